From an optimization exercise on the open Yosys and OpenROAD flow, aimed at small area, a short achievable clock period and few clock cycles per item; shortcuts taken in it are not production practice.
Function was checked by simulation only, so behaviour that the tests miss may differ from the original.
Order is by start time. A run may have started before the one above it ended, and the first run may already hold edits.
Not every run is shown, and edits may drop behaviour that the tests do not exercise.

File: flow/config.mk
export PLATFORM = sky130hd
export DESIGN_NAME = keyed_packed_list_table_top
export DESIGN_NICKNAME = keyed_packed_list_table_top
export VERILOG_FILES = /design/flow/design.v
export SDC_FILE = /design/flow/constraint.sdc
export NUM_CORES = 8
export LEC_CHECK = 0
export CAP_MARGIN = 20
export CORE_MARGIN = 2
export CORE_UTILIZATION = 30
export PLACE_DENSITY = 0.45
export SLEW_MARGIN = 20
File: flow/run.sh
#!/bin/bash
# synth_recipe.tcl (not shown) runs the flow's synth.tcl, then flattens the netlist and writes it again
# the make line also repeats each setting of config.mk as NAME=value (left out here)
make -C /OpenROAD-flow-scripts/flow DESIGN_CONFIG=/design/flow/config.mk WORK_HOME=/design/flow/orfs CLKGATE_MAP_FILE= SYNTH_SCRIPT=/design/flow/synth_recipe.tcl finish
File: flow/constraint.sdc
create_clock -name core_clock -period 7.0 [get_ports {clk}]
set_input_delay 1.4000 -clock core_clock [delete_from_list [all_inputs] [get_ports {clk}]]
set_output_delay 1.4000 -clock core_clock [all_outputs]
set_load 0.01 [all_outputs]
File: flow/design.v
package kplt_pkg;
	localparam int DEPTH_DEF        = 64;
	localparam int PAYLOAD_BITS_DEF = 32;
	localparam int CMD_W  = 3;
	localparam int KEY_W  = 31;
	localparam int PAY_W  = 32;
	localparam int POS_W  = 6;
	localparam int STAT_W = 2;
	localparam int CNT_W  = 7;
	localparam logic [CMD_W-1:0] CMD_APPEND     = 3'd0;
	localparam logic [CMD_W-1:0] CMD_FIND       = 3'd1;
	localparam logic [CMD_W-1:0] CMD_REMOVE_KEY = 3'd2;
	localparam logic [CMD_W-1:0] CMD_REMOVE_IDX = 3'd3;
	localparam logic [CMD_W-1:0] CMD_READ_IDX   = 3'd4;
	localparam logic [STAT_W-1:0] STAT_OK        = 2'd0;
	localparam logic [STAT_W-1:0] STAT_NOT_FOUND = 2'd1;
	localparam logic [STAT_W-1:0] STAT_RANGE     = 2'd2;
	localparam logic [STAT_W-1:0] STAT_FULL      = 2'd3;
	typedef enum logic [1:0] {
		S_IDLE,
		S_MATCH,
		S_RESOLVE
	} state_t;
	typedef struct packed {
		logic             match_en;
		logic             by_key;
		logic             by_index;
		logic             append_en;
		logic             shift_en;
		logic [KEY_W-1:0] key;
		logic [POS_W-1:0] pos;
	} cell_ctl_t;
endpackage
module kplt_cell #(
	parameter int IDX = 0,
	parameter int CW  = 7,
	parameter int EW  = 6,
	parameter int SW  = 32
) (
	input  logic                       clk,
	input  logic                       arst_n,
	input  kplt_pkg::cell_ctl_t        ctl,
	input  logic [CW-1:0]              count,
	input  logic [SW-1:0]              new_pay,
	input  logic                       ge,
	input  logic [kplt_pkg::KEY_W-1:0] nb_key,
	input  logic [SW-1:0]              nb_pay,
	output logic [kplt_pkg::KEY_W-1:0] key,
	output logic [SW-1:0]              pay,
	output logic                       hit
);
	logic [kplt_pkg::KEY_W-1:0] key_q;
	logic [SW-1:0]              pay_q;
	logic                       hit_s2;
	logic                       below;
	logic                       at_end;
	logic                       pos_eq;
	logic                       hit_d;
	assign below  = CW'(IDX) < count;
	assign at_end = CW'(IDX) == count;
	assign pos_eq = EW'(ctl.pos) == EW'(IDX);
	assign hit_d  = below && ((ctl.by_key && (key_q == ctl.key)) || (ctl.by_index && pos_eq));
	always_ff @(posedge clk or negedge arst_n) begin
		if (!arst_n) begin
			hit_s2 <= 1'b0;
		end else if (ctl.match_en) begin
			hit_s2 <= hit_d;
		end
	end
	always_ff @(posedge clk) begin
		if (ctl.append_en && at_end) begin
			key_q <= ctl.key;
			pay_q <= new_pay;
		end else if (ctl.shift_en && ge) begin
			key_q <= nb_key;
			pay_q <= nb_pay;
		end
	end
	assign key = key_q;
	assign pay = pay_q;
	assign hit = hit_s2;
endmodule
module keyed_packed_list_table_top #(
	parameter int DEPTH        = kplt_pkg::DEPTH_DEF,
	parameter int PAYLOAD_BITS = kplt_pkg::PAYLOAD_BITS_DEF
) (
	input  logic                        clk,
	input  logic                        arst_n,
	input  logic                        req_valid,
	output logic                        req_ready,
	input  logic [kplt_pkg::CMD_W-1:0]  req_command,
	input  logic [kplt_pkg::KEY_W-1:0]  req_entry_key,
	input  logic [kplt_pkg::PAY_W-1:0]  req_entry_payload,
	input  logic [kplt_pkg::POS_W-1:0]  req_position,
	output logic                        rsp_valid,
	input  logic                        rsp_ready,
	output logic [kplt_pkg::STAT_W-1:0] rsp_status,
	output logic [kplt_pkg::POS_W-1:0]  rsp_found_position,
	output logic [kplt_pkg::KEY_W-1:0]  rsp_found_key,
	output logic [kplt_pkg::PAY_W-1:0]  rsp_found_payload,
	output logic [kplt_pkg::CNT_W-1:0]  rsp_entry_count
);
	localparam int AW  = $clog2(DEPTH);
	localparam int CW  = $clog2(DEPTH + 1);
	localparam int EW  = (AW > kplt_pkg::POS_W) ? AW : kplt_pkg::POS_W;
	localparam int CEW = (CW > kplt_pkg::CNT_W) ? CW : kplt_pkg::CNT_W;
	localparam int SW  = (PAYLOAD_BITS < kplt_pkg::PAY_W) ? PAYLOAD_BITS : kplt_pkg::PAY_W;
	kplt_pkg::state_t state_q, state_d;
	logic [kplt_pkg::CMD_W-1:0]  cmd_s1;
	logic [kplt_pkg::KEY_W-1:0]  key_s1;
	logic [SW-1:0]               pay_s1;
	logic [kplt_pkg::POS_W-1:0]  pos_s1;
	logic [CW-1:0]               count_q;
	logic [CW-1:0]               count_d;
	logic                        out_valid_q;
	logic [kplt_pkg::STAT_W-1:0] out_status_q;
	logic [kplt_pkg::POS_W-1:0]  out_pos_q;
	logic [kplt_pkg::KEY_W-1:0]  out_key_q;
	logic [kplt_pkg::PAY_W-1:0]  out_pay_q;
	logic [kplt_pkg::CNT_W-1:0]  out_count_q;
	logic                        req_fire;
	logic                        out_free;
	logic                        resolve_go;
	logic                        ready_c;
	logic                        by_key;
	logic                        by_index;
	logic                        is_remove;
	logic                        full;
	logic                        any_hit;
	logic                        report;
	logic [DEPTH-1:0]            v;
	logic [DEPTH-1:0]            oh;
	logic [DEPTH-1:0]            ge;
	logic [kplt_pkg::KEY_W-1:0]  cell_key [DEPTH];
	logic [SW-1:0]               cell_pay [DEPTH];
	logic [AW-1:0]               at;
	logic [EW-1:0]               at_ext;
	logic [CEW-1:0]              cnt_ext;
	logic [kplt_pkg::KEY_W-1:0]  sel_key;
	logic [SW-1:0]               sel_pay;
	logic [kplt_pkg::STAT_W-1:0] status_c;
	kplt_pkg::cell_ctl_t         ctl;
	assign req_fire   = req_valid && req_ready;
	assign out_free   = !out_valid_q || rsp_ready;
	assign resolve_go = (state_q == kplt_pkg::S_RESOLVE) && out_free;
	assign by_key    = (cmd_s1 == kplt_pkg::CMD_FIND) || (cmd_s1 == kplt_pkg::CMD_REMOVE_KEY);
	assign by_index  = (cmd_s1 == kplt_pkg::CMD_REMOVE_IDX) || (cmd_s1 == kplt_pkg::CMD_READ_IDX);
	assign is_remove = (cmd_s1 == kplt_pkg::CMD_REMOVE_KEY) || (cmd_s1 == kplt_pkg::CMD_REMOVE_IDX);
	assign full      = count_q == CW'(DEPTH);
	assign any_hit = |v;
	assign oh      = v & (~v + DEPTH'(1));
	assign ge      = ~(oh - DEPTH'(1));
	assign report  = (by_key || by_index) && any_hit;
	always_comb begin
		ctl.match_en  = state_q == kplt_pkg::S_MATCH;
		ctl.by_key    = by_key;
		ctl.by_index  = by_index;
		ctl.append_en = resolve_go && (cmd_s1 == kplt_pkg::CMD_APPEND) && !full;
		ctl.shift_en  = resolve_go && is_remove && any_hit;
		ctl.key       = key_s1;
		ctl.pos       = pos_s1;
	end
	for (genvar i = 0; i < DEPTH; i++) begin : g_cell
		logic [kplt_pkg::KEY_W-1:0] nb_key;
		logic [SW-1:0]              nb_pay;
		if (i == DEPTH - 1) begin : g_tail
			assign nb_key = '0;
			assign nb_pay = '0;
		end else begin : g_body
			assign nb_key = cell_key[i+1];
			assign nb_pay = cell_pay[i+1];
		end
		kplt_cell #(
			.IDX (i),
			.CW  (CW),
			.EW  (EW),
			.SW  (SW)
		) u_cell (
			.clk     (clk),
			.arst_n  (arst_n),
			.ctl     (ctl),
			.count   (count_q),
			.new_pay (pay_s1),
			.ge      (ge[i]),
			.nb_key  (nb_key),
			.nb_pay  (nb_pay),
			.key     (cell_key[i]),
			.pay     (cell_pay[i]),
			.hit     (v[i])
		);
	end
	always_comb begin
		at      = '0;
		sel_key = '0;
		sel_pay = '0;
		for (int i = 0; i < DEPTH; i++) begin
			if (oh[i]) begin
				at      = at | AW'(i);
				sel_key = sel_key | cell_key[i];
				sel_pay = sel_pay | cell_pay[i];
			end
		end
	end
	always_comb begin
		case (cmd_s1)
			kplt_pkg::CMD_APPEND:     status_c = full ? kplt_pkg::STAT_FULL : kplt_pkg::STAT_OK;
			kplt_pkg::CMD_FIND,
			kplt_pkg::CMD_REMOVE_KEY: status_c = any_hit ? kplt_pkg::STAT_OK
				: kplt_pkg::STAT_NOT_FOUND;
			kplt_pkg::CMD_REMOVE_IDX,
			kplt_pkg::CMD_READ_IDX:   status_c = any_hit ? kplt_pkg::STAT_OK
				: kplt_pkg::STAT_RANGE;
			default:                  status_c = kplt_pkg::STAT_OK;
		endcase
	end
	always_comb begin
		if (ctl.append_en) begin
			count_d = count_q + CW'(1);
		end else if (ctl.shift_en) begin
			count_d = count_q - CW'(1);
		end else begin
			count_d = count_q;
		end
	end
	assign at_ext  = EW'(at);
	assign cnt_ext = CEW'(count_d);
	always_comb begin
		state_d = state_q;
		ready_c = 1'b0;
		case (state_q)
			kplt_pkg::S_IDLE: begin
				ready_c = 1'b1;
				if (req_valid) begin
					state_d = kplt_pkg::S_MATCH;
				end
			end
			kplt_pkg::S_MATCH: begin
				state_d = kplt_pkg::S_RESOLVE;
			end
			kplt_pkg::S_RESOLVE: begin
				ready_c = out_free;
				if (out_free) begin
					state_d = req_valid ? kplt_pkg::S_MATCH : kplt_pkg::S_IDLE;
				end
			end
			default: begin
				state_d = kplt_pkg::S_IDLE;
			end
		endcase
	end
	assign req_ready = ready_c;
	always_ff @(posedge clk or negedge arst_n) begin
		if (!arst_n) begin
			state_q     <= kplt_pkg::S_IDLE;
			count_q     <= '0;
			out_valid_q <= 1'b0;
		end else begin
			state_q <= state_d;
			count_q <= count_d;
			if (resolve_go) begin
				out_valid_q <= 1'b1;
			end else if (rsp_ready) begin
				out_valid_q <= 1'b0;
			end
		end
	end
	always_ff @(posedge clk) begin
		if (req_fire) begin
			cmd_s1 <= req_command;
			key_s1 <= req_entry_key;
			pay_s1 <= req_entry_payload[SW-1:0];
			pos_s1 <= req_position;
		end
	end
	always_ff @(posedge clk) begin
		if (resolve_go) begin
			out_status_q <= status_c;
			out_pos_q    <= report ? at_ext[kplt_pkg::POS_W-1:0] : '0;
			out_key_q    <= report ? sel_key : '0;
			out_pay_q    <= report ? kplt_pkg::PAY_W'(sel_pay) : '0;
			out_count_q  <= cnt_ext[kplt_pkg::CNT_W-1:0];
		end
	end
	assign rsp_valid          = out_valid_q;
	assign rsp_status         = out_status_q;
	assign rsp_found_position = out_pos_q;
	assign rsp_found_key      = out_key_q;
	assign rsp_found_payload  = out_pay_q;
	assign rsp_entry_count    = out_count_q;
endmodule
==> metrics.md, run 1 <==
| Metric | Value |
|---|---|
| DR WL/cell | 59.64 um |
| Share of cells above drive strength 1 | 35.50% |
| Max Clk Rate | 160.3 MHz |
| HP Class | input pin to async pin |
| Post-cts resize count | 0 |
| Top-level I/O count | 156 |
| Metal-1 WL | 596.1 mm |
| Final wirelength | 1669 mm |
| Drt initial violations | 38038 |
| Mapped Area | 229700 um2 |
| Post-synth EDFFs | 4182 |
| Worst Path Max Fanout | 15 |
| Area grow syn2layout | 16.74% |
| Vias in the first global route | 172553 |
| Core Region | 763500 um2 |
| Least-Margin Pin Slew | 1.361 ns |
| Slew Limit Headroom | 9.255% |
| Status | complete, no violations |
| Register area share after synthesis | 55.49% |
| Via count | 188983 |
| Multi-input gate area | 98050 um2 |
| Slew Limit Fails | 0 |
| First-pass iteration count of the detailed router | 7 |
| Cell area after layout | 268100 um2 |
| Cell type with the highest aggregate area in the netlist | edfxtp_1 |
| CTS max path bufs | 4 |
| Ys async rst share | 1.739% |
| Total track usage | 41.41% |
| Main flop type after synthesis | edfxtp_1 |
| IO buf count | 155 |
| Sink Count | 4256 |
| CTS Root Cell | clkbuf_16 |
| CTS buffer count | 550 |
| FF+latch count, synth | 4256 |
| Synth top area cells | edfxtp_1 55%, mux2_2 19%, xnor2_1 5.1%, xor2_1 2.5%, a22oi_1 2.3% |
| Initial core utilization | 30.08% |
| Top layer in use | met5 |
| Antenna-violating nets left | 0 |
| Cell count after synthesis | 16966 |
| Initial antenna violation count | 321 |
| Total Negative Setup Slacks | 0 ns |
| Met3 WL | 195.9 mm |
| Synth top area share | 54.68% |
| Number of remaining DRC errors | 0 |
| Unrepaired setup endpoints after global routing | false |
| First-pass GRT wire length | 2065 mm |
| Clock Skews | 0.09444 ns |
| CTS tree | built |
| Vias/cell | 6.752 |
| Final Setup Violations | 0 |
| Minimum clock period | 6.240 ns |
| Hold_buf cts | 0 |
| CP Launch Type | flip-flop |
| Synth Warn # | 67 |
| H-tree depth | 6 |
| Type of the worst setup path | flip-flop to flip-flop |
| WP data required | 7.83 ns |
| Register area | 127500 um2 |
| Die height | 879.0 um |
| Fillers | 74400 |
| Gr ovfl total | 0 |
| Routed met2 length | 687.4 mm |
| Max-capacitance violation count | 0 |
| Worst-path clk slew | 0.06 ns |
| Crit path DAT | 7.07 ns |
| # Post-CTS Setup Buffers | 0 |
| RePlAce Congestion | 1.077 |
| Die ar. | 772600 um2 |
| Row count | 321 |
| Synth cell types | 87 |
| DP Area | 250200 um2 |
| # nets final | 17228 |
| Final core utilization | 35.12% |
| Width of the die | 879.0 um |
| Worst-skew pair later-pin latency | 1.19 ns |
| Dpl hpwl | 1258 mm |
| Part of the cycle the worst path needs | 89.14% |
| Largest net degree at the start of global routing | 70 |
| Fin. Hold Viols | 0 |
| Post-Syn Area per Cell | 13.54 um2 |
| Crit. End Element | flip-flop |
state kept, by name, summed over array words and instances, names as in the netlist, 3 cells and up:
register,flops
g_cell.u_cell.pay_q,2048
g_cell.u_cell.key_q,1984
g_cell.u_cell.hit_s2,64
out_pay_q,32
pay_s1,32
key_s1,31
out_key_q,31
count_q,7
out_count_q,7
out_pos_q,6
pos_s1,6
cmd_s1,3
path summary, 6_finish.rpt:
kind	from	endpoint	slack, ns	cells past startpoint
worst max-delay path	g_cell[0].u_cell.hit_s2$_DFFE_PN0N_	out_pay_q[23]$_SDFFCE_PN0P_	0.76	10
worst min-delay path	arst_n	state_q[0]$_DFFE_PN0P_	0.19	1
worst max register to register	g_cell[0].u_cell.hit_s2$_DFFE_PN0N_	out_pay_q[23]$_SDFFCE_PN0P_	0.76	10
worst min register to register	out_valid_q$_DFFE_PN0P_	out_valid_q$_DFFE_PN0P_	0.52	2
max in group asynchronous	arst_n	g_cell[4].u_cell.hit_s2$_DFFE_PN0N_	5.27	2
min in group core_clock	out_valid_q$_DFFE_PN0P_	out_valid_q$_DFFE_PN0P_	0.52	2
cells in the mapped netlist (230+ instances only):
cell type	number
a221oi_1	262
a22o_1	298
a22oi_1	713
clkbuf_1	1279
edfxtp_1	4182
mux2_2	3966
nand2_1	496
nand3_1	264
nand4_1	538
nor4_1	344
o21ai_0	230
xnor2_1	1326
xor2_1	664
layout make-up:
cell class	instances	share of cell area (%)
sequential	4256	47.54
clock inverter	273	0.9189
multi-input combinational	10992	36.57
clock buffer	716	5.441
tap	10174	4.748
inverter	44	0.06160
antenna	233	0.2175
timing repair buffer	1302	4.502
cell usage in the layout (no fill, tap or decap), types with 254 or more instances in the layout:
cell type	n
a22o_1	298
a221oi_1	254
nand2_1	463
nand4_1	538
nor4_1	296
buf_4	977
clkbuf_16	558
a22oi_1	709
xor2_1	663
xnor2_1	1321
mux2_2	3966
edfxtp_1	4182
layer usage:
metal  vias to the layer above  GRT usage [%]
met5                         -              0
met4                        86          37.18
met3                      4610          13.51
met2                     16980          59.33
met1                     99973          49.40
li1                      67334              -
cell families after synthesis:
| group | Yosys count | synth area share (%) |
|---|---|---|
| flops | 4256 | 55.49 |
| mux | 3966 | 19.45 |
| simple gates | 2575 | 6.217 |
| compound gates | 2455 | 8.298 |
| xor+xnor | 1990 | 7.589 |
| buf+inv | 1718 | 2.930 |
| fa+ha+maj | 6 | 0.03269 |
critical path, stage by stage, from the launching register on:
cell	delay [ns]
dfrtp_4	0.57
nor3_2	0.64
buf_4	0.29
nand4_1	0.69
buf_4	0.47
nor4_2	0.33
buf_4	0.50
nand2_1	0.54
nand4_1	0.89
nor4_1	0.16
a31oi_1	0.75
stage by stage:
| step | setup slack (ns) | cells | hold slack [ns] |
|---|---|---|---|
| after detailed placement | 1.237 | 26754 | 0.5043 |
| final | 0.7599 | 27990 | 0.1934 |
| after global placement | 0.5502 | 26731 | 0.5127 |
| after global routing | 0.9899 | 27850 | 0.2116 |
| after CTS | 1.315 | 27743 | 0.1623 |
| after floorplan | -1.290 | 16966 | 0.4893 |
Testbench counts, summed over its fixed seeds: cycles 9,616, items 4,800.
Power of run 1 is not shown: the default activity estimate is doubtful for this run.
==> run 2, diff against run 1 <==
==> flow/design.v (replaced) <==
package kplt_pkg;
	localparam int DEPTH_DEF        = 64;
	localparam int PAYLOAD_BITS_DEF = 32;
	localparam int CMD_W  = 3;
	localparam int KEY_W  = 31;
	localparam int PAY_W  = 32;
	localparam int POS_W  = 6;
	localparam int STAT_W = 2;
	localparam int CNT_W  = 7;
	localparam logic [CMD_W-1:0] CMD_APPEND     = 3'd0;
	localparam logic [CMD_W-1:0] CMD_FIND       = 3'd1;
	localparam logic [CMD_W-1:0] CMD_REMOVE_KEY = 3'd2;
	localparam logic [CMD_W-1:0] CMD_REMOVE_IDX = 3'd3;
	localparam logic [CMD_W-1:0] CMD_READ_IDX   = 3'd4;
	localparam logic [STAT_W-1:0] STAT_OK        = 2'd0;
	localparam logic [STAT_W-1:0] STAT_NOT_FOUND = 2'd1;
	localparam logic [STAT_W-1:0] STAT_RANGE     = 2'd2;
	localparam logic [STAT_W-1:0] STAT_FULL      = 2'd3;
	typedef enum logic [1:0] {
		S_IDLE,
		S_MATCH,
		S_RESOLVE
	} state_t;
	typedef struct packed {
		logic             match_en;
		logic             by_key;
		logic             by_index;
		logic             append_en;
		logic             shift_en;
		logic [KEY_W-1:0] key;
		logic [POS_W-1:0] pos;
	} cell_ctl_t;
endpackage
module kplt_cell #(
	parameter int W = 63
) (
	input  logic         clk,
	input  logic         wr,
	input  logic         sh,
	input  logic         hold,
	input  logic [W-1:0] new_x,
	input  logic [W-1:0] nb,
	output logic [W-1:0] q
);
	always_ff @(posedge clk) begin
		q <= ~(({W{wr}} & new_x) | ({W{sh}} & nb) | ({W{hold}} & q));
	end
endmodule
module keyed_packed_list_table_top (
	input  logic                        clk,
	input  logic                        arst_n,
	input  logic                        req_valid,
	output logic                        req_ready,
	input  logic [kplt_pkg::CMD_W-1:0]  req_command,
	input  logic [kplt_pkg::KEY_W-1:0]  req_entry_key,
	input  logic [kplt_pkg::PAY_W-1:0]  req_entry_payload,
	input  logic [kplt_pkg::POS_W-1:0]  req_position,
	output logic                        rsp_valid,
	input  logic                        rsp_ready,
	output logic [kplt_pkg::STAT_W-1:0] rsp_status,
	output logic [kplt_pkg::POS_W-1:0]  rsp_found_position,
	output logic [kplt_pkg::KEY_W-1:0]  rsp_found_key,
	output logic [kplt_pkg::PAY_W-1:0]  rsp_found_payload,
	output logic [kplt_pkg::CNT_W-1:0]  rsp_entry_count
);
	localparam int N  = kplt_pkg::DEPTH_DEF;
	localparam int KW = kplt_pkg::KEY_W;
	localparam int PW = kplt_pkg::PAY_W;
	localparam int EW = KW + PW;
	localparam int RW = kplt_pkg::STAT_W + kplt_pkg::POS_W + EW + kplt_pkg::CNT_W;
	typedef logic [N-1:0] vec_t;
	logic [EW-1:0] row_t [N];       
	logic          ph;
	vec_t          vld;             
	logic [6:0]    cnt;
	logic          rdy;
	logic          q_v;
	logic [2:0]    q_cmd;
	logic [KW-1:0] q_keyx;          
	logic [KW-1:0] q_key;
	logic [PW-1:0] q_pay;
	logic [5:0]    q_pos;
	logic          x_v;
	logic [2:0]    x_cmd;
	logic [KW-1:0] x_key;
	logic [PW-1:0] x_pay;
	logic [5:0]    x_pos;
	vec_t          x_eq;
	logic          x_keq;           
	logic          w_v;
	vec_t          w_sh, w_wr, w_hold, w_oh;
	logic [EW-1:0] w_new;
	logic [1:0]    w_status;
	logic [5:0]    w_pos;
	logic [6:0]    w_cnt;
	logic          w_found;
	logic          o0_v, o1_v, o2_v;
	logic [RW-1:0] o0, o1, o2;
	logic room, x_fire, x_load, pop;
	assign room   = (3'(o0_v) + 3'(o1_v) + 3'(o2_v) + 3'(w_v)) <= 3'd2;
	assign x_fire = x_v && room;
	assign x_load = !x_v || x_fire;
	assign pop    = o0_v && rsp_ready;
	vec_t u_sh, u_wr;
	assign u_sh = w_sh;
	assign u_wr = w_wr;
	vec_t          q_eq, q_eqc;
	logic          q_kw, q_kx;
	assign q_key = q_keyx ^ {KW{ph}};
	for (genvar i = 0; i < N; i++) begin : g_cmp
		assign q_eq[i] = row_t[i][EW-1:PW] == q_keyx;
	end
	assign q_kw = q_key == w_new[EW-1:PW];
	assign q_kx = q_key == x_key;
	for (genvar i = 0; i < N; i++) begin : g_qc
		if (i == N - 1) begin : g_last
			assign q_eqc[i] = u_sh[i] ? 1'b0 : (u_wr[i] ? q_kw : q_eq[i]);
		end else begin : g_body
			assign q_eqc[i] = u_sh[i] ? q_eq[i+1] : (u_wr[i] ? q_kw : q_eq[i]);
		end
	end
	logic          by_key, by_idx, is_rm, is_app;
	vec_t          eqf, mk, incl, oh, ge, ge_i, dec, sh, app_vec;
	logic          found, full, app_ok, rm;
	logic [5:0]    pos_k, pos_o;
	logic [1:0]    status;
	logic [6:0]    cnt_n;
	vec_t          vld_n;
	assign by_key = (x_cmd == kplt_pkg::CMD_FIND) || (x_cmd == kplt_pkg::CMD_REMOVE_KEY);
	assign by_idx = (x_cmd == kplt_pkg::CMD_REMOVE_IDX) || (x_cmd == kplt_pkg::CMD_READ_IDX);
	assign is_rm  = (x_cmd == kplt_pkg::CMD_REMOVE_KEY) || (x_cmd == kplt_pkg::CMD_REMOVE_IDX);
	assign is_app = x_cmd == kplt_pkg::CMD_APPEND;
	for (genvar i = 0; i < N; i++) begin : g_eqf
		if (i == N - 1) begin : g_last
			assign eqf[i] = w_sh[i] ? 1'b0 : (w_wr[i] ? x_keq : x_eq[i]);
		end else begin : g_body
			assign eqf[i] = w_sh[i] ? x_eq[i+1] : (w_wr[i] ? x_keq : x_eq[i]);
		end
	end
	assign mk = eqf & vld;
	vec_t pfx [7];
	assign pfx[0] = mk;
	for (genvar l = 0; l < 6; l++) begin : g_pl
		for (genvar i = 0; i < N; i++) begin : g_pi
			if (i >= (1 << l)) begin : g_or
				assign pfx[l+1][i] = pfx[l][i] | pfx[l][i-(1<<l)];
			end else begin : g_pass
				assign pfx[l+1][i] = pfx[l][i];
			end
		end
	end
	assign incl = pfx[6];
	for (genvar i = 0; i < N; i++) begin : g_dec
		assign dec[i]  = x_pos == 6'(i);
		assign ge_i[i] = 6'(i) >= x_pos;
	end
	always_comb begin
		if (by_key) begin
			oh    = mk & ~{incl[N-2:0], 1'b0};
			ge    = incl;
			found = incl[N-1];
		end else if (by_idx) begin
			oh    = dec & vld;
			ge    = ge_i;
			found = 7'(x_pos) < cnt;
		end else begin
			oh    = '0;
			ge    = '0;
			found = 1'b0;
		end
	end
	assign full    = vld[N-1];
	assign app_ok  = is_app && !full;
	assign rm      = is_rm && found;
	assign sh      = rm ? ge : '0;
	assign app_vec = app_ok ? (~vld & {vld[N-2:0], 1'b1}) : '0;
	always_comb begin
		pos_k = '0;
		for (int i = 0; i < N; i++) begin
			pos_k = pos_k | (oh[i] ? 6'(i) : 6'd0);
		end
	end
	assign pos_o = by_key ? pos_k : (found ? x_pos : 6'd0);
	always_comb begin
		case (x_cmd)
			kplt_pkg::CMD_APPEND:     status = full ? kplt_pkg::STAT_FULL : kplt_pkg::STAT_OK;
			kplt_pkg::CMD_FIND,
			kplt_pkg::CMD_REMOVE_KEY: status = found ? kplt_pkg::STAT_OK : kplt_pkg::STAT_NOT_FOUND;
			kplt_pkg::CMD_REMOVE_IDX,
			kplt_pkg::CMD_READ_IDX:   status = found ? kplt_pkg::STAT_OK : kplt_pkg::STAT_RANGE;
			default:                  status = kplt_pkg::STAT_OK;
		endcase
	end
	always_comb begin
		if (app_ok) begin
			cnt_n = cnt + 7'd1;
			vld_n = {vld[N-2:0], 1'b1};
		end else if (rm) begin
			cnt_n = cnt - 7'd1;
			vld_n = {1'b0, vld[N-1:1]};
		end else begin
			cnt_n = cnt;
			vld_n = vld;
		end
	end
	logic [EW-1:0] new_x, rd_t, rd;
	assign new_x = w_new ^ {EW{ph}};
	for (genvar i = 0; i < N; i++) begin : g_row
		logic [EW-1:0] nb;
		if (i == N - 1) begin : g_tail
			assign nb = '0;
		end else begin : g_body
			assign nb = row_t[i+1];
		end
		kplt_cell #(.W(EW)) u_row (
			.clk   (clk),
			.wr    (w_wr[i]),
			.sh    (w_sh[i]),
			.hold  (w_hold[i]),
			.new_x (new_x),
			.nb    (nb),
			.q     (row_t[i])
		);
	end
	always_comb begin
		rd_t = '0;
		for (int i = 0; i < N; i++) begin
			rd_t = rd_t | ({EW{w_oh[i]}} & row_t[i]);
		end
	end
	assign rd = rd_t ^ {EW{w_found && ph}};
	logic [RW-1:0] res;
	assign res = {w_status, w_pos, rd, w_cnt};
	logic q_v_n, x_v_n, w_v_n, room_n;
	logic [2:0] ov_s, ov_n;           
	assign q_v_n = rdy ? req_valid : q_v;
	assign x_v_n = x_load ? q_v : x_v;
	assign w_v_n = x_fire;
	assign ov_s = pop ? {1'b0, o2_v, o1_v} : {o2_v, o1_v, o0_v};
	assign ov_n = w_v ? {ov_s[1:0], 1'b1} : ov_s;
	assign room_n = (3'(ov_n[0]) + 3'(ov_n[1]) + 3'(ov_n[2]) + 3'(w_v_n)) <= 3'd2;
	always_ff @(posedge clk or negedge arst_n) begin
		if (!arst_n) begin
			q_v  <= 1'b0;
			x_v  <= 1'b0;
			w_v  <= 1'b0;
			o0_v <= 1'b0;
			o1_v <= 1'b0;
			o2_v <= 1'b0;
			rdy  <= 1'b1;
			cnt  <= '0;
			vld  <= '0;
			ph   <= 1'b0;
		end else begin
			q_v  <= q_v_n;
			x_v  <= x_v_n;
			w_v  <= w_v_n;
			{o2_v, o1_v, o0_v} <= ov_n;
			rdy  <= !q_v_n || !x_v_n || room_n;
			ph   <= !ph;
			if (x_fire) begin
				cnt <= cnt_n;
				vld <= vld_n;
			end
		end
	end
	always_ff @(posedge clk) begin
		q_keyx <= rdy ? (req_entry_key ^ {KW{!ph}}) : ~q_keyx;
		if (rdy) begin
			q_cmd <= req_command;
			q_pay <= req_entry_payload;
			q_pos <= req_position;
		end
	end
	always_ff @(posedge clk) begin
		if (x_load) begin
			x_cmd <= q_cmd;
			x_key <= q_key;
			x_pay <= q_pay;
			x_pos <= q_pos;
			x_eq  <= q_eqc;
			x_keq <= x_v ? q_kx : q_kw;
		end else begin
			x_eq  <= eqf;              
		end
	end
	always_ff @(posedge clk) begin
		begin
			w_sh     <= x_fire ? sh : '0;
			w_wr     <= x_fire ? app_vec : '0;
			w_hold   <= x_fire ? ~(sh | app_vec) : '1;
			w_oh     <= oh;
			w_new    <= {x_key, x_pay};
			w_status <= status;
			w_pos    <= pos_o;
			w_cnt    <= cnt_n;
			w_found  <= found;
		end
	end
	always_ff @(posedge clk) begin
		if (pop) begin
			o0 <= o1_v ? o1 : res;
			o1 <= o2_v ? o2 : res;
		end else begin
			if (!o0_v) o0 <= res;
			if (!o1_v) o1 <= res;
		end
		if (!o2_v || pop) begin
			o2 <= res;
		end
	end
	assign req_ready = rdy;
	assign rsp_valid = o0_v;
	assign {rsp_status, rsp_found_position, rsp_found_key, rsp_found_payload, rsp_entry_count} = o0;
endmodule
--- a/flow/config.mk
+++ b/flow/config.mk
@@ -10,3 +10,4 @@
 export CORE_UTILIZATION = 30
 export PLACE_DENSITY = 0.45
+export SETUP_SLACK_MARGIN = 3.8
 export SLEW_MARGIN = 20
==> run 2 against run 1 <==
Compared with the run above:
- synthesized cell count up 12%
- synthesized area down 9.6%
- the run now fails in global routing (5_1_grt)
==> metrics.md, run 2 <==
| Metric | Value |
|---|---|
| Status | did not finish |
| Halt Stage | global routing (5_1_grt) |
| Run Error | [ERROR GRT-0116] Global routing finished with congestion. Check the congestion regions in the DRC Viewer. |
| Hold_buf cts | 0 |
| IO buf count | 155 |
| Total track usage | 81.24% |
| CTS buffer count | 599 |
| Mapped Area | 207600 um2 |
| Post-Syn Area per Cell | 10.89 um2 |
| Gr ovfl total | 83 |
| Width of the die | 835.8 um |
| Register area share after synthesis | 48.65% |
| CTS Root Cell | clkbuf_16 |
| Dpl hpwl | 1860 mm |
| CTS max path bufs | 4 |
| Post-synth EDFFs | 270 |
| Die height | 835.8 um |
| Cell type with the highest aggregate area in the netlist | dfxtp_1 |
| Row count | 305 |
| Synth top cells by count | 4540 x dfxtp_1, 3969 x a222oi_1, 2272 x clkbuf_1 |
| Synth cell types | 83 |
| FF+latch count, synth | 4889 |
| Main flop type after synthesis | dfxtp_1 |
| Sink Count | 4889 |
| Synth top area cells | dfxtp_1 44%, a222oi_1 19%, xnor2_1 6.0%, a221oi_1 4.3%, a22o_1 4.3% |
| Top-level I/O count | 156 |
| Initial core utilization | 30.10% |
| Vias in the first global route | 267566 |
| Synth Warn # | 5 |
| RePlAce Congestion | 1.323 |
| Cell count after synthesis | 19066 |
| H-tree depth | 6 |
| Ys async rst share | 1.616% |
| Largest net degree at the start of global routing | 68 |
| Synth top area share | 43.79% |
| Most common cell in the netlist | dfxtp_1 |
| First-pass GRT wire length | 3663 mm |
==> run 2: changes by cell type after synthesis, moves of 140 or more <==
cell / before / now
dfxtp_1: 0 / 4540
a22oi_1: 713 / 64
buf_2: 220 / 17
nand4_1: 538 / 678
a222oi_1: 167 / 3969
clkbuf_1: 1279 / 2272
and3_1: 186 / 24
nand3_1: 264 / 76
edfxtp_1: 4182 / 270
a22o_1: 298 / 1008
xor2_1: 664 / 821
mux2_2: 3966 / 79
a221oi_1: 262 / 1010
buf_1: 173 / 316
==> run 2: how the worst max path moves through the flow <==
| stage | slack (ns) | to | depth (start not counted) |
|---|---|---|---|
| 4_1_cts | 3.10 | rsp_found_payload[12] | 1 |
| 3_5_place_dp | 2.02 | vld[8]$_DFFE_PN0P_ | 11 |
| 3_3_place_gp | -0.49 | w_pos[3]$_DFF_P_ | 11 |
| 2_1_floorplan | 3.75 | vld[20]$_DFFE_PN0P_ | 13 |
==> run 2: what timing repair did <==
item | CTS
hold endpoints to repair | 0
gates resized for setup | 2553
setup buffers | 799
setup endpoints to repair | 3230
cloned | 77
pin swaps | 526
==> run 2: cells by family after synthesis <==
| logic type | after synthesis | synth area share, % |
|---|---|---|
| xor gates and xnor gates | 2245 | 9.474 |
| AOI/OAI and AO/OA | 6821 | 30.12 |
| muxes | 157 | 0.9235 |
| DFF | 4889 | 48.65 |
| and+or+nand+nor | 2216 | 5.763 |
| buffers and inverters | 2723 | 4.971 |
| adders and majority gates | 15 | 0.09766 |
==> run 2: per-layer routing <==
metal  GRT overflow  GRT usage (%)
met2             31          88.98
met4             44          76.38
met1              4          83.10
met3              3          74.21
met5              1          57.95
==> run 2: metrics by stage <==
step	area [um2]	cells	worst slack, ns	utilization [%]	hold slack [ns]
floorplan	207600	19066	3.745	-	0.3233
global placement	229200	27415	-0.4900	33.23	0.3242
detailed placement	230300	27448	2.017	33.39	0.3269
CTS	271500	29414	3.099	39.38	0.1778
Testbench counts for the RTL of run 2, summed over its fixed seeds: cycles 4,832, items 4,800.
==> run 3, diff against run 2 <==
--- a/flow/design.v
+++ b/flow/design.v
@@ -32,19 +32,126 @@
 	} cell_ctl_t;
 endpackage
-module kplt_cell #(
+module kplt_row #(
+	parameter int W  = 63,
+	parameter int KW = 31
+) (
+	input  logic          clk,
+	input  logic          wr,
+	input  logic          sh,
+	input  logic          hold,
+	input  logic [W-1:0]  new_x,
+	input  logic [W-1:0]  nb,
+	input  logic [KW-1:0] keyx,
+	input  logic          eq_up,    
+	input  logic          xeq_up,   
+	input  logic          vld,      
+	input  logic          app,      
+	input  logic          x_load,
+	input  logic          x_fire,
+	input  logic          q_kw,     
+	input  logic          q_kx,     
+	output logic [W-1:0]  q,
+	output logic          eq,
+	output logic          xeq
+);
+	logic qc, mk;
+	assign qc = sh ? eq_up : (wr ? q_kw : eq);
+	assign mk = sh ? xeq_up : xeq;
+	always_ff @(posedge clk) begin
+		xeq <= x_load ? ((qc && vld) || (x_fire && app && q_kx)) : mk;
+	end
+	always_ff @(posedge clk) begin
+		q <= ~(({W{wr}} & new_x) | ({W{sh}} & nb) | ({W{hold}} & q));
+	end
+	assign eq = q[W-1 -: KW] == keyx;
+endmodule
+module kplt_pair #(
+	parameter int W  = 63,
+	parameter int KW = 31
+) (
+	input  logic          clk,
+	input  logic [1:0]    wr,
+	input  logic [1:0]    sh,
+	input  logic [1:0]    hold,
+	input  logic [1:0]    oh,
+	input  logic [W-1:0]  new_x,
+	input  logic [W-1:0]  nb,       
+	input  logic [KW-1:0] keyx,
+	input  logic          eq_up,
+	input  logic          xeq_up,
+	input  logic [1:0]    vld,
+	input  logic [1:0]    app,
+	input  logic          x_load,
+	input  logic          x_fire,
+	input  logic          q_kw,
+	input  logic          q_kx,
+	output logic [W-1:0]  q0,       
+	output logic          eq0,
+	output logic [1:0]    xeq,
+	output logic [W-1:0]  rdn
+);
+	logic [W-1:0] q1;
+	logic         eq1;
+	kplt_row #(.W(W), .KW(KW)) r0 (
+		.clk(clk), .wr(wr[0]), .sh(sh[0]), .hold(hold[0]), .new_x(new_x), .nb(q1),
+		.keyx(keyx), .eq_up(eq1), .xeq_up(xeq[1]), .vld(vld[0]), .app(app[0]),
+		.x_load(x_load), .x_fire(x_fire), .q_kw(q_kw), .q_kx(q_kx),
+		.q(q0), .eq(eq0), .xeq(xeq[0])
+	);
+	kplt_row #(.W(W), .KW(KW)) r1 (
+		.clk(clk), .wr(wr[1]), .sh(sh[1]), .hold(hold[1]), .new_x(new_x), .nb(nb),
+		.keyx(keyx), .eq_up(eq_up), .xeq_up(xeq_up), .vld(vld[1]), .app(app[1]),
+		.x_load(x_load), .x_fire(x_fire), .q_kw(q_kw), .q_kx(q_kx),
+		.q(q1), .eq(eq1), .xeq(xeq[1])
+	);
+	assign rdn = ~(({W{oh[0]}} & q0) | ({W{oh[1]}} & q1));
+endmodule
+module kplt_nand4 #(
+	parameter int W = 63
+) (
+	input  logic [W-1:0] a, b, c, d,
+	output logic [W-1:0] y
+);
+	assign y = ~(a & b & c & d);
+endmodule
+module kplt_nor4 #(
 	parameter int W = 63
 ) (
+	input  logic [W-1:0] a, b, c, d,
+	output logic [W-1:0] y
+);
+	assign y = ~(a | b | c | d);
+endmodule
+module kplt_reg3 #(
+	parameter int W = 78
+) (
 	input  logic         clk,
-	input  logic         wr,
-	input  logic         sh,
+	input  logic         sa,
+	input  logic         sb,
 	input  logic         hold,
-	input  logic [W-1:0] new_x,
-	input  logic [W-1:0] nb,
+	input  logic [W-1:0] a,
+	input  logic [W-1:0] b,
 	output logic [W-1:0] q
 );
 	always_ff @(posedge clk) begin
-		q <= ~(({W{wr}} & new_x) | ({W{sh}} & nb) | ({W{hold}} & q));
+		q <= ({W{sa}} & a) | ({W{sb}} & b) | ({W{hold}} & q);
 	end
 endmodule
+module kplt_nor2 #(
+	parameter int W = 63
+) (
+	input  logic [W-1:0] a, b,
+	output logic [W-1:0] y
+);
+	assign y = ~(a | b);
+endmodule
+module kplt_nand2 #(
+	parameter int W = 63
+) (
+	input  logic [W-1:0] a, b,
+	output logic [W-1:0] y
+);
+	assign y = ~(a & b);
+endmodule
 module keyed_packed_list_table_top (
 	input  logic                        clk,
@@ -70,73 +177,58 @@
 	localparam int RW = kplt_pkg::STAT_W + kplt_pkg::POS_W + EW + kplt_pkg::CNT_W;
 	typedef logic [N-1:0] vec_t;
-	logic [EW-1:0] row_t [N];       
 	logic          ph;
 	vec_t          vld;             
 	logic [6:0]    cnt;
-	logic          rdy;
+	logic          rdy;             
+	logic          rdy_n;           
+	logic          rdy_o;           
 	logic          q_v;
 	logic [2:0]    q_cmd;
 	logic [KW-1:0] q_keyx;          
-	logic [KW-1:0] q_key;
 	logic [PW-1:0] q_pay;
 	logic [5:0]    q_pos;
 	logic          x_v;
 	logic [2:0]    x_cmd;
+	logic          x_byk, x_byi, x_isrm, x_isapp;    
 	logic [KW-1:0] x_key;
 	logic [PW-1:0] x_pay;
 	logic [5:0]    x_pos;
-	vec_t          x_eq;
-	logic          x_keq;           
+	vec_t          x_eq;            
 	logic          w_v;
 	vec_t          w_sh, w_wr, w_hold, w_oh;
-	logic [EW-1:0] w_new;
+	logic [EW-1:0] w_newx;          
 	logic [1:0]    w_status;
-	logic [5:0]    w_pos;
 	logic [6:0]    w_cnt;
 	logic          w_found;
 	logic          o0_v, o1_v, o2_v;
 	logic [RW-1:0] o0, o1, o2;
-	logic room, x_fire, x_load, pop;
-	assign room   = (3'(o0_v) + 3'(o1_v) + 3'(o2_v) + 3'(w_v)) <= 3'd2;
+	logic          room;            
+	logic x_fire, x_load, pop;
+	assign rdy = !rdy_n;
 	assign x_fire = x_v && room;
 	assign x_load = !x_v || x_fire;
 	assign pop    = o0_v && rsp_ready;
-	vec_t u_sh, u_wr;
-	assign u_sh = w_sh;
-	assign u_wr = w_wr;
-	vec_t          q_eq, q_eqc;
+	logic [KW-1:0] q_key;
 	logic          q_kw, q_kx;
 	assign q_key = q_keyx ^ {KW{ph}};
-	for (genvar i = 0; i < N; i++) begin : g_cmp
-		assign q_eq[i] = row_t[i][EW-1:PW] == q_keyx;
-	end
-	assign q_kw = q_key == w_new[EW-1:PW];
+	assign q_kw = q_keyx == w_newx[EW-1:PW];
 	assign q_kx = q_key == x_key;
-	for (genvar i = 0; i < N; i++) begin : g_qc
-		if (i == N - 1) begin : g_last
-			assign q_eqc[i] = u_sh[i] ? 1'b0 : (u_wr[i] ? q_kw : q_eq[i]);
-		end else begin : g_body
-			assign q_eqc[i] = u_sh[i] ? q_eq[i+1] : (u_wr[i] ? q_kw : q_eq[i]);
-		end
-	end
 	logic          by_key, by_idx, is_rm, is_app;
-	vec_t          eqf, mk, incl, oh, ge, ge_i, dec, sh, app_vec;
+	vec_t          mk, incl, oh, ge, ge_i, dec, sh, app_vec;
 	logic          found, full, app_ok, rm;
-	logic [5:0]    pos_k, pos_o;
 	logic [1:0]    status;
 	logic [6:0]    cnt_n;
 	vec_t          vld_n;
-	assign by_key = (x_cmd == kplt_pkg::CMD_FIND) || (x_cmd == kplt_pkg::CMD_REMOVE_KEY);
-	assign by_idx = (x_cmd == kplt_pkg::CMD_REMOVE_IDX) || (x_cmd == kplt_pkg::CMD_READ_IDX);
-	assign is_rm  = (x_cmd == kplt_pkg::CMD_REMOVE_KEY) || (x_cmd == kplt_pkg::CMD_REMOVE_IDX);
-	assign is_app = x_cmd == kplt_pkg::CMD_APPEND;
-	for (genvar i = 0; i < N; i++) begin : g_eqf
+	assign by_key = x_byk;
+	assign by_idx = x_byi;
+	assign is_rm  = x_isrm;
+	assign is_app = x_isapp;
+	for (genvar i = 0; i < N; i++) begin : g_mk
 		if (i == N - 1) begin : g_last
-			assign eqf[i] = w_sh[i] ? 1'b0 : (w_wr[i] ? x_keq : x_eq[i]);
+			assign mk[i] = !w_sh[i] && x_eq[i];
 		end else begin : g_body
-			assign eqf[i] = w_sh[i] ? x_eq[i+1] : (w_wr[i] ? x_keq : x_eq[i]);
+			assign mk[i] = w_sh[i] ? x_eq[i+1] : x_eq[i];
 		end
 	end
-	assign mk = eqf & vld;
 	vec_t pfx [7];
 	assign pfx[0] = mk;
@@ -173,14 +265,7 @@
 	assign app_ok  = is_app && !full;
 	assign rm      = is_rm && found;
-	assign sh      = rm ? ge : '0;
+	assign sh      = is_rm ? ge : '0;    
 	assign app_vec = app_ok ? (~vld & {vld[N-2:0], 1'b1}) : '0;
 	always_comb begin
-		pos_k = '0;
-		for (int i = 0; i < N; i++) begin
-			pos_k = pos_k | (oh[i] ? 6'(i) : 6'd0);
-		end
-	end
-	assign pos_o = by_key ? pos_k : (found ? x_pos : 6'd0);
-	always_comb begin
 		case (x_cmd)
 			kplt_pkg::CMD_APPEND:     status = full ? kplt_pkg::STAT_FULL : kplt_pkg::STAT_OK;
@@ -205,26 +290,66 @@
 	end
 	logic [EW-1:0] new_x, rd_t, rd;
-	assign new_x = w_new ^ {EW{ph}};
-	for (genvar i = 0; i < N; i++) begin : g_row
+	logic [5:0]    w_pos;
+	assign new_x = w_newx;
+	logic [EW-1:0] pair_q0 [N/2];
+	logic [N/2-1:0] pair_eq0;
+	logic [EW-1:0] pair_rdn [N/2];
+	logic [EW-1:0] rd8 [N/8];
+	logic [EW-1:0] rd16n [N/16];
+	logic [EW-1:0] rd32 [N/32];
+	logic [EW-1:0] rd64n;
+	for (genvar k = 0; k < N / 2; k++) begin : g_pair
 		logic [EW-1:0] nb;
-		if (i == N - 1) begin : g_tail
-			assign nb = '0;
+		logic          eq_up, xeq_up;
+		if (k == N / 2 - 1) begin : g_tail
+			assign nb     = '0;
+			assign eq_up  = 1'b0;
+			assign xeq_up = 1'b0;
 		end else begin : g_body
-			assign nb = row_t[i+1];
+			assign nb     = pair_q0[k+1];
+			assign eq_up  = pair_eq0[k+1];
+			assign xeq_up = x_eq[2*k+2];
 		end
-		kplt_cell #(.W(EW)) u_row (
+		kplt_pair #(.W(EW), .KW(KW)) u_pair (
 			.clk   (clk),
-			.wr    (w_wr[i]),
-			.sh    (w_sh[i]),
-			.hold  (w_hold[i]),
+			.wr    (w_wr[2*k +: 2]),
+			.sh    (w_sh[2*k +: 2]),
+			.hold  (w_hold[2*k +: 2]),
+			.oh    (w_oh[2*k +: 2]),
 			.new_x (new_x),
 			.nb    (nb),
-			.q     (row_t[i])
+			.keyx  (q_keyx),
+			.eq_up (eq_up),
+			.xeq_up(xeq_up),
+			.vld   (vld[2*k +: 2]),
+			.app   (app_vec[2*k +: 2]),
+			.x_load(x_load),
+			.x_fire(x_fire),
+			.q_kw  (q_kw),
+			.q_kx  (q_kx),
+			.q0    (pair_q0[k]),
+			.eq0   (pair_eq0[k]),
+			.xeq   (x_eq[2*k +: 2]),
+			.rdn   (pair_rdn[k])
+		);
+	end
+	for (genvar k = 0; k < N / 8; k++) begin : g_rd8
+		kplt_nand4 #(.W(EW)) u_rd8 (
+			.a(pair_rdn[4*k]), .b(pair_rdn[4*k+1]), .c(pair_rdn[4*k+2]), .d(pair_rdn[4*k+3]),
+			.y(rd8[k])
 		);
 	end
+	for (genvar k = 0; k < N / 16; k++) begin : g_rd16
+		kplt_nor2 #(.W(EW)) u_rd16 (.a(rd8[2*k]), .b(rd8[2*k+1]), .y(rd16n[k]));
+	end
+	for (genvar k = 0; k < N / 32; k++) begin : g_rd32
+		kplt_nand2 #(.W(EW)) u_rd32 (.a(rd16n[2*k]), .b(rd16n[2*k+1]), .y(rd32[k]));
+	end
+	kplt_nor2 #(.W(EW)) u_rd64 (.a(rd32[0]), .b(rd32[1]), .y(rd64n));
+	assign rd_t = ~rd64n;
 	always_comb begin
-		rd_t = '0;
+		w_pos = '0;
 		for (int i = 0; i < N; i++) begin
-			rd_t = rd_t | ({EW{w_oh[i]}} & row_t[i]);
+			w_pos = w_pos | (w_oh[i] ? 6'(i) : 6'd0);
 		end
 	end
@@ -232,5 +357,5 @@
 	logic [RW-1:0] res;
 	assign res = {w_status, w_pos, rd, w_cnt};
-	logic q_v_n, x_v_n, w_v_n, room_n;
+	logic       q_v_n, x_v_n, w_v_n;
 	logic [2:0] ov_s, ov_n;           
 	assign q_v_n = rdy ? req_valid : q_v;
@@ -239,5 +364,6 @@
 	assign ov_s = pop ? {1'b0, o2_v, o1_v} : {o2_v, o1_v, o0_v};
 	assign ov_n = w_v ? {ov_s[1:0], 1'b1} : ov_s;
-	assign room_n = (3'(ov_n[0]) + 3'(ov_n[1]) + 3'(ov_n[2]) + 3'(w_v_n)) <= 3'd2;
+	logic room_n;
+	assign room_n = !ov_n[2] && !(ov_n[1] && w_v_n);
 	always_ff @(posedge clk or negedge arst_n) begin
 		if (!arst_n) begin
@@ -248,5 +374,7 @@
 			o1_v <= 1'b0;
 			o2_v <= 1'b0;
-			rdy  <= 1'b1;
+			room <= 1'b1;
+			rdy_n <= 1'b0;
+			rdy_o <= 1'b1;
 			cnt  <= '0;
 			vld  <= '0;
@@ -257,5 +385,7 @@
 			w_v  <= w_v_n;
 			{o2_v, o1_v, o0_v} <= ov_n;
-			rdy  <= !q_v_n || !x_v_n || room_n;
+			room <= room_n;
+			rdy_n <= !(!q_v_n || !x_v_n || room_n);
+			rdy_o <= !q_v_n || !x_v_n || room_n;
 			ph   <= !ph;
 			if (x_fire) begin
@@ -275,40 +405,37 @@
 	always_ff @(posedge clk) begin
 		if (x_load) begin
-			x_cmd <= q_cmd;
+			x_cmd   <= q_cmd;
+			x_byk   <= (q_cmd == kplt_pkg::CMD_FIND) || (q_cmd == kplt_pkg::CMD_REMOVE_KEY);
+			x_byi   <= (q_cmd == kplt_pkg::CMD_REMOVE_IDX) || (q_cmd == kplt_pkg::CMD_READ_IDX);
+			x_isrm  <= (q_cmd == kplt_pkg::CMD_REMOVE_KEY) || (q_cmd == kplt_pkg::CMD_REMOVE_IDX);
+			x_isapp <= q_cmd == kplt_pkg::CMD_APPEND;
 			x_key <= q_key;
 			x_pay <= q_pay;
 			x_pos <= q_pos;
-			x_eq  <= q_eqc;
-			x_keq <= x_v ? q_kx : q_kw;
-		end else begin
-			x_eq  <= eqf;              
 		end
 	end
 	always_ff @(posedge clk) begin
-		begin
-			w_sh     <= x_fire ? sh : '0;
-			w_wr     <= x_fire ? app_vec : '0;
-			w_hold   <= x_fire ? ~(sh | app_vec) : '1;
-			w_oh     <= oh;
-			w_new    <= {x_key, x_pay};
-			w_status <= status;
-			w_pos    <= pos_o;
-			w_cnt    <= cnt_n;
-			w_found  <= found;
-		end
-	end
-	always_ff @(posedge clk) begin
-		if (pop) begin
-			o0 <= o1_v ? o1 : res;
-			o1 <= o2_v ? o2 : res;
-		end else begin
-			if (!o0_v) o0 <= res;
-			if (!o1_v) o1 <= res;
-		end
-		if (!o2_v || pop) begin
-			o2 <= res;
-		end
-	end
-	assign req_ready = rdy;
+		w_sh     <= x_fire ? sh : '0;
+		w_wr     <= x_fire ? app_vec : '0;
+		w_oh     <= oh;
+		w_newx   <= {x_key, x_pay} ^ {EW{!ph}};
+		w_hold   <= x_fire ? ~(sh | app_vec) : '1;
+		w_status <= status;
+		w_cnt    <= cnt_n;
+		w_found  <= found;
+	end
+	kplt_reg3 #(.W(RW)) u_o0 (
+		.clk(clk), .sa(pop && o1_v), .sb(pop ? !o1_v : !o0_v), .hold(!pop && o0_v),
+		.a(o1), .b(res), .q(o0)
+	);
+	kplt_reg3 #(.W(RW)) u_o1 (
+		.clk(clk), .sa(pop && o2_v), .sb(pop ? !o2_v : !o1_v), .hold(!pop && o1_v),
+		.a(o2), .b(res), .q(o1)
+	);
+	kplt_reg3 #(.W(RW)) u_o2 (
+		.clk(clk), .sa(1'b0), .sb(pop || !o2_v), .hold(!pop && o2_v),
+		.a(res), .b(res), .q(o2)
+	);
+	assign req_ready = rdy_o;
 	assign rsp_valid = o0_v;
 	assign {rsp_status, rsp_found_position, rsp_found_key, rsp_found_payload, rsp_entry_count} = o0;
--- a/flow/config.mk
+++ b/flow/config.mk
@@ -8,6 +8,7 @@
 export CAP_MARGIN = 20
 export CORE_MARGIN = 2
-export CORE_UTILIZATION = 30
-export PLACE_DENSITY = 0.45
+export CORE_UTILIZATION = 60
+export PLACE_DENSITY = 0.72
 export SETUP_SLACK_MARGIN = 3.8
 export SLEW_MARGIN = 20
+export SYNTH_HIERARCHICAL = 1
==> run 3 against run 2 <==
Compared with the run above:
- the run now finishes clean
- synthesized cell count rose by 0.68%
- synthesized area is 6.1% higher
==> metrics.md, run 3 <==
| Metric | Value |
|---|---|
| Vias in the first global route | 182388 |
| H-tree depth | 6 |
| Clock Skews | 0.05144 ns |
| Final cell count without fillers | 23882 |
| Most common cell in the netlist | dfxtp_1 |
| CTS buffer count | 523 |
| Most common cell after layout, fill and taps aside | dfxtp_1 |
| Worst-path clk slew | 0.06 ns |
| Row count | 222 |
| Share of cells above drive strength 1 | 21.39% |
| Dpl hpwl | 545.2 mm |
| Total track usage | 41.32% |
| Sink Count | 4888 |
| Main flop type after synthesis | dfxtp_1 |
| Fin. Hold Viols | 0 |
| Register area share after synthesis | 45.45% |
| Width of the die | 609.8 um |
| Top layer in use | met5 |
| Top-level I/O count | 156 |
| Antenna-violating nets left | 0 |
| Least-Margin Pin Slew | 1.383 ns |
| Final Setup Violations | 0 |
| Largest net degree at the start of global routing | 169 |
| First-pass iteration count of the detailed router | 17 |
| CP Launch Type | flip-flop |
| Number of remaining DRC errors | 0 |
| DR WL/cell | 34.42 um |
| Final wirelength | 821.9 mm |
| Post-Syn Area per Cell | 11.47 um2 |
| Cell type with the highest aggregate area in the netlist | dfxtp_1 |
| Fillers | 28088 |
| HP Class | input pin to async pin |
| Critical R2R Launch | x_byi$_DFFE_PN_ |
| Metal-1 WL | 298.3 mm |
| Synth top cells by count | 4626 x dfxtp_1, 4266 x a222oi_1, 1920 x a22oi_2 |
| Die ar. | 371800 um2 |
| Gr ovfl total | 0 |
| Synth top area share | 42.06% |
| Crit. End Element | flip-flop |
| Status | complete, no violations |
| Unrepaired setup endpoints after global routing | true |
| First-pass GRT wire length | 1204 mm |
| Most frequent cells in the layout | 4275 x dfxtp_1, 4266 x a222oi_1, 1920 x a22oi_2, 1399 x xor2_1, 843 x xnor2_1 |
| Synth Warn # | 16 |
| Max Clk Rate | 294.3 MHz |
| Post-synth EDFFs | 181 |
| Reg2Reg Depth | 6 |
| IO buf count | 155 |
| CTS max path bufs | 4 |
| Slew Limit Fails | 0 |
| Met3 WL | 112.4 mm |
| Area grow syn2layout | 10.42% |
| Mapped Area | 220200 um2 |
| # nets final | 18730 |
| CTS Root Cell | clkbuf_16 |
| Initial antenna violation count | 27 |
| RePlAce Congestion | 1.053 |
| Cell count after synthesis | 19195 |
| Type of the worst setup path | flip-flop to flip-flop |
| Core Region | 365500 um2 |
| Synth top area cells | dfxtp_1 42%, a222oi_1 19%, a22oi_2 11%, xor2_1 5.6%, xnor2_1 3.4% |
| FF-to-FF setup slack | 3.60 ns |
| Initial core utilization | 60.23% |
| Die height | 609.8 um |
| Worst Path Max Fanout | 11 |
| Via count | 195885 |
| Routed met2 length | 354.3 mm |
| Vias/cell | 8.202 |
| Worst-skew pair later-pin latency | 1.07 ns |
| Crit path DAT | 4.36 ns |
| Slew Limit Headroom | 6.940% |
| CTS tree | built |
| R2r endpoint | w_oh[61]$_DFF_P_ |
| WP data required | 7.97 ns |
| Biggest regs | g_pair.u_pair.r0.q (2016), g_pair.u_pair.r1.q (2016) |
| Part of the cycle the worst path needs | 48.55% |
| Synth cell types | 85 |
| FF+latch count, synth | 4888 |
| Total Negative Setup Slacks | 0 ns |
| Placed Cells | 22717 |
| Minimum clock period | 3.398 ns |
| Drt initial violations | 44375 |
| Max-capacitance violation count | 0 |
| Ys async rst share | 1.657% |
-- run 3: cell types whose count changed after synthesis, sizes merged, moves of 367 or more --
cell    previous run  this run
a221oi          1010        13
a22o            1008         1
a22oi             64      2019
clkbuf          2272      1454
nor2             303       670
xnor2           1424       848
xor2             821      1400
-- run 3: what timing repair did --
item / in CTS / in global routing
setup endpoints to repair: 478 / 304
setup buffers: 82 / 129
pin swaps: 57 / 23
hold buffers: 0 / 0
gates cloned: 5 / 5
resized for setup: 353 / 156
-- run 3: layout make-up --
cell class	count	area, um2	share of cell area (%)
repair buffers	829	8115	3.338
diodes	10	25.02	0.01029
clock inverters	150	1729	0.7113
multi-input cells	12004	109300	44.96
clock buffers	784	15620	6.427
flip-flops and latches	4888	100800	41.46
well taps	4816	6026	2.479
inverters	401	1514	0.6227
-- run 3: worst max-delay path by stage --
stage,startpoint,end,slack (ns),depth (start not counted)
after floorplan,q_keyx[26]$_DFF_P_,g_pair[0].u_pair.r0.xeq$_DFFE_PP_,3.30,7
after global placement,w_sh[22]$_SDFF_PN0_,vld[2]$_DFFE_PN0P_,2.78,7
after detailed placement,w_sh[22]$_SDFF_PN0_,vld[16]$_DFFE_PN0P_,2.69,7
after CTS,x_pos[4]$_DFFE_PN_,vld[15]$_DFFE_PN0P_,3.79,10
after global routing,ph$_DFF_PN0_,g_pair[29].u_pair.r1.xeq$_DFFE_PP_,3.66,11
final,x_byi$_DFFE_PN_,w_oh[61]$_DFF_P_,3.60,6
-- run 3: through the flow --
step                area, um2  worst slack (ns)  utilization, %  hold slack [ns]
floorplan              220600             3.295               -           0.4003
global placement       221200             2.781           60.52           0.4012
detailed placement     221300             2.690           60.54           0.4045
CTS                    241100             3.794           65.96           0.3331
global route           243100             3.665           66.50           0.3896
finish                 243100             3.602           66.51           0.3577
-- run 3: logic make-up (layout without fill, tap and decap cells) --
logic type	after synthesis	count (layout)	synth area share (%)
AOI/OAI and AO/OA	6841	6841	32.38
xor gates and xnor gates	2248	2248	8.942
adders and majority gates	7	7	0.03978
buffers and inverters	2372	2164	5.732
DFF	4888	4888	45.45
muxes	33	33	0.1574
other	1	77	0.001703
and+or+nand+nor	2805	2808	7.297
-- run 3: layer usage --
metal | up-vias | track usage [%]
met5 | - | 0
met4 | 22 | 24.89
met3 | 2452 | 10.67
met2 | 15230 | 62.33
met1 | 97502 | 53.15
li1 | 80679 | -
-- run 3: worst max-delay path, cell delays in order, from the launching register on --
cell and delay (ns):
edfxtp_1 0.93, inv_1 0.22, nor2_1 0.66, nand3_1 0.47
nor2_2 0.59, nand4_1 0.29, o21ai_0 0.13
Testbench counts for the RTL of run 3, summed over its fixed seeds: cycles 4,832, items 4,800.
Power of run 3 is not shown: the default activity estimate is doubtful for this run.
==> run 4, diff against run 3 <==
--- a/flow/design.v
+++ b/flow/design.v
@@ -154,4 +154,17 @@
 	assign y = ~(a & b);
 endmodule
+module kplt_reg2 #(
+	parameter int W = 8
+) (
+	input  logic         clk,
+	input  logic         load,
+	input  logic         hold,
+	input  logic [W-1:0] d,
+	output logic [W-1:0] q
+);
+	always_ff @(posedge clk) begin
+		q <= ({W{load}} & d) | ({W{hold}} & q);
+	end
+endmodule
 module keyed_packed_list_table_top (
 	input  logic                        clk,
@@ -197,4 +210,5 @@
 	logic          w_v;
 	vec_t          w_sh, w_wr, w_hold, w_oh;
+	vec_t          w_ohn;           
 	logic [EW-1:0] w_newx;          
 	logic [1:0]    w_status;
@@ -351,5 +365,5 @@
 		w_pos = '0;
 		for (int i = 0; i < N; i++) begin
-			w_pos = w_pos | (w_oh[i] ? 6'(i) : 6'd0);
+			w_pos = w_pos | (!w_ohn[i] ? 6'(i) : 6'd0);
 		end
 	end
@@ -375,6 +389,6 @@
 			o2_v <= 1'b0;
 			room <= 1'b1;
-			rdy_n <= 1'b0;
-			rdy_o <= 1'b1;
+			rdy_n <= 1'b1;
+			rdy_o <= 1'b0;          
 			cnt  <= '0;
 			vld  <= '0;
@@ -403,14 +417,20 @@
 		end
 	end
+	kplt_reg2 #(.W(13)) u_xctl (
+		.clk  (clk),
+		.load (x_load),
+		.hold (!x_load),
+		.d    ({q_cmd,
+		        (q_cmd == kplt_pkg::CMD_FIND) || (q_cmd == kplt_pkg::CMD_REMOVE_KEY),
+		        (q_cmd == kplt_pkg::CMD_REMOVE_IDX) || (q_cmd == kplt_pkg::CMD_READ_IDX),
+		        (q_cmd == kplt_pkg::CMD_REMOVE_KEY) || (q_cmd == kplt_pkg::CMD_REMOVE_IDX),
+		        q_cmd == kplt_pkg::CMD_APPEND,
+		        q_pos}),
+		.q    ({x_cmd, x_byk, x_byi, x_isrm, x_isapp, x_pos})
+	);
 	always_ff @(posedge clk) begin
 		if (x_load) begin
-			x_cmd   <= q_cmd;
-			x_byk   <= (q_cmd == kplt_pkg::CMD_FIND) || (q_cmd == kplt_pkg::CMD_REMOVE_KEY);
-			x_byi   <= (q_cmd == kplt_pkg::CMD_REMOVE_IDX) || (q_cmd == kplt_pkg::CMD_READ_IDX);
-			x_isrm  <= (q_cmd == kplt_pkg::CMD_REMOVE_KEY) || (q_cmd == kplt_pkg::CMD_REMOVE_IDX);
-			x_isapp <= q_cmd == kplt_pkg::CMD_APPEND;
 			x_key <= q_key;
 			x_pay <= q_pay;
-			x_pos <= q_pos;
 		end
 	end
@@ -419,4 +439,5 @@
 		w_wr     <= x_fire ? app_vec : '0;
 		w_oh     <= oh;
+		w_ohn    <= ~oh;
 		w_newx   <= {x_key, x_pay} ^ {EW{!ph}};
 		w_hold   <= x_fire ? ~(sh | app_vec) : '1;
--- a/flow/config.mk
+++ b/flow/config.mk
@@ -9,4 +9,6 @@
 export CORE_MARGIN = 2
 export CORE_UTILIZATION = 60
+export CTS_CLUSTER_DIAMETER = 60
+export CTS_CLUSTER_SIZE = 40
 export PLACE_DENSITY = 0.72
 export SETUP_SLACK_MARGIN = 3.8
==> run 4 against run 3 <==
Compared with the run above:
- cell count is 0.87% lower
- die area is 0.61% higher
- count of clock-buffer cells in the layout is 370 lower
- register-to-register slack better by 0.08 ns
- clock skew is 0.0015 ns higher
- first-iteration DRC count is 3.0% lower
- sequential cell count is 63 higher
- via count is 2.4% lower
- critical endpoint is now g_pair[5].u_pair.r1.xeq$_DFFE_PP_
- critical path depth is 2 higher
- highest routed layer unchanged
- non-clock buffer count is 120 lower
- design area is 1.5% lower
==> metrics.md, run 4 <==
| Metric | Value |
|---|---|
| Largest net degree at the start of global routing | 206 |
| Type of the worst setup path | flip-flop to flip-flop |
| HP Class | input pin to async pin |
| Metal-1 WL | 298.1 mm |
| Vias in the first global route | 177284 |
| CTS tree | built |
| Initial antenna violation count | 17 |
| Max-capacitance violation count | 0 |
| Initial core utilization | 60.15% |
| Slew Limit Fails | 0 |
| Dpl hpwl | 521.2 mm |
| Status | complete, no violations |
| Routed met2 length | 344.2 mm |
| Xor and xnor fraction of the mapped netlist area | 8.888% |
| Top-level I/O count | 156 |
| CP peak stage delay | 0.62 ns |
| Cell type with the highest aggregate area in the netlist | dfxtp_1 |
| Via count | 191195 |
| DR WL/cell | 32.67 um |
| Post-Syn Area per Cell | 11.46 um2 |
| Cell Chain, Critical Path | buf_12, xor2_1, nor4_1, nand4_1, nor4_4, nor2b_1, nor4_1, a211o_1 |
| Share of cells above drive strength 1 | 20.45% |
| Simple-Gate Fraction of Synth Area | 7.172% |
| Core Region | 368300 um2 |
| Worst path top cell family by delay | simple AND/OR/NAND/NOR gates |
| Worst-path clk slew | 0.09 ns |
| Unrepaired setup endpoints after global routing | true |
| Synth Warn # | 17 |
| Number of remaining DRC errors | 0 |
| Die ar. | 374100 um2 |
| Clock Skews | 0.05299 ns |
| RePlAce Congestion | 1.022 |
| Sink Count | 4951 |
| Biggest regs | g_pair.u_pair.r0.q (2016), g_pair.u_pair.r1.q (2016) |
| Main flop type after synthesis | dfxtp_1 |
| Worst Path Max Fanout | 68 |
| Total track usage | 38.51% |
| Register area share after synthesis | 45.69% |
| Mapped Area | 221500 um2 |
| H-tree depth | 5 |
| WP data required | 7.87 ns |
| FF+latch count, synth | 4951 |
| Row count | 223 |
| Crit path buf inv count | 1 |
| CTS buffer count | 372 |
| First-pass GRT wire length | 1144 mm |
| Fin. Hold Viols | 0 |
| Compound-Gate Fraction of Synth Area | 32.26% |
| CTS Root Cell | clkbuf_16 |
| Synth top cells by count | 4702 x dfxtp_1, 4266 x a222oi_1, 1920 x a22oi_2 |
| Adder-Cell Fraction of Synth Area | 0.03954% |
| Area grow syn2layout | 8.083% |
| Total Negative Setup Slacks | 0 ns |
| CTS max path bufs | 4 |
| Drt initial violations | 43043 |
| Most common cell in the netlist | dfxtp_1 |
| Minimum clock period | 3.323 ns |
| Synth top area cells | dfxtp_1 42%, a222oi_1 19%, a22oi_2 11%, xor2_1 5.5%, xnor2_1 3.4% |
| Final wirelength | 773.4 mm |
| IO buf count | 155 |
| Post-synth EDFFs | 168 |
| Synth top area share | 42.49% |
| Met3 WL | 89.84 mm |
| CP Launch Type | flip-flop |
| Most frequent cells in the layout | 4348 x dfxtp_1, 4266 x a222oi_1, 1920 x a22oi_2, 1397 x xor2_1, 843 x xnor2_1 |
| Top layer in use | met5 |
| Antenna-violating nets left | 0 |
| Most common cell after layout, fill and taps aside | dfxtp_1 |
| First-pass iteration count of the detailed router | 22 |
| Multiplexer share of the synthesized area | 0.2158% |
| Die height | 611.6 um |
| Part of the cycle the worst path needs | 47.47% |
| Slew Limit Headroom | 19.07% |
| Final core utilization | 65.01% |
| Worst-skew pair later-pin latency | 1.02 ns |
| Critical-path top delay cell | nor4_1 |
| Synth cell types | 83 |
| Largest family of logic cells by synthesized area | compound AO/OA/AOI/OAI gates |
| Max Clk Rate | 301.0 MHz |
| Crit. End Element | flip-flop |
| # nets final | 18586 |
| Width of the die | 611.6 um |
| Least-Margin Pin Slew | 1.214 ns |
| Final Setup Violations | 0 |
| Vias/cell | 8.076 |
| Crit path DAT | 4.19 ns |
| Ys async rst share | 1.636% |
| Crit path top cell by count | nor4_1 |
| Cell count after synthesis | 19322 |
| Gr ovfl total | 0 |
-- run 4: changes by cell type after synthesis, sizes merged, moves of 35 or more --
cell / delta
dfxtp: +76
a2bb2oi: +61
o221a: -61
o22ai: +61
or3: -59
inv: +48
nor2: +35
-- run 4: worst paths after layout --
path,startpoint,to,slack (ns),cells after the start
min in group core_clock,q_pay[13]$_DFFE_PN_,x_pay[13]$_DFFE_PN_,0.42,0
hold reg to reg,q_pay[13]$_DFFE_PN_,x_pay[13]$_DFFE_PN_,0.42,0
setup reg to reg,q_keyx[16]$_DFF_P_,g_pair[5].u_pair.r1.xeq$_DFFE_PP_,3.68,8
hold / removal,arst_n,vld[58]$_DFFE_PN0P_,0.38,1
max in group asynchronous,arst_n,vld[15]$_DFFE_PN0P_,5.38,2
setup / recovery,q_keyx[16]$_DFF_P_,g_pair[5].u_pair.r1.xeq$_DFFE_PP_,3.68,8
-- run 4: routing by layer --
metal | global-route usage, % | vias to the layer above
met5 | 0.02583 | -
met4 | 17.46 | 12
met3 | 6.992 | 1827
met2 | 60.09 | 13280
met1 | 51.91 | 95642
li1 | - | 80434
-- run 4: kinds of logic after synthesis --
group	after synthesis
xor gates and xnor gates	2248
DFF	4951
AOI/OAI and AO/OA	6874
adders and majority gates	7
muxes	44
buffers and inverters	2415
and+or+nand+nor	2782
other	1
-- run 4: area by class of cell --
cell class / instances / area [um2]
well taps: 4837 / 6052
flip-flops and latches: 4951 / 102000
diodes: 9 / 22.52
inverters: 446 / 1688
clock buffers: 414 / 9947
fillers: 28988 / 128900
repair buffers: 709 / 7141
clock inverters: 285 / 3626
multi-input cells: 12023 / 109000
-- run 4: repair_timing --
item / in CTS / in global routing
gates resized for setup: 316 / 166
pin swaps: 19 / 22
setup endpoints to repair: 575 / 295
hold buffers: 0 / 0
cloned: 2 / 10
setup buffers: 48 / 91
-- run 4: through the flow --
stage / cell area (um2) / instances / hold WS, ns / worst slack, ns
after floorplan: 222000 / 19388 / 0.4003 / 3.297
after global placement: 222300 / 22812 / 0.4032 / 2.356
after detailed placement: 222400 / 22815 / 0.4045 / 2.320
after CTS: 237500 / 23564 / 0.3439 / 3.800
after global routing: 239400 / 23666 / 0.4104 / 3.734
final: 239400 / 23674 / 0.3774 / 3.677
Testbench counts for the RTL of run 4, summed over its fixed seeds: cycles 4,832, items 4,800.
Power of run 4 is not shown: the default activity estimate is doubtful for this run.

static timing again, ports no longer ideal:
In the flow no input, the clock included, has a driving cell. The finished layouts below were timed again as built, in two steps. Step 1 (the two cells are an assumption about what drives the block):
set clk [get_ports {clk}]
set_driving_cell -lib_cell sky130_fd_sc_hd__clkbuf_16 $clk
set_driving_cell -lib_cell sky130_fd_sc_hd__buf_2 [delete_from_list [all_inputs] $clk]
Step 2 times the ports against the registers' clock, not the clock port: input delays grow and output delays shrink by t, the midpoint of the rising clock arrivals with the driver on. Slacks: no drivers / after step 1 / after step 2; pairs: no drivers / after step 1.
| run | t, ns | slack for setup (ns) | latest minus earliest clock arrival (ns) |
|---|---|---|---|
| run 1 | 1.296 | 0.760 / 0.760 / 0.760 | 0.096 / 0.096 |
| run 3 | 1.175 | 3.602 / 3.602 / 2.970 | 0.052 / 0.053 |
| run 4 | 1.111 | 3.677 / 3.677 / 2.814 | 0.062 / 0.062 |
After both steps every run listed still meets setup and hold. For run 4, which loses most, drivers alone change the setup slack by 0.000 ns; drivers and shift together by -0.863 ns.
